What follows belongs to an exercise in optimizing a design on an open flow for small area, a short achievable clock period and few clock cycles per item; a production flow would make more cautious choices.
Function was checked by simulation only, so behaviour that the tests miss may differ from the original.
Order is by start time. A run may have started before the one above it ended, and the first run may already hold edits.
Some runs may be left out. An edit can pass the tests and still lose a function that they never use.
No activity file was given, so power comes from the tool's default toggle rates.

File: flow/config.mk
export PLATFORM = sky130hd
export DESIGN_NAME = anchored_undo_stack_top
export DESIGN_NICKNAME = anchored_undo_stack_top
export VERILOG_FILES = /design/flow/design.v
export SDC_FILE = /design/flow/constraint.sdc
export NUM_CORES = 4
export LEC_CHECK = 0
export CAP_MARGIN = 20
export CORE_MARGIN = 2
export CORE_UTILIZATION = 40
export SLEW_MARGIN = 20
File: flow/constraint.sdc
create_clock -name core_clock -period 7.0 [get_ports {clk}]
set_input_delay 1.4000 -clock core_clock [delete_from_list [all_inputs] [get_ports {clk}]]
set_output_delay 1.4000 -clock core_clock [all_outputs]
set_load 0.01 [all_outputs]
File: flow/design.v
package aus_pkg;
  localparam int DEPTH = 64;
  localparam int PTR_W = $clog2(DEPTH);
  localparam int CNT_W = $clog2(DEPTH + 1);
  typedef logic [PTR_W-1:0] ptr_t;
  typedef logic [CNT_W-1:0] cnt_t;
  typedef struct packed {
    logic [6:0]        col;
    logic [6:0]        row;
    logic signed [7:0] value;
    logic signed [7:0] mark;
  } entry_t;
  localparam int ENTRY_W = 7 + 7 + 8 + 8;   
  localparam logic signed [7:0] MARK_ANCHOR = 8'sd1;
  localparam logic signed [7:0] MARK_NONE   = -8'sd1;
  localparam logic signed [7:0] MARK_CLEAR  = 8'sd0;
  typedef enum logic [2:0] {
    OP_PUSH   = 3'd0,
    OP_POP    = 3'd1,
    OP_PEEK   = 3'd2,
    OP_ANCHOR = 3'd3,
    OP_APPEND = 3'd4
  } op_t;
  typedef enum logic [1:0] {
    ST_OK    = 2'd0,
    ST_EMPTY = 2'd1,
    ST_FULL  = 2'd2
  } status_t;
  typedef enum logic {
    S_IDLE,
    S_EXEC
  } fsm_t;
endpackage
module aus_ram #(
  parameter int DEPTH  = 64,
  parameter int ADDR_W = 6,
  parameter int DATA_W = 30
) (
  input  logic              clk,
  input  logic              we,
  input  logic [ADDR_W-1:0] waddr,
  input  logic [DATA_W-1:0] wdata,
  input  logic              re,
  input  logic [ADDR_W-1:0] raddr,
  output logic [DATA_W-1:0] rdata
);
  logic [DATA_W-1:0] mem [DEPTH];
  always_ff @(posedge clk) begin
    if (we) begin
      mem[waddr] <= wdata;
    end
  end
  always_ff @(posedge clk) begin
    if (re) begin
      rdata <= mem[raddr];
    end
  end
endmodule
module aus_ctrl (
  input  logic                    clk,
  input  logic                    rst,
  input  logic                    start,
  output logic                    busy,
  input  logic [2:0]              operation,
  input  logic [6:0]              in_col,
  input  logic [6:0]              in_row,
  input  logic signed [7:0]       in_value,
  input  logic signed [7:0]       in_mark,
  output logic                    ram_re,
  output aus_pkg::ptr_t           ram_raddr,
  input  aus_pkg::entry_t         ram_rdata,
  output logic                    ram_we,
  output aus_pkg::ptr_t           ram_waddr,
  output aus_pkg::entry_t         ram_wdata,
  output logic                    done,
  output logic [1:0]              status,
  output logic [6:0]              out_col,
  output logic [6:0]              out_row,
  output logic signed [7:0]       out_value,
  output logic signed [7:0]       out_mark,
  output logic                    anchor_present,
  output logic                    is_empty,
  output logic [aus_pkg::CNT_W-1:0] fill_count
);
  aus_pkg::fsm_t state, state_next;
  aus_pkg::ptr_t top, top_next;
  aus_pkg::cnt_t count, count_next;
  aus_pkg::cnt_t anchors, anchors_next;
  logic [2:0]        op;
  logic [6:0]        col;
  logic [6:0]        row;
  logic signed [7:0] value;
  logic signed [7:0] mark;
  aus_pkg::ptr_t      top_idx;
  aus_pkg::ptr_t      top_inc;
  aus_pkg::ptr_t      app_idx;
  logic [aus_pkg::PTR_W:0] app_sum;
  logic [1:0]        r_status;
  logic [6:0]        r_col;
  logic [6:0]        r_row;
  logic signed [7:0] r_value;
  logic signed [7:0] r_mark;
  logic              accept;
  assign busy   = (state == aus_pkg::S_EXEC);
  assign accept = start && !busy;
  assign top_idx = (top == '0) ? aus_pkg::PTR_W'(aus_pkg::DEPTH - 1) : top - 1'b1;
  assign top_inc = (top == aus_pkg::PTR_W'(aus_pkg::DEPTH - 1)) ? '0 : top + 1'b1;
  assign app_sum = {1'b0, top} + (aus_pkg::PTR_W + 1)'(aus_pkg::DEPTH)
                 - (aus_pkg::PTR_W + 1)'(count) - 1'b1;
  assign app_idx = (app_sum >= (aus_pkg::PTR_W + 1)'(aus_pkg::DEPTH))
                 ? aus_pkg::PTR_W'(app_sum - (aus_pkg::PTR_W + 1)'(aus_pkg::DEPTH))
                 : aus_pkg::PTR_W'(app_sum);
  assign ram_re    = accept;
  assign ram_raddr = top_idx;
  always_ff @(posedge clk) begin
    if (rst) begin
      state   <= aus_pkg::S_IDLE;
      top     <= '0;
      count   <= '0;
      anchors <= '0;
      done    <= 1'b0;
    end else begin
      state   <= state_next;
      top     <= top_next;
      count   <= count_next;
      anchors <= anchors_next;
      done    <= busy;
    end
  end
  always_ff @(posedge clk) begin
    if (accept) begin
      op    <= operation;
      col   <= in_col;
      row   <= in_row;
      value <= in_value;
      mark  <= in_mark;
    end
    if (busy) begin
      status         <= r_status;
      out_col        <= r_col;
      out_row        <= r_row;
      out_value      <= r_value;
      out_mark       <= r_mark;
      anchor_present <= (anchors_next != '0);
      is_empty       <= (count_next == '0);
      fill_count     <= count_next;
    end
  end
  always_comb begin
    state_next   = state;
    top_next     = top;
    count_next   = count;
    anchors_next = anchors;
    ram_we       = 1'b0;
    ram_waddr    = top_idx;
    ram_wdata    = ram_rdata;
    r_status     = aus_pkg::ST_OK;
    r_col        = '0;
    r_row        = '0;
    r_value      = '0;
    r_mark       = aus_pkg::MARK_CLEAR;
    unique case (state)
      aus_pkg::S_IDLE: begin
        if (start) begin
          state_next = aus_pkg::S_EXEC;
        end
      end
      aus_pkg::S_EXEC: begin
        state_next = aus_pkg::S_IDLE;
        priority if ((op == aus_pkg::OP_POP || op == aus_pkg::OP_PEEK
                      || op == aus_pkg::OP_ANCHOR) && count == '0) begin
          r_status = aus_pkg::ST_EMPTY;
          r_mark   = aus_pkg::MARK_NONE;
        end else if ((op == aus_pkg::OP_PUSH || op == aus_pkg::OP_APPEND)
                     && count == aus_pkg::CNT_W'(aus_pkg::DEPTH)) begin
          r_status = aus_pkg::ST_FULL;
        end else begin
          unique case (op)
            aus_pkg::OP_PUSH: begin
              ram_we          = 1'b1;
              ram_waddr       = top;
              ram_wdata.col   = col;
              ram_wdata.row   = row;
              ram_wdata.value = value;
              ram_wdata.mark  = aus_pkg::MARK_CLEAR;
              top_next        = top_inc;
              count_next      = count + 1'b1;
            end
            aus_pkg::OP_POP: begin
              r_col   = ram_rdata.col;
              r_row   = ram_rdata.row;
              r_value = ram_rdata.value;
              r_mark  = ram_rdata.mark;
              if (ram_rdata.mark == aus_pkg::MARK_ANCHOR && anchors != '0) begin
                anchors_next = anchors - 1'b1;
              end
              top_next   = top_idx;
              count_next = count - 1'b1;
            end
            aus_pkg::OP_PEEK: begin
              r_mark = ram_rdata.mark;
              if (ram_rdata.mark == aus_pkg::MARK_ANCHOR && anchors != '0) begin
                anchors_next = anchors - 1'b1;
              end
              ram_we         = 1'b1;
              ram_wdata.mark = aus_pkg::MARK_CLEAR;
            end
            aus_pkg::OP_ANCHOR: begin
              if (ram_rdata.mark != aus_pkg::MARK_ANCHOR) begin
                anchors_next = anchors + 1'b1;
              end
              ram_we         = 1'b1;
              ram_wdata.mark = aus_pkg::MARK_ANCHOR;
            end
            aus_pkg::OP_APPEND: begin
              ram_we          = 1'b1;
              ram_waddr       = app_idx;
              ram_wdata.col   = col;
              ram_wdata.row   = row;
              ram_wdata.value = value;
              ram_wdata.mark  = mark;
              if (mark == aus_pkg::MARK_ANCHOR) begin
                anchors_next = anchors + 1'b1;
              end
              count_next = count + 1'b1;
            end
            default: begin
            end
          endcase
        end
      end
      default: begin
        state_next = aus_pkg::S_IDLE;
      end
    endcase
  end
endmodule
module anchored_undo_stack_top (
  input  logic                      clk,
  input  logic                      rst,
  input  logic                      start,
  output logic                      busy,
  input  logic [2:0]                operation,
  input  logic [6:0]                in_col,
  input  logic [6:0]                in_row,
  input  logic signed [7:0]         in_value,
  input  logic signed [7:0]         in_mark,
  output logic                      done,
  output logic [1:0]                status,
  output logic [6:0]                out_col,
  output logic [6:0]                out_row,
  output logic signed [7:0]         out_value,
  output logic signed [7:0]         out_mark,
  output logic                      anchor_present,
  output logic                      is_empty,
  output logic [aus_pkg::CNT_W-1:0] fill_count
);
  logic            ram_re;
  logic            ram_we;
  aus_pkg::ptr_t   ram_raddr;
  aus_pkg::ptr_t   ram_waddr;
  aus_pkg::entry_t ram_rdata;
  aus_pkg::entry_t ram_wdata;
  aus_ram #(
    .DEPTH  (aus_pkg::DEPTH),
    .ADDR_W (aus_pkg::PTR_W),
    .DATA_W (aus_pkg::ENTRY_W)
  ) u_ram (
    .clk   (clk),
    .we    (ram_we),
    .waddr (ram_waddr),
    .wdata (ram_wdata),
    .re    (ram_re),
    .raddr (ram_raddr),
    .rdata (ram_rdata)
  );
  aus_ctrl u_ctrl (
    .clk            (clk),
    .rst            (rst),
    .start          (start),
    .busy           (busy),
    .operation      (operation),
    .in_col         (in_col),
    .in_row         (in_row),
    .in_value       (in_value),
    .in_mark        (in_mark),
    .ram_re         (ram_re),
    .ram_raddr      (ram_raddr),
    .ram_rdata      (ram_rdata),
    .ram_we         (ram_we),
    .ram_waddr      (ram_waddr),
    .ram_wdata      (ram_wdata),
    .done           (done),
    .status         (status),
    .out_col        (out_col),
    .out_row        (out_row),
    .out_value      (out_value),
    .out_mark       (out_mark),
    .anchor_present (anchor_present),
    .is_empty       (is_empty),
    .fill_count     (fill_count)
  );
endmodule
File: flow/run.sh
#!/bin/bash
# synth_recipe.tcl (not shown) runs the flow's synth.tcl, then flattens the netlist and writes it again
# the make line also repeats each setting of config.mk as NAME=value (left out here)
make -C /OpenROAD-flow-scripts/flow DESIGN_CONFIG=/design/flow/config.mk WORK_HOME=/design/flow/orfs CLKGATE_MAP_FILE= SYNTH_SCRIPT=/design/flow/synth_recipe.tcl finish
==> results_dict.tcl, run 1 <==
set metrics [dict create \
    row_count 164 \
    die_w_um 453 \
    start_util 0.403 \
    slew_headroom 0.226 \
    r2r-start "u_ctrl.top[0]" \
    yosysWarnings 2 \
    cts_sinks 2046 \
    finalCritPeriodShare 0.782 \
    cts_tree "done" \
    die_h_um 453 \
    holdWs_ns 0.604 \
    cts.reportedPaths.clkPinSlew_ns 0.06 \
    setup.worst_path.end_class "flop" \
    dpl_worst_slack_ns 1.65 \
    grt_pass1_wl_um 334000 \
    grt_start_max_net_pins 131 \
    min-delay-start "u_ctrl.anchors[5]" \
    final-setup-viol-count 0 \
    drcViolationCount 0 \
    first_iter_violations 6017 \
    die-area_um2 206000 \
    hp-class "reg2reg" \
    ir_drop_mv 0.216 \
    maxSlewViolCount 0 \
    drv_cap 0 \
    hold_buffers 0 \
    grt_pass1_vias 45896 \
    core_region_area_um2 200000 \
    routed_wl_um 235000 \
    htree_levels 4 \
    post_cts_buffers 0 \
    cp-startpoint "u_ctrl.top[0]" \
    start_kind "flop" \
    p_per_area_nw_per_um2 273 \
    setup_ws_ns 1.52 \
    final_util 0.456 \
    synth_area_um2 80800 \
    layout.nets 5392 \
    cts-buffers-inserted 197 \
    insertion_delay_ns 0.84 \
    path_max_fanout 130 \
    synth_seq_cells 2046 \
    antenna_found_initial 10 \
    max_slew.worst_pin.slew_ns 1.16 \
    synth-edff-count 2024 \
    netlist_instances 5235 \
    cts-root-buf "clkbuf_16" \
    drt-pass1-iter-count 5 \
    fmax_mhz 183 \
    mostFrequentLayoutCells "2024 x edfxtp_1, 900 x nand2_1, 333 x mux2i_1, 287 x a21oi_1, 199 x clkbuf_16" \
    ios 79 \
    postSynthAreaPerCell_um2 15.4 \
    layout-drive-gt1-share 0.111 \
    cts_resized 0 \
    leakagePower_nw 29.0 \
    synth_ff_type "edfxtp_1" \
    synth_top_area_cell "edfxtp_1" \
    synthArstFlopShare 0 \
    wl_per_cell_um 28.7 \
    synth.yosys.seq_area_share 0.758 \
    gr-total-overflow 0 \
    syn_to_final_growth_pct 13.2 \
    finClkSkew_ns 0.0310 \
    dpl.hpwl_um 131000 \
    port_buffers 78 \
    rsz0062_at_grt "no" \
    vias 48290 \
    ant_nets 0 \
    finalHoldViolations 0 \
    synth_top_area_frac 0.753 \
    routed_via_density 5.92 \
    ys_types 86 \
    final_common_cell "edfxtp_1" \
    path_class "reg2reg" \
    critPathRequiredTime_ns 7.53 \
    place.gp.congestion 0.906 \
    period_minus_slack_ns 5.48 \
    cp_data_arrival_time_ns 6.00 \
    tns_ns 0 \
    grt.total_usage 0.224 \
    clockBufferDepth 3 \
    outcome "finished clean" \
    ys_top_cells_by_area "edfxtp_1 75%, nand2_1 4.3%, mux2i_1 4.1%" \
]
## layer usage
layer | GRT usage | up-vias | part of all wire
li1 | - | 20600 | -
met1 | 0.314 | 24784 | 0.41
met2 | 0.348 | 2534 | 0.46
met3 | 0.0409 | 370 | 0.092
met4 | 0.0876 | 2 | 0.040
met5 | 0 | - | 0.000034
## final cells by class
type	count	area, µm²
Clock buffer	252	5180
Timing Repair Buffer	243	2250
Multi-Input combinational cell	2834	18600
Antenna cell	1	2.50
Sequential cell	2046	61200
Inverter	21	78.8
Fill cell	17430	109000
Tap cell	2656	3320
Clock inverter	106	771
## cells in the mapped netlist (all sizes together), types with 4 or more instances
library cell / count
or2: 5
inv: 20
nor4: 10
nand2b: 6
or3: 4
nor2: 98
nand2: 925
buf: 158
a21o: 39
a22o: 29
o221ai: 54
ha: 12
mux4: 64
nand4: 6
a32o: 7
o22ai: 84
dfxtp: 22
nor3b: 4
and2: 32
a31oi: 129
a21oi: 288
xnor2: 16
a32oi: 58
nor3: 93
mux2i: 333
and3: 44
o21ai: 44
a21boi: 30
nand3: 136
clkbuf: 176
o31ai: 6
a221oi: 34
a22oi: 142
a2111oi: 28
a211oi: 10
edfxtp: 2024
nor2b: 8
## power by group
part | switching [W] | internal [W]
Sequential | 0.0000663 | 0.0137
Combinational | 0.000880 | 0.000238
Clock | 0.00449 | 0.00554
## flip-flops by register name, indices dropped and copies added (netlist names)
register	flops
u_ctrl.row	7
u_ram.mem	1920
u_ctrl.fill_count	7
u_ctrl.out_row	7
u_ctrl.anchors	7
u_ram.rdata	30
u_ctrl.is_empty	1
u_ctrl.state	1
u_ctrl.anchor_present	1
u_ctrl.col	7
u_ctrl.out_mark	8
u_ctrl.done	1
u_ctrl.out_value	8
u_ctrl.status	2
u_ctrl.count	7
u_ctrl.top	6
u_ctrl.value	8
u_ctrl.op	3
u_ctrl.out_col	7
u_ctrl.mark	8
## final timing paths
kind	endpoint	slack [ns]	depth (start not counted)
hold reg to reg	u_ctrl.anchors[5]	0.60	2
hold / removal	u_ctrl.anchors[5]	0.60	2
setup / recovery	u_ram.rdata[9]	1.52	11
setup reg to reg	u_ram.rdata[9]	1.52	11
## cell families (layout without fill, tap and decap cells)
kind of cell,after synthesis,count (layout),share of synthesized area
other cells,0,1,0
fa+ha+maj,13,13,0.00211
mux,399,399,0.0594
simple gates,1388,1388,0.0733
flops,2046,2046,0.758
buf+inv,355,622,0.0200
compound gates,1017,1017,0.0854
xor+xnor,17,17,0.00184
## critical path, stage by stage (launching register included)
cell	delay (ns)
dfxtp_1	0.71
inv_1	0.26
ha_1	0.32
nor2b_1	0.23
a21oi_4	0.34
buf_4	0.37
buf_12	0.63
mux2i_1	0.41
o22ai_1	0.13
a2111oi_0	0.77
a22o_1	0.61
o221ai_1	0.20
## per-stage QoR
| stage | total power, W | instances | instance area [µm²] |
|---|---|---|---|
| floorplan | 0.0145 | 5235 | 80800 |
| global placement | 0.0151 | 7795 | 85300 |
| detailed placement | 0.0152 | 7797 | 85400 |
| CTS | 0.0250 | 8155 | 91300 |
| global route | 0.0256 | 8159 | 91400 |
| finish | 0.0250 | 8159 | 91400 |
Testbench counts, summed over its fixed seeds: cycles 48,008, items 24,000.
==> run 2: changes to the inputs <==
==> flow/design.v (replaced) <==
package aus_pkg;
  localparam int DEPTH = 64;
  localparam int PTR_W = $clog2(DEPTH);
  localparam int CNT_W = $clog2(DEPTH + 1);
  typedef logic [PTR_W-1:0] ptr_t;
  typedef logic [CNT_W-1:0] cnt_t;
  typedef struct packed {
    logic [6:0]        col;
    logic [6:0]        row;
    logic signed [7:0] value;
    logic signed [7:0] mark;
  } entry_t;
  localparam int ENTRY_W = 7 + 7 + 8 + 8;   
  localparam logic signed [7:0] MARK_ANCHOR = 8'sd1;
  localparam logic signed [7:0] MARK_NONE   = -8'sd1;
  localparam logic signed [7:0] MARK_CLEAR  = 8'sd0;
  typedef enum logic [2:0] {
    OP_PUSH   = 3'd0,
    OP_POP    = 3'd1,
    OP_PEEK   = 3'd2,
    OP_ANCHOR = 3'd3,
    OP_APPEND = 3'd4
  } op_t;
  typedef enum logic [1:0] {
    ST_OK    = 2'd0,
    ST_EMPTY = 2'd1,
    ST_FULL  = 2'd2
  } status_t;
  typedef enum logic {
    S_IDLE,
    S_EXEC
  } fsm_t;
endpackage
module aus_ram #(
  parameter int DEPTH  = 64,
  parameter int BODY_W = 22,
  parameter int MARK_W = 8
) (
  input  logic                      clk,
  input  logic [DEPTH-1:0]          we_body,
  input  logic [DEPTH-1:0]          we_mark,
  input  logic [BODY_W-1:0]         wbody,
  input  logic [MARK_W-1:0]         wmark,
  input  logic [DEPTH-1:0]          rsel,
  output logic [BODY_W+MARK_W-1:0]  rdata
);
  logic [BODY_W-1:0] body [DEPTH];
  logic [MARK_W-1:0] mark [DEPTH];
  for (genvar r = 0; r < DEPTH; r++) begin : g_row
    always_ff @(posedge clk) begin
      if (we_body[r]) body[r] <= wbody;
      if (we_mark[r]) mark[r] <= wmark;
    end
  end
  always_comb begin
    rdata = '0;
    for (int r = 0; r < DEPTH; r++) begin
      rdata = rdata | ({(BODY_W + MARK_W){rsel[r]}} & {body[r], mark[r]});
    end
  end
endmodule
module aus_ctrl (
  input  logic                      clk,
  input  logic                      rst,
  input  logic                      start,
  output logic                      busy,
  input  logic [2:0]                operation,
  input  logic [6:0]                in_col,
  input  logic [6:0]                in_row,
  input  logic signed [7:0]         in_value,
  input  logic signed [7:0]         in_mark,
  output logic [aus_pkg::DEPTH-1:0] we_body,
  output logic [aus_pkg::DEPTH-1:0] we_mark,
  output logic [21:0]               wbody,
  output logic [7:0]                wmark,
  output logic [aus_pkg::DEPTH-1:0] rsel,
  input  aus_pkg::entry_t           rdata,
  output logic                      done,
  output logic [1:0]                status,
  output logic [6:0]                out_col,
  output logic [6:0]                out_row,
  output logic signed [7:0]         out_value,
  output logic signed [7:0]         out_mark,
  output logic                      anchor_present,
  output logic                      is_empty,
  output logic [aus_pkg::CNT_W-1:0] fill_count
);
  logic              a_valid;
  logic [2:0]        a_op;
  logic [6:0]        a_col;
  logic [6:0]        a_row;
  logic [7:0]        a_value;
  logic [7:0]        a_mark;
  assign busy = 1'b0;
  always_ff @(posedge clk) begin
    a_valid <= start && !rst;
    a_op    <= operation;
    a_col   <= in_col;
    a_row   <= in_row;
    a_value <= in_value;
    a_mark  <= in_mark;
  end
  aus_pkg::ptr_t top;       
  aus_pkg::ptr_t top_m1;    
  aus_pkg::ptr_t bot_m1;    
  aus_pkg::cnt_t count;
  aus_pkg::cnt_t anchors;
  logic          empty;     
  logic          full;      
  logic is_push, is_pop, is_peek, is_anchor, is_append;
  logic do_push, do_pop, do_peek, do_anchor, do_append;
  logic rd_anchor, inc, dec;
  aus_pkg::cnt_t count_next, anchors_next;
  assign is_push   = a_valid && a_op == aus_pkg::OP_PUSH;
  assign is_pop    = a_valid && a_op == aus_pkg::OP_POP;
  assign is_peek   = a_valid && a_op == aus_pkg::OP_PEEK;
  assign is_anchor = a_valid && a_op == aus_pkg::OP_ANCHOR;
  assign is_append = a_valid && a_op == aus_pkg::OP_APPEND;
  assign do_push   = is_push   && !full;
  assign do_append = is_append && !full;
  assign do_pop    = is_pop    && !empty;
  assign do_peek   = is_peek   && !empty;
  assign do_anchor = is_anchor && !empty;
  for (genvar r = 0; r < aus_pkg::DEPTH; r++) begin : g_dec
    logic at_top, at_top_m1, at_bot_m1;
    assign at_top    = (top    == aus_pkg::PTR_W'(r));
    assign at_top_m1 = (top_m1 == aus_pkg::PTR_W'(r));
    assign at_bot_m1 = (bot_m1 == aus_pkg::PTR_W'(r));
    assign rsel[r]    = at_top_m1;
    assign we_body[r] = (do_push && at_top) || (do_append && at_bot_m1);
    assign we_mark[r] = we_body[r] || ((do_peek || do_anchor) && at_top_m1);
  end
  assign wbody = {a_col, a_row, a_value};
  assign wmark = is_append ? a_mark : {7'd0, is_anchor};
  assign rd_anchor = (rdata.mark == aus_pkg::MARK_ANCHOR);
  assign inc = (do_anchor && !rd_anchor) || (do_append && a_mark == aus_pkg::MARK_ANCHOR);
  assign dec = (do_pop || do_peek) && rd_anchor;
  always_comb begin
    count_next = count;
    if (do_push || do_append) count_next = count + 1'b1;
    else if (do_pop)          count_next = count - 1'b1;
    anchors_next = anchors;
    if (inc)      anchors_next = anchors + 1'b1;
    else if (dec) anchors_next = anchors - 1'b1;
  end
  always_ff @(posedge clk) begin
    if (rst) begin
      top     <= '0;
      top_m1  <= '1;
      bot_m1  <= '1;
      count   <= '0;
      anchors <= '0;
      empty   <= 1'b1;
      full    <= 1'b0;
      done    <= 1'b0;
    end else begin
      if (do_push) begin
        top    <= top + 1'b1;
        top_m1 <= top_m1 + 1'b1;
      end else if (do_pop) begin
        top    <= top - 1'b1;
        top_m1 <= top_m1 - 1'b1;
      end
      if (do_append) bot_m1 <= bot_m1 - 1'b1;
      count   <= count_next;
      anchors <= anchors_next;
      empty   <= (count_next == '0);
      full    <= (count_next == aus_pkg::CNT_W'(aus_pkg::DEPTH));
      done    <= a_valid;
    end
  end
  always_ff @(posedge clk) begin
    status         <= aus_pkg::ST_OK;
    if ((is_pop || is_peek || is_anchor) && empty) status <= aus_pkg::ST_EMPTY;
    if ((is_push || is_append) && full)            status <= aus_pkg::ST_FULL;
    out_col        <= do_pop ? rdata.col   : '0;
    out_row        <= do_pop ? rdata.row   : '0;
    out_value      <= do_pop ? rdata.value : '0;
    out_mark       <= (do_pop || do_peek) ? rdata.mark
                    : ((is_pop || is_peek || is_anchor) && empty) ? aus_pkg::MARK_NONE
                    : aus_pkg::MARK_CLEAR;
    anchor_present <= (anchors_next != '0);
    is_empty       <= (count_next == '0);
    fill_count     <= count_next;
  end
endmodule
module anchored_undo_stack_top (
  input  logic                      clk,
  input  logic                      rst,
  input  logic                      start,
  output logic                      busy,
  input  logic [2:0]                operation,
  input  logic [6:0]                in_col,
  input  logic [6:0]                in_row,
  input  logic signed [7:0]         in_value,
  input  logic signed [7:0]         in_mark,
  output logic                      done,
  output logic [1:0]                status,
  output logic [6:0]                out_col,
  output logic [6:0]                out_row,
  output logic signed [7:0]         out_value,
  output logic signed [7:0]         out_mark,
  output logic                      anchor_present,
  output logic                      is_empty,
  output logic [aus_pkg::CNT_W-1:0] fill_count
);
  logic [aus_pkg::DEPTH-1:0] we_body;
  logic [aus_pkg::DEPTH-1:0] we_mark;
  logic [21:0]               wbody;
  logic [7:0]                wmark;
  logic [aus_pkg::DEPTH-1:0] rsel;
  aus_pkg::entry_t           rdata;
  aus_ram #(
    .DEPTH  (aus_pkg::DEPTH),
    .BODY_W (22),
    .MARK_W (8)
  ) u_ram (
    .clk     (clk),
    .we_body (we_body),
    .we_mark (we_mark),
    .wbody   (wbody),
    .wmark   (wmark),
    .rsel    (rsel),
    .rdata   (rdata)
  );
  aus_ctrl u_ctrl (
    .clk            (clk),
    .rst            (rst),
    .start          (start),
    .busy           (busy),
    .operation      (operation),
    .in_col         (in_col),
    .in_row         (in_row),
    .in_value       (in_value),
    .in_mark        (in_mark),
    .we_body        (we_body),
    .we_mark        (we_mark),
    .wbody          (wbody),
    .wmark          (wmark),
    .rsel           (rsel),
    .rdata          (rdata),
    .done           (done),
    .status         (status),
    .out_col        (out_col),
    .out_row        (out_row),
    .out_value      (out_value),
    .out_mark       (out_mark),
    .anchor_present (anchor_present),
    .is_empty       (is_empty),
    .fill_count     (fill_count)
  );
endmodule
==> run 2 against run 1 <==
Effect of this change: clock power up about 10%; critical endpoint is now u_ctrl.anchor_present; sequential power down 3%; clock skew is 0.090 ns higher; via count increased by 4.0%; combinational power down 66%; total power fell by 0.63%; still clean on timing, DRC and antenna; sequential cell count decreased by 16; die area is 7.0% lower.
==> results_dict.tcl, run 2 <==
set metrics [dict create \
    mostFrequentLayoutCells "1920 x edfxtp_1, 431 x a22oi_1, 296 x nand3_1, 202 x clkbuf_16, 181 x a22o_1" \
    synth_top_area_cell "edfxtp_1" \
    critPathRequiredTime_ns 7.75 \
    die_h_um 437 \
    synthAdderAreaFrac 0.00317 \
    ir_drop_mv 0.287 \
    reg2reg_to "u_ctrl.anchor_present" \
    ys_top_cells_by_area "edfxtp_1 77%, a22oi_1 4.3%, dfxtp_1 2.9%" \
    die-area_um2 191000 \
    post_cts_buffers 0 \
    grt.total_usage 0.324 \
    place_inst 6835 \
    wl_per_cell_um 43.9 \
    drt-pass1-iter-count 6 \
    top_register "u_ram.body" \
    rsz0062_at_grt "no" \
    vias 50210 \
    synth_seq_cells 2030 \
    insertion_delay_ns 0.90 \
    crit_path_end "u_ctrl.anchor_present" \
    hp-class "reg2reg" \
    ff2ff_path_depth 11 \
    dpl.hpwl_um 172000 \
    antenna_found_initial 11 \
    yosysWarnings 4 \
    synth.yosys.seq_area_share 0.797 \
    final_common_cell "edfxtp_1" \
    reg.largest.list "u_ram.body (1408), u_ram.mark (512)" \
    seqCellArea_um2 59900 \
    core_region_area_um2 187000 \
    synth_compound_area_frac 0.109 \
    cts-buffers-inserted 202 \
    first_iter_violations 10814 \
    place.gp.congestion 1.01 \
    grt_pass1_wl_um 417000 \
    cts_sinks 2030 \
    cts-root-buf "clkbuf_16" \
    routed_via_density 6.95 \
    postSynthAreaPerCell_um2 17.3 \
    final-setup-viol-count 0 \
    slew_headroom 0.123 \
    cts_tree "done" \
    grt_start_max_net_pins 65 \
    synth_top_area_frac 0.768 \
    ys_types 78 \
    outcome "finished clean" \
    layout.nets 4601 \
    routed_wl_um 317000 \
    start_kind "flop" \
    p_per_area_nw_per_um2 283 \
    largest_reg_flops 1408 \
    ff2ff_setup_slack_ns 1.14 \
    gr-total-overflow 0 \
    synth-edff-count 1920 \
    port_buffers 77 \
    tns_ns 0 \
    synth_comb_area_leader "compound AO/OA/AOI/OAI gates" \
    row_count 159 \
    highest_layer "met5" \
    finalHoldViolations 0 \
    cp-startpoint "u_ctrl.top_m1[4]" \
    die_w_um 437 \
    wl_met3_um 46200 \
    wl_met2_um 137000 \
    synthSimpleGateAreaFrac 0.0671 \
    grt_pass1_vias 46362 \
    yosys-top-cells-count "1920 x edfxtp_1, 431 x a22oi_1, 297 x nand3_1" \
    fmax_mhz 171 \
    start_util 0.401 \
    ios 79 \
    leakagePower_nw 27.8 \
    ant_nets 0 \
    fillers 15769 \
    synth_ff_type "edfxtp_1" \
    hold_buffers 0 \
    fin_cells 7224 \
    setup.worst_path.end_class "flop" \
    drcViolationCount 0 \
    cp_data_arrival_time_ns 6.61 \
    max_slew.worst_pin.slew_ns 1.32 \
    netlist_instances 4352 \
    drv_cap 0 \
    wl_met1_um 109000 \
    synthArstFlopShare 0 \
    synth.area.mux_share 0.00403 \
    layout-drive-gt1-share 0.144 \
    path_class "reg2reg" \
    clockBufferDepth 3 \
    cts_resized 0 \
    htree_levels 4 \
    synth-xor-area-share 0.00292 \
    cts.reportedPaths.clkPinSlew_ns 0.06 \
    multiInputGateArea_um2 15400 \
    finClkSkew_ns 0.121 \
    period_minus_slack_ns 5.86 \
    path_max_fanout 47 \
    post-synth-top-count-cell "edfxtp_1" \
    synth_area_um2 75100 \
    syn_to_final_growth_pct 16.5 \
    maxSlewViolCount 0 \
    finalCritPeriodShare 0.837 \
    r2r-start "u_ctrl.top_m1[4]" \
]
## run 2: critical path, cell delays in order, from the launching register on
cell	delay, ns
dfxtp_2	0.99
and3b_1	0.61
and3_1	0.37
a2111o_1	0.38
nor4_1	0.53
nand4_1	0.32
nor4_2	0.86
nand3_1	0.44
nor2_1	0.40
and3_1	0.21
o31ai_1	0.06
or4_1	0.54
## run 2: cell families after synthesis
kind of cell | Yosys count
AO/OA/AOI/OAI | 1053
XOR/XNOR | 25
multiplexers | 29
adder cells (fa/ha/maj) | 19
other | 1
buffers and inverters | 289
flip-flops | 2030
AND/OR/NAND/NOR | 906
## run 2: layout make-up
cell class / count / share of cell area
multi-input cells: 2033 / 0.176
clock buffers: 269 / 0.0624
well taps: 2495 / 0.0357
repair buffers: 261 / 0.0254
clock inverters: 107 / 0.0149
diodes: 11 / 0.000315
flip-flops and latches: 2030 / 0.685
inverters: 18 / 0.000772
## run 2: routing by layer
| layer | GRT usage | vias to the layer above |
|---|---|---|
| li1 | - | 18491 |
| met1 | 0.423 | 25527 |
| met2 | 0.477 | 4989 |
| met3 | 0.0882 | 1197 |
| met4 | 0.209 | 6 |
| met5 | 0.000756 | - |
## run 2: how the worst min path moves through the flow
stage	from	endpoint	slack [ns]	depth (start not counted)
after floorplan	u_ctrl.count[6]	u_ctrl.fill_count[6]	0.45	1
after global placement	u_ctrl.count[6]	u_ctrl.fill_count[6]	0.47	1
after detailed placement	u_ctrl.count[6]	u_ctrl.fill_count[6]	0.47	1
after CTS	u_ctrl.count[6]	u_ctrl.fill_count[6]	0.48	1
after global routing	u_ctrl.count[6]	u_ctrl.fill_count[6]	0.52	1
final	u_ctrl.count[6]	u_ctrl.fill_count[6]	0.49	1
## run 2: where the power goes
part	internal (W)	switching (W)
registers	0.0133	0.000134
clock network	0.00617	0.00485
logic	0.000126	0.000251
total	0.0196	0.00523
## run 2: per-stage QoR
| step | power [W] | area (µm²) | utilization | hold slack (ns) | setup slack, ns |
|---|---|---|---|---|---|
| CTS | 0.0248 | 87400 | 0.467 | 0.481 | 1.34 |
| detailed placement | 0.0140 | 80600 | 0.431 | 0.473 | 1.37 |
| floorplan | 0.0138 | 75100 | - | 0.446 | 3.11 |
| global route | 0.0253 | 87400 | 0.467 | 0.516 | 1.10 |
| global placement | 0.0140 | 80600 | 0.430 | 0.465 | 1.46 |
| finish | 0.0248 | 87500 | 0.467 | 0.485 | 1.14 |
Testbench counts for the RTL of run 2, summed over its fixed seeds: cycles 24,016, items 24,000.
==> run 3: changes to the inputs <==
==> flow/design.v (replaced) <==
package aus_pkg;
  localparam int DEPTH = 64;
  localparam int PTR_W = $clog2(DEPTH);
  localparam int CNT_W = $clog2(DEPTH + 1);
  typedef logic [PTR_W-1:0] ptr_t;
  typedef logic [CNT_W-1:0] cnt_t;
  typedef struct packed {
    logic [6:0]        col;
    logic [6:0]        row;
    logic signed [7:0] value;
    logic signed [7:0] mark;
  } entry_t;
  localparam int ENTRY_W = 7 + 7 + 8 + 8;   
  localparam logic signed [7:0] MARK_ANCHOR = 8'sd1;
  localparam logic signed [7:0] MARK_NONE   = -8'sd1;
  localparam logic signed [7:0] MARK_CLEAR  = 8'sd0;
  typedef enum logic [2:0] {
    OP_PUSH   = 3'd0,
    OP_POP    = 3'd1,
    OP_PEEK   = 3'd2,
    OP_ANCHOR = 3'd3,
    OP_APPEND = 3'd4
  } op_t;
  typedef enum logic [1:0] {
    ST_OK    = 2'd0,
    ST_EMPTY = 2'd1,
    ST_FULL  = 2'd2
  } status_t;
  typedef enum logic {
    S_IDLE,
    S_EXEC
  } fsm_t;
endpackage
module aus_ram #(
  parameter int DEPTH  = 64,
  parameter int BODY_W = 22,
  parameter int MARK_W = 8
) (
  input  logic                      clk,
  input  logic                      rst,
  input  logic [DEPTH-1:0]          we_body,
  input  logic [DEPTH-1:0]          we_mark,
  input  logic [BODY_W-1:0]         wbody_enc,
  input  logic [MARK_W-1:0]         wmark_enc,
  input  logic [DEPTH-1:0]          rsel,
  output logic [BODY_W+MARK_W-1:0]  rraw,
  output logic                      phase
);
  logic [BODY_W-1:0]         body [DEPTH];
  logic [MARK_W-1:0]         mark [DEPTH];
  always_ff @(posedge clk) begin
    if (rst) phase <= 1'b0;
    else     phase <= !phase;
  end
  for (genvar r = 0; r < DEPTH; r++) begin : g_row
    for (genvar b = 0; b < BODY_W; b++) begin : g_body
      aus_bit u_bit (
        .clk   (clk),
        .write (we_body[r]),
        .hold  (!we_body[r]),
        .wenc  (wbody_enc[b]),
        .q     (body[r][b])
      );
    end
    for (genvar b = 0; b < MARK_W; b++) begin : g_mark
      aus_bit u_bit (
        .clk   (clk),
        .write (we_mark[r]),
        .hold  (!we_mark[r]),
        .wenc  (wmark_enc[b]),
        .q     (mark[r][b])
      );
    end
  end
  always_comb begin
    rraw = '0;
    for (int r = 0; r < DEPTH; r++) begin
      rraw = rraw | ({(BODY_W + MARK_W){rsel[r]}} & {body[r], mark[r]});
    end
  end
endmodule
module aus_bit (
  input  logic clk,
  input  logic write,
  input  logic hold,
  input  logic wenc,
  output logic q
);
  always_ff @(posedge clk) begin
    q <= ~((q | write) & (wenc | hold));
  end
endmodule
module aus_ctrl (
  input  logic                      clk,
  input  logic                      rst,
  input  logic                      start,
  output logic                      busy,
  input  logic [2:0]                operation,
  input  logic [6:0]                in_col,
  input  logic [6:0]                in_row,
  input  logic signed [7:0]         in_value,
  input  logic signed [7:0]         in_mark,
  output logic [aus_pkg::DEPTH-1:0] we_body,
  output logic [aus_pkg::DEPTH-1:0] we_mark,
  output logic [21:0]               wbody_enc,
  output logic [7:0]                wmark_enc,
  output logic [aus_pkg::DEPTH-1:0] rsel,
  input  logic [29:0]               rraw,
  input  logic                      phase,
  output logic                      done,
  output logic [1:0]                status,
  output logic [6:0]                out_col,
  output logic [6:0]                out_row,
  output logic signed [7:0]         out_value,
  output logic signed [7:0]         out_mark,
  output logic                      anchor_present,
  output logic                      is_empty,
  output logic [aus_pkg::CNT_W-1:0] fill_count
);
  logic              take;
  logic              a_valid;
  logic              a_push, a_pop, a_peek, a_anchor, a_append;
  logic              a_mark_anchor;    
  logic [7:0]        wmark;
  assign busy = 1'b0;
  assign take = start && !rst;
  assign wmark = (operation == aus_pkg::OP_APPEND) ? in_mark
               : {7'd0, operation == aus_pkg::OP_ANCHOR};
  always_ff @(posedge clk) begin
    a_valid       <= take;
    a_push        <= take && operation == aus_pkg::OP_PUSH;
    a_pop         <= take && operation == aus_pkg::OP_POP;
    a_peek        <= take && operation == aus_pkg::OP_PEEK;
    a_anchor      <= take && operation == aus_pkg::OP_ANCHOR;
    a_append      <= take && operation == aus_pkg::OP_APPEND;
    a_mark_anchor <= in_mark == aus_pkg::MARK_ANCHOR;
    wbody_enc     <= {in_col, in_row, in_value} ^ {22{!phase}};
    wmark_enc     <= wmark ^ {8{!phase}};
  end
  logic [aus_pkg::DEPTH-1:0] t_oh;      
  logic [7:0]    b_hi, b_lo;            
  aus_pkg::cnt_t count;
  logic          empty;                 
  logic          full;                  
  logic do_push, do_pop, do_peek, do_anchor, do_append, do_mark;
  aus_pkg::cnt_t count_next;
  logic [aus_pkg::DEPTH-1:0] at_b;
  assign do_push   = a_push   && !full;
  assign do_append = a_append && !full;
  assign do_pop    = a_pop    && !empty;
  assign do_peek   = a_peek   && !empty;
  assign do_anchor = a_anchor && !empty;
  assign do_mark   = (a_peek || a_anchor) && !empty;
  for (genvar r = 0; r < aus_pkg::DEPTH; r++) begin : g_we
    assign at_b[r] = b_hi[r / 8] && b_lo[r % 8];
    assign we_body[r] = (do_push && t_oh[(r + aus_pkg::DEPTH - 1) % aus_pkg::DEPTH])
                     || (do_append && at_b[r]);
    assign we_mark[r] = we_body[r] || (do_mark && t_oh[r]);
  end
  assign rsel = t_oh;
  always_comb begin
    count_next = count;
    if (do_push || do_append) count_next = count + 1'b1;
    else if (do_pop)          count_next = count - 1'b1;
  end
  always_ff @(posedge clk) begin
    if (rst) begin
      t_oh    <= {1'b1, {(aus_pkg::DEPTH - 1){1'b0}}};    
      b_hi    <= 8'h80;                                   
      b_lo    <= 8'h80;
      count   <= '0;
      empty   <= 1'b1;
      full    <= 1'b0;
    end else begin
      if (do_push)     t_oh <= {t_oh[aus_pkg::DEPTH-2:0], t_oh[aus_pkg::DEPTH-1]};
      else if (do_pop) t_oh <= {t_oh[0], t_oh[aus_pkg::DEPTH-1:1]};
      if (do_append) begin
        b_lo <= {b_lo[0], b_lo[7:1]};
        if (b_lo[0]) b_hi <= {b_hi[0], b_hi[7:1]};
      end
      count   <= count_next;
      empty   <= (count_next == '0);
      full    <= (count_next == aus_pkg::CNT_W'(aus_pkg::DEPTH));
    end
  end
  logic          c_valid;
  logic          c_pop, c_peek, c_anchor, c_add_anchor;
  logic          c_empty_err, c_full_err;
  logic [29:0]   c_raw;
  aus_pkg::entry_t c_rec;
  aus_pkg::cnt_t anchors, anchors_next;
  logic          rd_anchor, inc, dec;
  always_ff @(posedge clk) begin
    c_valid      <= a_valid && !rst;
    c_pop        <= do_pop && !rst;
    c_peek       <= do_peek && !rst;
    c_anchor     <= do_anchor && !rst;
    c_add_anchor <= do_append && a_mark_anchor && !rst;
    c_empty_err  <= (a_pop || a_peek || a_anchor) && empty;
    c_full_err   <= (a_push || a_append) && full;
    c_raw        <= rraw;
  end
  assign c_rec = c_raw ^ {30{!phase}};
  assign rd_anchor = (c_rec.mark == aus_pkg::MARK_ANCHOR);
  assign inc = (c_anchor && !rd_anchor) || c_add_anchor;
  assign dec = (c_pop || c_peek) && rd_anchor;
  always_comb begin
    anchors_next = anchors;
    if (inc)      anchors_next = anchors + 1'b1;
    else if (dec) anchors_next = anchors - 1'b1;
  end
  always_ff @(posedge clk) begin
    if (rst) begin
      anchors <= '0;
      done    <= 1'b0;
    end else begin
      anchors <= anchors_next;
      done    <= c_valid;
    end
  end
  always_ff @(posedge clk) begin
    status         <= c_empty_err ? aus_pkg::ST_EMPTY
                    : c_full_err  ? aus_pkg::ST_FULL
                    : aus_pkg::ST_OK;
    out_col        <= c_pop ? c_rec.col   : '0;
    out_row        <= c_pop ? c_rec.row   : '0;
    out_value      <= c_pop ? c_rec.value : '0;
    out_mark       <= (c_pop || c_peek) ? c_rec.mark
                    : c_empty_err ? aus_pkg::MARK_NONE
                    : aus_pkg::MARK_CLEAR;
    anchor_present <= inc || (dec ? (anchors != aus_pkg::CNT_W'(1)) : (anchors != '0));
    is_empty       <= empty;
    fill_count     <= count;
  end
endmodule
module anchored_undo_stack_top (
  input  logic                      clk,
  input  logic                      rst,
  input  logic                      start,
  output logic                      busy,
  input  logic [2:0]                operation,
  input  logic [6:0]                in_col,
  input  logic [6:0]                in_row,
  input  logic signed [7:0]         in_value,
  input  logic signed [7:0]         in_mark,
  output logic                      done,
  output logic [1:0]                status,
  output logic [6:0]                out_col,
  output logic [6:0]                out_row,
  output logic signed [7:0]         out_value,
  output logic signed [7:0]         out_mark,
  output logic                      anchor_present,
  output logic                      is_empty,
  output logic [aus_pkg::CNT_W-1:0] fill_count
);
  logic [aus_pkg::DEPTH-1:0] we_body;
  logic [aus_pkg::DEPTH-1:0] we_mark;
  logic [21:0]               wbody_enc;
  logic [7:0]                wmark_enc;
  logic [aus_pkg::DEPTH-1:0] rsel;
  logic [29:0]               rraw;
  logic                      phase;
  aus_ram #(
    .DEPTH  (aus_pkg::DEPTH),
    .BODY_W (22),
    .MARK_W (8)
  ) u_ram (
    .clk     (clk),
    .rst     (rst),
    .we_body (we_body),
    .we_mark (we_mark),
    .wbody_enc (wbody_enc),
    .wmark_enc (wmark_enc),
    .rsel    (rsel),
    .rraw    (rraw),
    .phase   (phase)
  );
  aus_ctrl u_ctrl (
    .clk            (clk),
    .rst            (rst),
    .start          (start),
    .busy           (busy),
    .operation      (operation),
    .in_col         (in_col),
    .in_row         (in_row),
    .in_value       (in_value),
    .in_mark        (in_mark),
    .we_body        (we_body),
    .we_mark        (we_mark),
    .wbody_enc      (wbody_enc),
    .wmark_enc      (wmark_enc),
    .rsel           (rsel),
    .rraw           (rraw),
    .phase          (phase),
    .done           (done),
    .status         (status),
    .out_col        (out_col),
    .out_row        (out_row),
    .out_value      (out_value),
    .out_mark       (out_mark),
    .anchor_present (anchor_present),
    .is_empty       (is_empty),
    .fill_count     (fill_count)
  );
endmodule
--- a/flow/config.mk
+++ b/flow/config.mk
@@ -7,5 +7,9 @@
 export LEC_CHECK = 0
 export CAP_MARGIN = 20
 export CORE_MARGIN = 2
-export CORE_UTILIZATION = 40
+export CORE_UTILIZATION = 45
+export CTS_CLUSTER_DIAMETER = 100
+export CTS_CLUSTER_SIZE = 30
+export SETUP_SLACK_MARGIN = 4.3
 export SLEW_MARGIN = 20
+export SYNTH_HIERARCHICAL = 1
==> run 3 against run 2 <==
Effect of this change: sequential cell count increased by 103; routed wire length decreased by 18%; hold slack got worse by 0.098 ns; critical path type unchanged; first-iteration DRC count decreased by 35%; non-clock buffer count decreased by 43; synthesized cell count increased by 45%; count of clock-buffer cells in the layout decreased by 177; clock skew decreased by 0.068 ns.
==> results_dict.tcl, run 3 <==
set metrics [dict create \
    outcome "finished clean" \
    ant_nets 0 \
    leakagePower_nw 28.6 \
    seqCellArea_um2 42900 \
    core_region_area_um2 156000 \
    drv_cap 0 \
    finalCritPeriodShare 0.402 \
    max_slew.worst_pin.slew_ns 1.22 \
    routed_wl_um 261000 \
    yosys-top-cells-count "2133 x dfxtp_1, 1920 x o22ai_1, 535 x a22o_1" \
    first_iter_violations 7021 \
    clockBufferDepth 3 \
    die-area_um2 159000 \
    maxSlewViolCount 0 \
    ios 79 \
    synth-edff-count 0 \
    synth_area_um2 70300 \
    ys_top_cells_by_area "dfxtp_1 61%, o22ai_1 17%, a22o_1 6.7%" \
    finClkSkew_ns 0.0534 \
    tns_ns 0 \
    synth_top_area_frac 0.608 \
    htree_levels 3 \
    highest_layer "met5" \
    path_max_fanout 23 \
    gr-total-overflow 0 \
    grt_pass1_wl_um 378000 \
    netlist_instances 6309 \
    multiInputGateArea_um2 26100 \
    final_util 0.490 \
    die_w_um 399 \
    synthArstFlopShare 0 \
    fin_cells 8413 \
    wl_met1_um 109000 \
    cts_tree "done" \
    dpl.hpwl_um 160000 \
    cp_data_arrival_time_ns 3.44 \
    rsz0062_at_grt "yes" \
    start_util 0.451 \
    cts-buffers-inserted 82 \
    p_per_area_nw_per_um2 293 \
    synth_ff_type "dfxtp_1" \
    drcViolationCount 0 \
    final-setup-viol-count 0 \
    setup_ws_ns 4.18 \
    largest_reg_flops 1408 \
    grt_start_max_net_pins 87 \
    cts-root-buf "clkbuf_16" \
    fillers 14238 \
    wl_met2_um 118000 \
    final_common_cell "dfxtp_1" \
    slowest_stage "or4_1" \
    drt-pass1-iter-count 6 \
    yosysWarnings 11 \
    insertion_delay_ns 0.78 \
    synth.yosys.seq_area_share 0.608 \
    grt.total_usage 0.313 \
    start_kind "flop" \
    reg.largest.list "u_ram.g_row.g_body.u_bit.q (1408), u_ram.g_row.g_mark.u_bit.q (512), u_ctrl.t_oh (64)" \
    path_class "reg2reg" \
    fmax_mhz 355 \
    mostFrequentLayoutCells "2070 x dfxtp_1, 1920 x o22ai_1, 526 x a22o_1, 408 x a221oi_1, 179 x inv_1" \
    grt_pass1_vias 55090 \
    port_buffers 77 \
    die_h_um 399 \
    setup.worst_path.end_class "flop" \
    ir_drop_mv 0.225 \
    wl_met3_um 23400 \
    cts_sinks 2133 \
    row_count 145 \
    dpl_worst_slack_ns 3.42 \
    cp_slowest_stage_delay_ns 0.73 \
    finalHoldViolations 0 \
    slew_headroom 0.189 \
    hp-class "reg2reg" \
    period_minus_slack_ns 2.82 \
    wl_per_cell_um 31.0 \
    vias 59407 \
    crit_chain "buf_4, a22o_1, a221oi_1, nand4_1, or4_1" \
    layout-drive-gt1-share 0.0744 \
    layout.nets 6382 \
    routed_via_density 7.06 \
    place_inst 8305 \
    cts.reportedPaths.clkPinSlew_ns 0.11 \
    synth_top_area_cell "dfxtp_1" \
    antenna_found_initial 15 \
    synth_seq_cells 2133 \
    place.gp.congestion 0.895 \
    post-synth-top-count-cell "dfxtp_1" \
    critPathRequiredTime_ns 7.62 \
    top_register "u_ram.g_row.g_body.u_bit.q" \
    postSynthAreaPerCell_um2 11.1 \
    syn_to_final_growth_pct 8.47 \
    ys_types 59 \
]
## run 3: through the flow
stage / hold WS [ns] / power, W / area (µm²)
global placement: 0.375 / 0.0163 / 73400
detailed placement: 0.373 / 0.0164 / 73400
floorplan: 0.349 / 0.0153 / 70300
global route: 0.403 / 0.0230 / 76200
CTS: 0.392 / 0.0223 / 75900
finish: 0.387 / 0.0223 / 76200
## run 3: area by class of cell
| cell class | count | share of cell area |
|---|---|---|
| Tap cell | 2058 | 0.0338 |
| Clock inverter | 6 | 0.00108 |
| Sequential cell | 2133 | 0.562 |
| Timing Repair Buffer | 218 | 0.0222 |
| Inverter | 194 | 0.00980 |
| Clock buffer | 92 | 0.0282 |
| Timing Repair inverter | 5 | 0.000492 |
| Multi-Input combinational cell | 3706 | 0.342 |
| Antenna cell | 1 | 0.0000328 |
## run 3: path summary, 6_finish.rpt
check                           slack [ns]  depth (start not counted)              endpoint             from
worst max-delay path                  4.18                          5      u_ctrl.c_raw[14]  u_ctrl.t_oh[37]
worst min-delay path                  0.39                          0  u_ctrl.fill_count[6]  u_ctrl.count[6]
worst max register to register        4.18                          5      u_ctrl.c_raw[14]  u_ctrl.t_oh[37]
worst min register to register        0.39                          0  u_ctrl.fill_count[6]  u_ctrl.count[6]
## run 3: cell families after synthesis
logic type,count (synthesis),synth area share
flip-flops,2133,0.608
XOR/XNOR,66,0.00823
AO/OA/AOI/OAI,3117,0.315
multiplexers,7,0.00103
AND/OR/NAND/NOR,508,0.0367
buffers and inverters,471,0.0300
other,1,0.0000534
adder cells (fa/ha/maj),6,0.00107
## run 3: per-layer routing
layer,GRT usage,up-vias
li1,-,25898
met1,0.426,30209
met2,0.487,2788
met3,0.0630,500
met4,0.127,12
met5,0,-
## run 3: worst max-delay path: cells and delay by family (launching register included)
family	cells	cell delay, ns
AOI/OAI and AO/OA	2	0.70
and+or+nand+nor	2	1.23
DFF	1	0.46
buffers and inverters	1	0.29
## run 3: repair_timing
| item | in CTS | in global routing |
|---|---|---|
| pin swaps | 16 | 19 |
| resized for setup | 259 | 80 |
| endpoints found under the setup margin | 1943 | 1186 |
| hold buffers | 0 | 0 |
| setup buffers | 2 | 1 |
| cloned | 2 | 4 |
## run 3: power breakdown
part / internal, W / leakage (nW) / switching (W)
Clock: 0.00224 / 1.10 / 0.00380
Combinational: 0.000919 / 9.62 / 0.00123
Sequential: 0.0131 / 17.9 / 0.000978
Total: 0.0163 / 28.6 / 0.00601
## run 3: modules after synthesis, one instance, submodules excluded, excerpt
module    flip-flops and latches  cells inside  cell area [µm²]
aus_ctrl                     212          1037             8850
aus_bit                        1             2             26.3
Testbench counts for the RTL of run 3, summed over its fixed seeds: cycles 24,024, items 24,000.
==> run 4: changes to the inputs <==
--- a/flow/config.mk
+++ b/flow/config.mk
@@ -8,8 +8,8 @@
 export CAP_MARGIN = 20
 export CORE_MARGIN = 2
 export CORE_UTILIZATION = 45
-export CTS_CLUSTER_DIAMETER = 100
-export CTS_CLUSTER_SIZE = 30
+export CTS_CLUSTER_DIAMETER = 80
+export CTS_CLUSTER_SIZE = 20
 export SETUP_SLACK_MARGIN = 4.3
 export SLEW_MARGIN = 20
 export SYNTH_HIERARCHICAL = 1
==> run 4 against run 3 <==
Effect of this change: maximum frequency decreased by 1.0%; global-route usage grew 0.17 points; utilization increased by 0.57 points; combinational power about the same; total power rose by 4.8%; sequential power about the same; setup slack worse by 0.029 ns; clock power increased by 18%; count of clock-buffer cells in the layout grew 38; non-clock buffer count rose by 1; design area is 1.2% higher; critical path type unchanged; largest cell class unchanged.
==> results_dict.tcl, run 4 <==
set metrics [dict create \
    outcome "finished clean" \
    grt_pass1_wl_um 380000 \
    grt.total_usage 0.315 \
    p_per_area_nw_per_um2 303 \
    intPower_w 0.0172 \
    yosys-top-cells-count "2133 x dfxtp_1, 1920 x o22ai_1, 535 x a22o_1" \
    die_w_um 399 \
    seqPwrFrac 0.604 \
    path_max_fanout 32 \
    pwr-share-comb 0.092 \
    cp_data_arrival_time_ns 3.48 \
    finalCritPeriodShare 0.406 \
    synthArstFlopShare 0 \
    synth.yosys.seq_area_share 0.608 \
    leakagePower_nw 29.0 \
    wl_per_cell_um 31.0 \
    hp-class "reg2reg" \
    synth-xor-area-share 0.00823 \
    ys_types 59 \
    yosysWarnings 11 \
    min-delay-start "u_ctrl.count[6]" \
    netlist_instances 6309 \
    ios 79 \
    max_slew.worst_pin.slew_ns 1.20 \
    insertion_delay_ns 0.80 \
    switching_power_w 0.00621 \
    ys_top_cells_by_area "dfxtp_1 61%, o22ai_1 17%, a22o_1 6.7%" \
    drcViolationCount 0 \
    place.gp.congestion 0.895 \
    seqCellArea_um2 42800 \
    ir_drop_mv 0.208 \
    cts_sinks 2133 \
    first_iter_violations 6842 \
    start_kind "flop" \
    ant_nets 0 \
    final-setup-viol-count 0 \
    place_inst 8305 \
    drt-pass1-iter-count 5 \
    post-synth-top-count-cell "dfxtp_1" \
    htree_levels 3 \
    hold_buffers 0 \
    mostFrequentLayoutCells "2074 x dfxtp_1, 1920 x o22ai_1, 526 x a22o_1, 420 x a221oi_1, 180 x inv_1" \
    syn_to_final_growth_pct 9.73 \
    reg.largest.list "u_ram.g_row.g_body.u_bit.q (1408), u_ram.g_row.g_mark.u_bit.q (512), u_ctrl.t_oh (64)" \
    grt_start_max_net_pins 87 \
    cp-startpoint "u_ctrl.t_oh[51]" \
    slew_headroom 0.201 \
    final_common_cell "dfxtp_1" \
    synth_top_area_cell "dfxtp_1" \
    row_count 145 \
    clockBufferDepth 3 \
    synthAdderAreaFrac 0.00107 \
    grt_pass1_vias 55411 \
    clkPwrFrac 0.305 \
    setup.worst_path.end_class "flop" \
    vias 59714 \
    fmax_mhz 352 \
    routed_wl_um 262000 \
    finalHoldViolations 0 \
    synth_compound_area_frac 0.315 \
    r2r-start "u_ctrl.t_oh[51]" \
    period_minus_slack_ns 2.84 \
    layout.nets 6420 \
    synth.area.mux_share 0.00103 \
    core_region_area_um2 156000 \
    fillers 14159 \
    cts-buffers-inserted 119 \
    gr-total-overflow 0 \
    cts-root-buf "clkbuf_16" \
    synth_comb_area_leader "compound AO/OA/AOI/OAI gates" \
    synth_area_um2 70300 \
    synthSimpleGateAreaFrac 0.0367 \
    dpl.hpwl_um 160000 \
    maxSlewViolCount 0 \
    drv_cap 0 \
    cts.reportedPaths.clkPinSlew_ns 0.08 \
    path_class "reg2reg" \
    synth_top_area_frac 0.608 \
    total_power_w 0.0234 \
    layout-drive-gt1-share 0.0775 \
    tns_ns 0 \
    largest_reg_flops 1408 \
    rsz0062_at_grt "yes" \
    die-area_um2 159000 \
    synth_seq_cells 2133 \
    top_register "u_ram.g_row.g_body.u_bit.q" \
    power.share.switching 0.265 \
    multiInputGateArea_um2 26000 \
    cts_tree "done" \
    synth_ff_type "dfxtp_1" \
    postSynthAreaPerCell_um2 11.1 \
    critPathRequiredTime_ns 7.63 \
    routed_via_density 7.06 \
    fin_cells 8455 \
    antenna_found_initial 18 \
    port_buffers 77 \
    antenna_cells 0 \
    die_h_um 399 \
    synth-edff-count 0 \
    start_util 0.451 \
    holdWs_ns 0.383 \
    finClkSkew_ns 0.0507 \
]
==> run 4: kinds of logic (layout without fill, tap and decap cells) <==
group	Yosys count	in the layout
fa+ha+maj	6	6
other cells	1	1
flops	2133	2133
buf+inv	471	558
xor+xnor	66	66
compound gates	3117	3117
simple gates	508	509
mux	7	7
==> run 4: per-module statistics from Yosys, one instance, submodules excluded, excerpt <==
module    cells inside  cell area, µm²  copies in the design  flip-flops and latches
aus_ctrl          1037            8850                     1                     212
aus_bit              2            26.3                  1920                       1
==> run 4: layout make-up <==
| cell class | count | share of cell area |
|---|---|---|
| clock buffers | 130 | 0.0401 |
| clock inverters | 10 | 0.00141 |
| inverters | 194 | 0.00969 |
| multi-input cells | 3706 | 0.337 |
| flip-flops and latches | 2133 | 0.556 |
| well taps | 2058 | 0.0334 |
| repair buffers | 219 | 0.0221 |
| repair inverters | 5 | 0.000454 |
==> run 4: final timing paths <==
| path | cells after the start | slack, ns | endpoint |
|---|---|---|---|
| worst max-delay path | 4 | 4.16 | u_ctrl.c_raw[16] |
| worst min-delay path | 0 | 0.38 | u_ctrl.fill_count[6] |
| worst max register to register | 4 | 4.16 | u_ctrl.c_raw[16] |
| worst min register to register | 0 | 0.38 | u_ctrl.fill_count[6] |
==> run 4: repair_timing <==
action                                  4_1_cts  5_1_grt
endpoints found under the setup margin     1942      991
setup buffers                                 3        1
resized for setup                           255       63
pin swaps                                    14       17
cloned                                        3        3
==> run 4: critical path, stage by stage, from the launching register on <==
cell      delay, ns
dfxtp_1        0.45
buf_4          0.38
a221oi_1       0.56
nand4_1        0.48
or4_1          0.76
==> run 4: per-stage QoR <==
step	util	setup slack (ns)	instance area (µm²)
after floorplan	-	4.47	70300
after global placement	0.472	3.39	73400
after detailed placement	0.472	3.42	73400
after CTS	0.494	4.19	76800
after global routing	0.495	4.21	77100
final	0.495	4.16	77100
==> run 4: power by group through the flow <==
stage | Sequential [W] | Combinational, W | Clock, W
after CTS | 0.0141 | 0.00207 | 0.00721
after floorplan | 0.0141 | 0.00120 | 0
final | 0.0141 | 0.00214 | 0.00714
after global routing | 0.0142 | 0.00224 | 0.00762
after detailed placement | 0.0144 | 0.00206 | 0
after global placement | 0.0143 | 0.00202 | 0
==> run 4: layer usage <==
metal | part of all wire | up-vias | GRT usage
met1 | 0.41 | 30308 | 0.430
met4 | 0.047 | 12 | 0.130
met3 | 0.091 | 541 | 0.0617
met5 | 0.00027 | - | 0
met2 | 0.45 | 2875 | 0.489
li1 | - | 25978 | -
==> run 5: changes to the inputs <==
--- a/flow/design.v
+++ b/flow/design.v
@@ -72,11 +72,25 @@
       );
     end
   end
-  always_comb begin
-    rraw = '0;
-    for (int r = 0; r < DEPTH; r++) begin
-      rraw = rraw | ({(BODY_W + MARK_W){rsel[r]}} & {body[r], mark[r]});
+  localparam int NGRP = (DEPTH + 2) / 3;
+  logic [DEPTH-1:0]         col_q [BODY_W+MARK_W];
+  logic [3*NGRP-1:0]        rsel_pad;
+  logic [NGRP-1:0]          grp_n [BODY_W+MARK_W];
+  assign rsel_pad = {{(3 * NGRP - DEPTH){1'b0}}, rsel};
+  for (genvar b = 0; b < BODY_W + MARK_W; b++) begin : g_col
+    logic [3*NGRP-1:0] q_pad;
+    for (genvar r = 0; r < DEPTH; r++) begin : g_r
+      assign col_q[b][r] = (b < MARK_W) ? mark[r][b] : body[r][b - MARK_W];
     end
+    assign q_pad = {{(3 * NGRP - DEPTH){1'b0}}, col_q[b]};
+    for (genvar g = 0; g < NGRP; g++) begin : g_grp
+      aus_rd3 u_rd (
+        .sel (rsel_pad[3*g +: 3]),
+        .q   (q_pad[3*g +: 3]),
+        .y_n (grp_n[b][g])
+      );
+    end
+    assign rraw[b] = !(&grp_n[b]);
   end
 endmodule
 module aus_bit (
@@ -90,6 +104,13 @@
     q <= ~((q | write) & (wenc | hold));
   end
 endmodule
+module aus_rd3 (
+  input  logic [2:0] sel,
+  input  logic [2:0] q,
+  output logic       y_n
+);
+  assign y_n = !((sel[0] && q[0]) || (sel[1] && q[1]) || (sel[2] && q[2]));
+endmodule
 module aus_ctrl (
   input  logic                      clk,
   input  logic                      rst,
==> run 5 against run 4 <==
Effect of this change: still clean; clock skew shrank 0.0010 ns; via count up 0.74%; sequential power about the same; clock power increased by 1%; utilization rose by 1.6 points; sequential cell count did not move; die area shrank 3.5%; maximum frequency rose by 0.48%; synthesized cell count decreased by 6.8%; count of clock-buffer cells in the layout increased by 5; critical path type unchanged; largest power group unchanged.
==> results_dict.tcl, run 5 <==
set metrics [dict create \
    ys_top_cells_by_area "dfxtp_1 63%, o22ai_1 18%, a222oi_1 9.7%" \
    die_w_um 392 \
    period_minus_slack_ns 2.83 \
    maxSlewViolCount 0 \
    grt_pass1_wl_um 382000 \
    drcViolationCount 0 \
    ant_nets 0 \
    max_slew.worst_pin.slew_ns 1.19 \
    place.gp.congestion 0.908 \
    finalCritPeriodShare 0.404 \
    min_to "u_ctrl.fill_count[6]" \
    layout-drive-gt1-share 0.0793 \
    core_region_area_um2 150000 \
    finClkSkew_ns 0.0496 \
    drt-pass1-iter-count 10 \
    grt.total_usage 0.329 \
    synthArstFlopShare 0 \
    fillers 13366 \
    vias 60158 \
    path_max_fanout 5 \
    fmax_mhz 353 \
    synth-edff-count 0 \
    grt_pass1_vias 55374 \
    wl_met2_um 112000 \
    synth_comb_area_leader "compound AO/OA/AOI/OAI gates" \
    synthAdderAreaFrac 0.00111 \
    leakagePower_nw 28.7 \
    start_util 0.453 \
    holdWs_ns 0.374 \
    ios 79 \
    p_per_area_nw_per_um2 306 \
    cts-root-buf "clkbuf_16" \
    multiInputGateArea_um2 25000 \
    htree_levels 3 \
    cts_tree "done" \
    min_path_cells 0 \
    dpl_worst_slack_ns 2.98 \
    netlist_instances 5878 \
    highest_layer "met5" \
    final_common_cell "dfxtp_1" \
    mostFrequentLayoutCells "2085 x dfxtp_1, 1920 x o22ai_1, 660 x a222oi_1, 176 x inv_1, 174 x nand2_1" \
    wl_met1_um 108000 \
    reg2reg_to "u_ctrl.c_raw[23]" \
    synthSimpleGateAreaFrac 0.0444 \
    synth-xor-area-share 0.00852 \
    port_buffers 77 \
    top_register "u_ram.g_row.g_body.u_bit.q" \
    largest_reg_flops 1408 \
    place_inst 8166 \
    gr-total-overflow 0 \
    dpl.hpwl_um 163000 \
    grt_start_max_net_pins 65 \
    postSynthAreaPerCell_um2 11.5 \
    final-setup-viol-count 0 \
    outcome "finished clean" \
    r2r-start "u_ctrl.t_oh[45]" \
    synth_compound_area_frac 0.300 \
    wl_met3_um 30100 \
    fin_cells 8350 \
    ys_types 54 \
    antenna_found_initial 10 \
    drv_cap 0 \
    synth.area.mux_share 0.00107 \
    row_count 142 \
    ir_drop_mv 0.222 \
    finalHoldViolations 0 \
    cts-buffers-inserted 120 \
    setup.worst_path.end_class "flop" \
    setup_ws_ns 4.17 \
    synth.yosys.seq_area_share 0.630 \
    ff2ff_setup_slack_ns 4.17 \
    die_h_um 392 \
    layout.nets 6347 \
    insertion_delay_ns 0.81 \
    seqCellArea_um2 42800 \
    post-synth-top-count-cell "dfxtp_1" \
    synth_top_area_frac 0.630 \
    critPathRequiredTime_ns 7.63 \
    path_class "reg2reg" \
    synth_top_area_cell "dfxtp_1" \
    start_kind "flop" \
    ff2ff_path_depth 6 \
    tns_ns 0 \
    die-area_um2 154000 \
    synth_ff_type "dfxtp_1" \
    routed_via_density 7.20 \
    clockBufferDepth 3 \
    cts_sinks 2133 \
    min-delay-start "u_ctrl.count[6]" \
    synth_seq_cells 2133 \
    reg.largest.list "u_ram.g_row.g_body.u_bit.q (1408), u_ram.g_row.g_mark.u_bit.q (512), u_ctrl.t_oh (64)" \
    first_iter_violations 10228 \
    yosys-top-cells-count "2133 x dfxtp_1, 1920 x o22ai_1, 660 x a222oi_1" \
    hp-class "reg2reg" \
    cp_data_arrival_time_ns 3.46 \
    wl_per_cell_um 31.5 \
    routed_wl_um 263000 \
    syn_to_final_growth_pct 12.9 \
    slew_headroom 0.205 \
    rsz0062_at_grt "yes" \
    yosysWarnings 14 \
    cts.reportedPaths.clkPinSlew_ns 0.08 \
    hold_buffers 0 \
    synth_area_um2 67800 \
]
run 5: changes by cell type after synthesis, moves of 32 or more:
cell,previous run,this run
a222oi_1,0,660
clkbuf_1,187,67
buf_2,36,2
a22o_1,535,56
nor4_1,1,33
buf_6,34,0
a221oi_1,474,0
and4_1,0,32
run 5: through the flow:
step	util	area, µm²	total power (W)
after floorplan	-	68300	0.0150
after global placement	0.485	72600	0.0162
after detailed placement	0.485	72600	0.0163
after CTS	0.509	76300	0.0233
after global routing	0.511	76500	0.0240
final	0.511	76500	0.0234
run 5: logic make-up after synthesis:
group | Yosys count
AOI/OAI and AO/OA | 2817
xor gates and xnor gates | 66
adders and majority gates | 6
buffers and inverters | 277
DFF | 2133
muxes | 7
other | 2
and+or+nand+nor | 570
run 5: modules after synthesis (local to each module, per instance), excerpt:
| module | flops+latches | times used |
|---|---|---|
| aus_ctrl | 212 | 1 |
| aus_bit | 1 | 1920 |
| aus_rd3 | 0 | 660 |
run 5: area by class of cell:
cell class,count,area share
clock inverters,12,0.00211
multi-input cells,3589,0.326
repair buffers,261,0.0280
well taps,2016,0.0330
diodes,4,0.000131
inverters,192,0.00981
flip-flops and latches,2133,0.560
repair inverters,8,0.000719
clock buffers,135,0.0406
run 5: what timing repair did:
| action | in CTS | in global routing |
|---|---|---|
| resized for setup | 278 | 47 |
| setup endpoints to repair | 1882 | 424 |
| setup buffers | 14 | 7 |
| pin swaps | 32 | 28 |
| cloned | 10 | 2 |
run 5: how the worst max path moves through the flow:
stage / from / cells past startpoint / end
global route: u_ctrl.t_oh[47] / 6 / u_ctrl.c_raw[23]
global placement: u_ram.phase / 8 / u_ctrl.anchors[6]
detailed placement: u_ram.phase / 8 / u_ctrl.anchors[6]
floorplan: u_ctrl.t_oh[63] / 4 / u_ram.g_row[0].g_body[0].u_bit.q
finish: u_ctrl.t_oh[45] / 6 / u_ctrl.c_raw[23]
CTS: u_ctrl.t_oh[45] / 6 / u_ctrl.c_raw[23]
run 5: worst max-delay path, stage by stage (launching register included):
cell and delay [ns]:
dfxtp_4 0.37, buf_12 0.14, a222oi_1 0.78, nand4_1 0.59
nor4_2 0.36, buf_4 0.23, nand4_1 0.17
run 5: power by group:
group	switching, W	internal (W)	leakage (nW)
registers	0.000873	0.0131	17.9
clock network	0.00403	0.00319	1.60
logic	0.00135	0.000863	9.26
total	0.00626	0.0171	28.7
run 5: layer usage:
metal  GRT usage  vias to the layer above
met5           0                        -
met2       0.474                     3534
met3      0.0770                      540
li1            -                    25868
met1       0.461                    30208
met4       0.161                        8
Testbench counts for the RTL of run 5, summed over its fixed seeds: cycles 24,024, items 24,000.
==> run 6: changes to the inputs <==
--- a/flow/config.mk
+++ b/flow/config.mk
@@ -8,8 +8,8 @@
 export CAP_MARGIN = 20
 export CORE_MARGIN = 2
 export CORE_UTILIZATION = 45
-export CTS_CLUSTER_DIAMETER = 80
-export CTS_CLUSTER_SIZE = 20
+export CTS_CLUSTER_DIAMETER = 90
+export CTS_CLUSTER_SIZE = 25
 export SETUP_SLACK_MARGIN = 4.3
 export SLEW_MARGIN = 20
 export SYNTH_HIERARCHICAL = 1
==> run 6 against run 5 <==
Effect of this change: sequential share of layout area rose by 0.49 points; synthesized area did not move; first-iteration DRC count rose by 0.87%; clock power fell by about 10%; synthesized cell count did not move; final cell count fell by 0.41%; critical path type unchanged; largest cell class unchanged; highest routed layer unchanged.
==> results_dict.tcl, run 6 <==
set metrics [dict create \
    outcome "finished clean" \
    grt.total_usage 0.327 \
    place.gp.congestion 0.908 \
    layout.nets 6324 \
    min_path_cells 0 \
    switching_power_w 0.00612 \
    synth.yosys.seq_area_share 0.630 \
    drcViolationCount 0 \
    layout-drive-gt1-share 0.0762 \
    routed_wl_um 263000 \
    first_iter_violations 10317 \
    synth-xor-area-share 0.00852 \
    htree_levels 3 \
    ff2ff_path_depth 6 \
    min-delay-start "u_ctrl.count[6]" \
    wl_met3_um 29500 \
    synthAdderAreaFrac 0.00111 \
    synth_compound_area_frac 0.300 \
    seqPwrFrac 0.616 \
    slew_headroom 0.217 \
    path_class "reg2reg" \
    intPower_w 0.0165 \
    netlist_instances 5878 \
    yosysWarnings 14 \
    die_w_um 392 \
    leakagePower_nw 28.4 \
    final_common_cell "dfxtp_1" \
    drv_cap 0 \
    hp-class "reg2reg" \
    grt_pass1_vias 54959 \
    rsz0062_at_grt "yes" \
    r2r-start "u_ctrl.t_oh[47]" \
    post-synth-top-count-cell "dfxtp_1" \
    dpl_worst_slack_ns 2.98 \
    grt_pass1_wl_um 380000 \
    finalHoldViolations 0 \
    drt-pass1-iter-count 8 \
    synth.area.mux_share 0.00107 \
    synth_area_um2 67800 \
    start_kind "flop" \
    max_slew.worst_pin.slew_ns 1.17 \
    cts_sinks 2133 \
    path_max_fanout 12 \
    setup.worst_path.end_class "flop" \
    power.share.switching 0.270 \
    finalCritPeriodShare 0.413 \
    synth_top_area_cell "dfxtp_1" \
    min_to "u_ctrl.fill_count[6]" \
    ir_drop_mv 0.207 \
    reg.largest.list "u_ram.g_row.g_body.u_bit.q (1408), u_ram.g_row.g_mark.u_bit.q (512), u_ctrl.t_oh (64)" \
    wl_per_cell_um 31.6 \
    period_minus_slack_ns 2.89 \
    ys_types 54 \
    synthSimpleGateAreaFrac 0.0444 \
    ant_nets 0 \
    maxSlewViolCount 0 \
    synth_top_area_frac 0.630 \
    total_power_w 0.0226 \
    clkPwrFrac 0.286 \
    fmax_mhz 346 \
    final-setup-viol-count 0 \
    p_per_area_nw_per_um2 299 \
    pwr-share-comb 0.098 \
    syn_to_final_growth_pct 11.9 \
    gr-total-overflow 0 \
    critPathRequiredTime_ns 7.61 \
    wl_met2_um 110000 \
    grt_start_max_net_pins 65 \
    setup_ws_ns 4.11 \
    postSynthAreaPerCell_um2 11.5 \
    reg2reg_to "u_ctrl.c_raw[23]" \
    synth_comb_area_leader "compound AO/OA/AOI/OAI gates" \
    clockBufferDepth 3 \
    dpl_cell_area_um2 72600 \
    top_register "u_ram.g_row.g_body.u_bit.q" \
    synth-edff-count 0 \
    fin_area_um2 75900 \
    yosys-top-cells-count "2133 x dfxtp_1, 1920 x o22ai_1, 660 x a222oi_1" \
    start_util 0.453 \
    die-area_um2 154000 \
    cts-root-buf "clkbuf_16" \
    ys_top_cells_by_area "dfxtp_1 63%, o22ai_1 18%, a222oi_1 9.7%" \
    wl_met1_um 108000 \
    synthArstFlopShare 0 \
    cts.reportedPaths.clkPinSlew_ns 0.11 \
    synth_ff_type "dfxtp_1" \
    largest_reg_flops 1408 \
    cts-buffers-inserted 97 \
    highest_layer "met5" \
    synth_seq_cells 2133 \
    ff2ff_setup_slack_ns 4.11 \
    finClkSkew_ns 0.0573 \
    insertion_delay_ns 0.79 \
    mostFrequentLayoutCells "2084 x dfxtp_1, 1920 x o22ai_1, 660 x a222oi_1, 178 x inv_1, 174 x nand2_1" \
    antenna_found_initial 8 \
    dpl.hpwl_um 163000 \
    row_count 142 \
    tns_ns 0 \
    vias 60066 \
    ios 79 \
    routed_via_density 7.22 \
    cp_data_arrival_time_ns 3.50 \
    die_h_um 392 \
    cts_tree "done" \
    port_buffers 77 \
    core_region_area_um2 150000 \
]
## run 6: cell counts after synthesis
No cell type changed its count.
## run 6: layout make-up
class	count	area (µm²)
tap	2016	2520
fill	13388	73900
inverter	192	743
clock inverter	9	109
multi-input combinational	3589	25000
clock buffer	106	2510
antenna	2	5.00
timing repair inverter	6	42.5
timing repair buffer	263	2150
sequential	2133	42800
## run 6: worst max-delay path by stage
stage                               start  slack [ns]                               end
after floorplan           u_ctrl.t_oh[63]        4.41  u_ram.g_row[0].g_body[0].u_bit.q
after global placement        u_ram.phase        3.04                 u_ctrl.anchors[6]
after detailed placement      u_ram.phase        2.98                 u_ctrl.anchors[6]
after CTS                 u_ctrl.t_oh[45]        4.22                  u_ctrl.c_raw[23]
after global routing      u_ctrl.t_oh[47]        4.25                  u_ctrl.c_raw[23]
final                     u_ctrl.t_oh[47]        4.11                  u_ctrl.c_raw[23]
## run 6: repair_timing
| item | CTS | global route |
|---|---|---|
| cloned | 8 | 2 |
| setup endpoints to repair | 1884 | 507 |
| resized for setup | 276 | 47 |
| pin swaps | 31 | 25 |
| hold buffers | 0 | 0 |
| hold endpoints to repair | 0 | 0 |
| setup buffers | 16 | 7 |
## run 6: critical path: stages (launching register included)
cell,delay [ns]
dfxtp_4,0.37
buf_12,0.14
a222oi_1,0.78
nand4_1,0.62
nor4_2,0.38
buf_4,0.22
nand4_1,0.17
## run 6: power groups by stage
stage | Sequential, W | Combinational, W | Clock (W)
floorplan | 0.0140 | 0.00104 | 0
detailed placement | 0.0142 | 0.00207 | 0
finish | 0.0140 | 0.00222 | 0.00648
global route | 0.0140 | 0.00228 | 0.00694
global placement | 0.0142 | 0.00203 | 0
CTS | 0.0139 | 0.00213 | 0.00653
## run 6: kinds of logic after synthesis
kind of cell             Yosys count
AO/OA/AOI/OAI                   2817
XOR/XNOR                          66
adder cells (fa/ha/maj)            6
buffers and inverters            277
flip-flops                      2133
multiplexers                       7
other                              2
AND/OR/NAND/NOR                  570
## run 6: routing by layer
layer / vias to the layer above / global-route usage
met5: - / 0
met4: 6 / 0.171
met3: 568 / 0.0794
met2: 3588 / 0.468
met1: 30093 / 0.456
li1: 25811 / -
## run 6: Yosys stat by module, one instance, submodules excluded, excerpt
module    flip-flops and latches  cells inside  copies in the design  area (µm²)
aus_ctrl                     212          1037                     1        8860
aus_bit                        1             2                  1920        26.3
aus_rd3                        0             1                   660        10.0
## run 6: through the flow
stage          hold slack, ns  std cells  utilization
2_1_floorplan           0.349       5997            -
3_3_place_gp            0.360       8166        0.485
3_5_place_dp            0.371       8166        0.485
4_1_cts                 0.383       8305        0.505
5_1_grt                 0.395       8314        0.507
6_report                0.379       8316        0.507
==> run 7: changes to the inputs <==
--- a/flow/design.v
+++ b/flow/design.v
@@ -43,7 +43,8 @@
   input  logic [BODY_W-1:0]         wbody_enc,
   input  logic [MARK_W-1:0]         wmark_enc,
   input  logic [DEPTH-1:0]          rsel,
-  output logic [BODY_W+MARK_W-1:0]  rraw,
+  output logic [BODY_W+MARK_W-1:0]  rraw_a,
+  output logic [BODY_W+MARK_W-1:0]  rraw_b,
   output logic                      phase
 );
   logic [BODY_W-1:0]         body [DEPTH];
@@ -90,7 +91,8 @@
         .y_n (grp_n[b][g])
       );
     end
-    assign rraw[b] = !(&grp_n[b]);
+    assign rraw_a[b] = !(&grp_n[b][NGRP/2-1:0]);
+    assign rraw_b[b] = !(&grp_n[b][NGRP-1:NGRP/2]);
   end
 endmodule
 module aus_bit (
@@ -126,7 +128,8 @@
   output logic [21:0]               wbody_enc,
   output logic [7:0]                wmark_enc,
   output logic [aus_pkg::DEPTH-1:0] rsel,
-  input  logic [29:0]               rraw,
+  input  logic [29:0]               rraw_a,
+  input  logic [29:0]               rraw_b,
   input  logic                      phase,
   output logic                      done,
   output logic [1:0]                status,
@@ -207,7 +210,7 @@
   logic          c_valid;
   logic          c_pop, c_peek, c_anchor, c_add_anchor;
   logic          c_empty_err, c_full_err;
-  logic [29:0]   c_raw;
+  logic [29:0]   c_raw_a, c_raw_b;
   aus_pkg::entry_t c_rec;
   aus_pkg::cnt_t anchors, anchors_next;
   logic          rd_anchor, inc, dec;
@@ -219,9 +222,10 @@
     c_add_anchor <= do_append && a_mark_anchor && !rst;
     c_empty_err  <= (a_pop || a_peek || a_anchor) && empty;
     c_full_err   <= (a_push || a_append) && full;
-    c_raw        <= rraw;
+    c_raw_a      <= rraw_a;
+    c_raw_b      <= rraw_b;
   end
-  assign c_rec = c_raw ^ {30{!phase}};
+  assign c_rec = (c_raw_a | c_raw_b) ^ {30{!phase}};
   assign rd_anchor = (c_rec.mark == aus_pkg::MARK_ANCHOR);
   assign inc = (c_anchor && !rd_anchor) || c_add_anchor;
   assign dec = (c_pop || c_peek) && rd_anchor;
@@ -279,7 +283,8 @@
   logic [21:0]               wbody_enc;
   logic [7:0]                wmark_enc;
   logic [aus_pkg::DEPTH-1:0] rsel;
-  logic [29:0]               rraw;
+  logic [29:0]               rraw_a;
+  logic [29:0]               rraw_b;
   logic                      phase;
   aus_ram #(
     .DEPTH  (aus_pkg::DEPTH),
@@ -293,7 +298,8 @@
     .wbody_enc (wbody_enc),
     .wmark_enc (wmark_enc),
     .rsel    (rsel),
-    .rraw    (rraw),
+    .rraw_a  (rraw_a),
+    .rraw_b  (rraw_b),
     .phase   (phase)
   );
   aus_ctrl u_ctrl (
@@ -311,7 +317,8 @@
     .wbody_enc      (wbody_enc),
     .wmark_enc      (wmark_enc),
     .rsel           (rsel),
-    .rraw           (rraw),
+    .rraw_a         (rraw_a),
+    .rraw_b         (rraw_b),
     .phase          (phase),
     .done           (done),
     .status         (status),
==> run 7 against run 6 <==
Effect of this change: count of clock-buffer cells in the layout is the same; setup slack gained 0.13 ns; synthesized area grew 1.3%; first-iteration DRC count shrank 1.6%; clock power is essentially flat; critical path depth shrank 2; die area grew 1.3%; still clean; highest routed layer unchanged; final cell count grew 0.99%.
==> results_dict.tcl, run 7 <==
set metrics [dict create \
    top_register "u_ram.g_row.g_body.u_bit.q" \
    cts_sinks 2163 \
    ios 79 \
    synth.yosys.seq_area_share 0.630 \
    yosys-top-cells-count "2163 x dfxtp_1, 1926 x o22ai_1, 660 x a222oi_1" \
    synth_top_area_cell "dfxtp_1" \
    post-synth-top-count-cell "dfxtp_1" \
    leakagePower_nw 28.8 \
    reg.largest.list "u_ram.g_row.g_body.u_bit.q (1408), u_ram.g_row.g_mark.u_bit.q (512), u_ctrl.t_oh (64)" \
    syn_to_final_growth_pct 10.6 \
    vias 60125 \
    fin_cells 8398 \
    routed_via_density 7.16 \
    drt-pass1-iter-count 7 \
    slowest_stage "a222oi_1" \
    cts.reportedPaths.clkPinSlew_ns 0.10 \
    synth_area_um2 68700 \
    finalCritPeriodShare 0.394 \
    die-area_um2 156000 \
    ant_nets 0 \
    core_region_area_um2 152000 \
    die_w_um 395 \
    wl_per_cell_um 30.1 \
    crit_chain "buf_4, a222oi_1, nand4_1, or3_1" \
    die_h_um 395 \
    start_kind "flop" \
    first_iter_violations 10152 \
    grt_start_max_net_pins 72 \
    final-setup-viol-count 0 \
    ys_types 57 \
    maxSlewViolCount 0 \
    cts-buffers-inserted 97 \
    grt_pass1_vias 54491 \
    finClkSkew_ns 0.0323 \
    synthArstFlopShare 0 \
    dpl.hpwl_um 153000 \
    slew_headroom 0.195 \
    fillers 13891 \
    gr-total-overflow 0 \
    grt_pass1_wl_um 368000 \
    holdWs_ns 0.390 \
    drv_cap 0 \
    start_util 0.453 \
    finalHoldViolations 0 \
    row_count 143 \
    synth_ff_type "dfxtp_1" \
    max_slew.worst_pin.slew_ns 1.21 \
    cp_slowest_stage_delay_ns 0.84 \
    final_common_cell "dfxtp_1" \
    multiInputGateArea_um2 25000 \
    hold_buffers 0 \
    path_max_fanout 26 \
    critPathRequiredTime_ns 7.60 \
    crit_family "simple AND/OR/NAND/NOR gates" \
    place.gp.congestion 0.848 \
    hp-class "reg2reg" \
    tns_ns 0 \
    p_per_area_nw_per_um2 296 \
    setup.worst_path.end_class "flop" \
    cts_tree "done" \
    ir_drop_mv 0.199 \
    layout.nets 6386 \
    fin_area_um2 76000 \
    rsz0062_at_grt "yes" \
    dpl_cell_area_um2 73300 \
    clockBufferDepth 3 \
    synth-edff-count 0 \
    netlist_instances 5989 \
    place_inst 8262 \
    total_power_w 0.0225 \
    path_buf_inv 1 \
    period_minus_slack_ns 2.76 \
    antenna_found_initial 12 \
    outcome "finished clean" \
    cp_data_arrival_time_ns 3.36 \
    routed_wl_um 252000 \
    largest_reg_flops 1408 \
    postSynthAreaPerCell_um2 11.5 \
    ys_top_cells_by_area "dfxtp_1 63%, o22ai_1 18%, a222oi_1 9.6%" \
    layout-drive-gt1-share 0.0648 \
    insertion_delay_ns 0.75 \
    port_buffers 77 \
    seqCellArea_um2 43400 \
    mostFrequentLayoutCells "2108 x dfxtp_1, 1926 x o22ai_1, 660 x a222oi_1, 178 x inv_1, 176 x nand2_1" \
    cts-root-buf "clkbuf_16" \
    yosysWarnings 14 \
    drcViolationCount 0 \
    grt.total_usage 0.306 \
    synth_seq_cells 2163 \
    synth_top_area_frac 0.630 \
    path_class "reg2reg" \
    htree_levels 3 \
    fmax_mhz 362 \
]
==> run 7: cell types whose count changed after synthesis, sizes merged, moves of 26 or more <==
cell	before	now
dfxtp	2133	2163
or3	1	83
nand4	154	128
and4	32	2
nand3	6	66
nor4	35	3
==> run 7: worst register-to-register path: stages (launching register included) <==
cell and delay, ns:
dfxtp_1 0.47, buf_4 0.32, a222oi_1 0.86, nand4_1 0.40, or3_1 0.58
==> run 7: cell type report <==
type	instances	share of cell area
clock inverters	7	0.00138
diodes	10	0.000329
flip-flops and latches	2163	0.571
repair inverters	8	0.000724
well taps	2030	0.0334
multi-input cells	3669	0.329
inverters	189	0.00973
repair buffers	216	0.0214
clock buffers	106	0.0327
==> run 7: path summary, 6_finish.rpt <==
check,from,end,slack (ns),cells past startpoint
worst max register to register,u_ctrl.t_oh[6],u_ctrl.c_raw_a[20],4.24,4
worst min-delay path,u_ctrl.count[6],u_ctrl.fill_count[6],0.39,0
worst min register to register,u_ctrl.count[6],u_ctrl.fill_count[6],0.39,0
worst max-delay path,u_ctrl.t_oh[6],u_ctrl.c_raw_a[20],4.24,4
==> run 7: logic make-up after synthesis <==
group                    after synthesis  synth area share
flip-flops                          2163             0.630
AO/OA/AOI/OAI                       2862             0.300
adder cells (fa/ha/maj)                6           0.00109
buffers and inverters                277            0.0154
multiplexers                          13           0.00200
XOR/XNOR                              42           0.00535
AND/OR/NAND/NOR                      624            0.0456
other                                  2          0.000109
==> run 7: what timing repair did <==
action | 4_1_cts | 5_1_grt
pin swaps | 1 | 2
gates resized for setup | 227 | 37
setup buffers | 1 | 3
cloned | 7 | 2
setup endpoints to repair | 1917 | 1049
==> run 7: per-stage QoR <==
stage          setup slack, ns  utilization
2_1_floorplan             4.64            -
3_3_place_gp              3.39        0.483
3_5_place_dp              3.24        0.483
4_1_cts                   4.28        0.500
5_1_grt                   4.23        0.501
6_report                  4.24        0.501
==> run 7: per-module statistics from Yosys, one instance, submodules excluded, excerpt <==
module	flops+latches	times used	cell area, µm²	cells
aus_ctrl	242	1	9720	1118
aus_rd3	0	660	10.0	1
aus_bit	1	1920	26.3	2
==> run 7: power by group <==
part	switching (W)	leakage (nW)	total [W]	internal [W]
Sequential	0.000898	18.1	0.0141	0.0132
Combinational	0.00110	9.37	0.00192	0.000823
Clock	0.00386	1.27	0.00645	0.00259
==> run 7: routing by layer <==
metal,vias to the layer above,GRT usage,part of all wire
met3,396,0.0595,0.11
met5,-,0,0.00017
li1,26056,-,-
met2,3584,0.430,0.41
met1,30083,0.463,0.44
met4,6,0.108,0.036
Testbench counts for the RTL of run 7, summed over its fixed seeds: cycles 24,024, items 24,000.
==> run 8: changes to the inputs <==
--- a/flow/config.mk
+++ b/flow/config.mk
@@ -7,7 +7,7 @@
 export LEC_CHECK = 0
 export CAP_MARGIN = 20
 export CORE_MARGIN = 2
-export CORE_UTILIZATION = 45
+export CORE_UTILIZATION = 55
 export CTS_CLUSTER_DIAMETER = 90
 export CTS_CLUSTER_SIZE = 25
 export SETUP_SLACK_MARGIN = 4.3
==> run 8 against run 7 <==
Effect of this change: still clean on timing, DRC and antenna; final cell count decreased by 4.9%; design area decreased by 0.78%; total power decreased by 0.27%; non-clock buffer count decreased by 5; synthesized cell count unchanged; via count increased by 0.11%; first-iteration DRC count increased by 5.3%; hold slack improved by 0.016 ns; register-to-register slack about the same; setup slack improved by 0.0038 ns; largest power group unchanged; highest routed layer unchanged.
==> results_dict.tcl, run 8 <==
set metrics [dict create \
    synthSimpleGateAreaFrac 0.0456 \
    synth.yosys.seq_area_share 0.630 \
    grt.total_usage 0.371 \
    largest_reg_flops 1408 \
    seqCellArea_um2 43400 \
    final-setup-viol-count 0 \
    htree_levels 3 \
    ios 79 \
    vias 60194 \
    die_w_um 357 \
    wl_met2_um 103000 \
    place_inst 7868 \
    dpl.hpwl_um 153000 \
    holdWs_ns 0.406 \
    gr-total-overflow 0 \
    layout.nets 6376 \
    syn_to_final_growth_pct 9.76 \
    slew_headroom 0.198 \
    path_max_fanout 27 \
    drv_cap 0 \
    wl_met3_um 28600 \
    synth.area.mux_share 0.00200 \
    grt_start_max_net_pins 101 \
    synth_seq_cells 2163 \
    path_class "reg2reg" \
    ir_drop_mv 0.315 \
    maxSlewViolCount 0 \
    core_region_area_um2 124000 \
    final_common_cell "dfxtp_1" \
    tns_ns 0 \
    cts-root-buf "clkbuf_16" \
    synth_compound_area_frac 0.300 \
    yosysWarnings 14 \
    hp-class "reg2reg" \
    synth_area_um2 68700 \
    cp_slowest_stage_delay_ns 0.72 \
    finalCritPeriodShare 0.394 \
    critPathRequiredTime_ns 7.60 \
    p_per_area_nw_per_um2 298 \
    row_count 129 \
    die-area_um2 128000 \
    drt-pass1-iter-count 10 \
    finClkSkew_ns 0.0357 \
    crit_chain "buf_6, a222oi_1, nand4_1, or3_1" \
    cp_data_arrival_time_ns 3.35 \
    routed_via_density 7.54 \
    max_slew.worst_pin.slew_ns 1.20 \
    cts.reportedPaths.clkPinSlew_ns 0.10 \
    synth_top_area_cell "dfxtp_1" \
    slowest_stage "a222oi_1" \
    cts_sinks 2163 \
    finalHoldViolations 0 \
    outcome "finished clean" \
    start_util 0.555 \
    ys_top_cells_by_area "dfxtp_1 63%, o22ai_1 18%, a222oi_1 9.6%" \
    die_h_um 357 \
    place.gp.congestion 0.882 \
    cts_tree "done" \
    synth_ff_type "dfxtp_1" \
    synth-xor-area-share 0.00535 \
    layout-drive-gt1-share 0.0629 \
    antenna_found_initial 12 \
    routed_wl_um 248000 \
    yosys-top-cells-count "2163 x dfxtp_1, 1926 x o22ai_1, 660 x a222oi_1" \
    grt_pass1_vias 53782 \
    post_cts_buffers 0 \
    wl_per_cell_um 31.1 \
    wl_met1_um 106000 \
    mostFrequentLayoutCells "2117 x dfxtp_1, 1926 x o22ai_1, 660 x a222oi_1, 178 x inv_1, 176 x nand2_1" \
    insertion_delay_ns 0.76 \
    period_minus_slack_ns 2.76 \
    postSynthAreaPerCell_um2 11.5 \
    clockBufferDepth 3 \
    netlist_instances 5989 \
    ant_nets 0 \
    cts-buffers-inserted 96 \
    fin_cells 7986 \
    setup.worst_path.end_class "flop" \
    post-synth-top-count-cell "dfxtp_1" \
    hold_buffers 0 \
    synth-edff-count 0 \
    synthAdderAreaFrac 0.00109 \
    highest_layer "met5" \
    fillers 10310 \
    start_kind "flop" \
    grt_pass1_wl_um 360000 \
    multiInputGateArea_um2 25000 \
    port_buffers 77 \
    rsz0062_at_grt "yes" \
    reg.largest.list "u_ram.g_row.g_body.u_bit.q (1408), u_ram.g_row.g_mark.u_bit.q (512), u_ctrl.t_oh (64)" \
    leakagePower_nw 28.7 \
    top_register "u_ram.g_row.g_body.u_bit.q" \
    first_iter_violations 10685 \
    synth_top_area_frac 0.630 \
    synth_comb_area_leader "compound AO/OA/AOI/OAI gates" \
    fmax_mhz 363 \
    synthArstFlopShare 0 \
    drcViolationCount 0 \
    ys_types 57 \
]
run 8: cell counts after synthesis:
Identical to the previous run, type by type.
run 8: critical path, delay by kind of cell (launching register included):
family	cells	cell delay (ns)
flip-flops	1	0.46
AND/OR/NAND/NOR	2	1.15
AO/OA/AOI/OAI	1	0.72
buffers and inverters	1	0.27
run 8: kinds of logic (layout without fill, tap and decap cells):
logic type / after synthesis / count (layout)
muxes: 13 / 13
DFF: 2163 / 2163
xor gates and xnor gates: 42 / 42
other: 2 / 125
adders and majority gates: 6 / 6
and+or+nand+nor: 624 / 624
buffers and inverters: 277 / 514
AOI/OAI and AO/OA: 2862 / 2862
run 8: final cells by class:
class,instances,share of cell area
inverter,189,0.00966
sequential,2163,0.576
antenna,4,0.000133
timing repair buffer,211,0.0212
tap,1637,0.0272
timing repair inverter,5,0.000465
clock inverter,4,0.000564
clock buffer,105,0.0331
multi-input combinational,3668,0.332
run 8: metrics by stage:
stage	setup WS, ns	total power (W)	area [µm²]	utilization
detailed placement	3.24	0.0163	72800	0.588
global placement	3.44	0.0162	72800	0.588
global route	4.28	0.0231	75400	0.609
CTS	4.30	0.0224	75300	0.609
finish	4.24	0.0225	75400	0.609
floorplan	4.64	0.0152	69200	-
run 8: what timing repair did:
action                                  4_1_cts  5_1_grt
pin swaps                                     0        8
gates resized for setup                     237       28
endpoints found under the setup margin     1931      713
cloned                                        4        1
run 8: path summary, 6_finish.rpt:
check                           from  depth (start not counted)            endpoint  slack (ns)
setup / recovery      u_ctrl.t_oh[3]                          4  u_ctrl.c_raw_a[11]        4.24
hold / removal    u_ctrl.c_empty_err                          0    u_ctrl.status[0]        0.41
setup reg to reg      u_ctrl.t_oh[3]                          4  u_ctrl.c_raw_a[11]        4.24
hold reg to reg   u_ctrl.c_empty_err                          0    u_ctrl.status[0]        0.41
run 8: modules after synthesis, one instance, submodules excluded, a selection:
module    cells inside  flip-flops and latches
aus_ctrl          1118                     242
aus_bit              2                       1
aus_rd3              1                       0
run 8: where the power goes:
part | total [W] | switching [W] | internal (W)
Clock | 0.00637 | 0.00382 | 0.00255
Combinational | 0.00196 | 0.00113 | 0.000827
Sequential | 0.0141 | 0.000881 | 0.0132
Total | 0.0225 | 0.00583 | 0.0166
run 8: routing by layer:
metal | vias up | global-route usage
met3 | 427 | 0.0782
met4 | 8 | 0.137
met5 | - | 0
li1 | 26023 | -
met2 | 3547 | 0.515
met1 | 30189 | 0.563
==> run 9: changes to the inputs <==
--- a/flow/design.v
+++ b/flow/design.v
@@ -73,26 +73,27 @@
       );
     end
   end
-  localparam int NGRP = (DEPTH + 2) / 3;
+  localparam int NGRP = DEPTH / 3;
+  localparam int NREM = DEPTH - 3 * NGRP;
+  localparam int NTRM = NGRP + NREM;
   logic [DEPTH-1:0]         col_q [BODY_W+MARK_W];
-  logic [3*NGRP-1:0]        rsel_pad;
-  logic [NGRP-1:0]          grp_n [BODY_W+MARK_W];
-  assign rsel_pad = {{(3 * NGRP - DEPTH){1'b0}}, rsel};
+  logic [NTRM-1:0]          term_n [BODY_W+MARK_W];
   for (genvar b = 0; b < BODY_W + MARK_W; b++) begin : g_col
-    logic [3*NGRP-1:0] q_pad;
     for (genvar r = 0; r < DEPTH; r++) begin : g_r
       assign col_q[b][r] = (b < MARK_W) ? mark[r][b] : body[r][b - MARK_W];
     end
-    assign q_pad = {{(3 * NGRP - DEPTH){1'b0}}, col_q[b]};
     for (genvar g = 0; g < NGRP; g++) begin : g_grp
       aus_rd3 u_rd (
-        .sel (rsel_pad[3*g +: 3]),
-        .q   (q_pad[3*g +: 3]),
-        .y_n (grp_n[b][g])
+        .sel (rsel[3*g +: 3]),
+        .q   (col_q[b][3*g +: 3]),
+        .y_n (term_n[b][g])
       );
     end
-    assign rraw_a[b] = !(&grp_n[b][NGRP/2-1:0]);
-    assign rraw_b[b] = !(&grp_n[b][NGRP-1:NGRP/2]);
+    for (genvar r = 3 * NGRP; r < DEPTH; r++) begin : g_rem
+      assign term_n[b][NGRP + r - 3 * NGRP] = !(rsel[r] && col_q[b][r]);
+    end
+    assign rraw_a[b] = !(&term_n[b][NTRM/2-1:0]);
+    assign rraw_b[b] = !(&term_n[b][NTRM-1:NTRM/2]);
   end
 endmodule
 module aus_bit (
--- a/flow/config.mk
+++ b/flow/config.mk
@@ -7,7 +7,7 @@
 export LEC_CHECK = 0
 export CAP_MARGIN = 20
 export CORE_MARGIN = 2
-export CORE_UTILIZATION = 55
+export CORE_UTILIZATION = 45
 export CTS_CLUSTER_DIAMETER = 90
 export CTS_CLUSTER_SIZE = 25
 export SETUP_SLACK_MARGIN = 4.3
==> run 9 against run 8 <==
Effect of this change: maximum frequency down 4.2%; total power is 1.3% higher; via count fell by 0.98%; count of clock-buffer cells in the layout grew 3; clock skew is 0.0054 ns higher; die area up 22%; setup slack worse by 0.12 ns; global-route usage fell by 5.9 points; combinational power down 2%; final cell count is 3.2% higher; first-iteration DRC count shrank 12%; synthesized area decreased by 0.25%; critical path type unchanged; highest routed layer unchanged.
==> results_dict.tcl, run 9 <==
set metrics [dict create \
    outcome "finished clean" \
    holdWs_ns 0.424 \
    syn_to_final_growth_pct 10.2 \
    synth_seq_cells 2163 \
    port_buffers 77 \
    die_w_um 394 \
    top_register "u_ram.g_row.g_body.u_bit.q" \
    ir_drop_mv 0.252 \
    gr-total-overflow 0 \
    cts-buffers-inserted 98 \
    fmax_mhz 348 \
    yosys-top-cells-count "2163 x dfxtp_1, 1926 x o22ai_1, 630 x a222oi_1" \
    drt-pass1-iter-count 11 \
    leakagePower_nw 28.6 \
    dpl.hpwl_um 161000 \
    dpl_worst_slack_ns 3.38 \
    cts.reportedPaths.clkPinSlew_ns 0.10 \
    netlist_instances 5961 \
    cp_data_arrival_time_ns 3.53 \
    path_max_fanout 23 \
    reg.largest.list "u_ram.g_row.g_body.u_bit.q (1408), u_ram.g_row.g_mark.u_bit.q (512), u_ctrl.t_oh (64)" \
    insertion_delay_ns 0.78 \
    layout-drive-gt1-share 0.0672 \
    ant_nets 0 \
    critPathRequiredTime_ns 7.66 \
    layout.nets 6230 \
    finalHoldViolations 0 \
    drcViolationCount 0 \
    start_util 0.452 \
    period_minus_slack_ns 2.88 \
    wl_per_cell_um 31.1 \
    first_iter_violations 9433 \
    min_path_cells 0 \
    final_util 0.498 \
    start_kind "flop" \
    grt.total_usage 0.312 \
    synth_area_um2 68500 \
    hold_buffers 0 \
    final-setup-viol-count 0 \
    finClkSkew_ns 0.0412 \
    vias 59607 \
    die_h_um 394 \
    antenna_found_initial 12 \
    hp-class "reg2reg" \
    routed_via_density 7.23 \
    clockBufferDepth 3 \
    seqCellArea_um2 43500 \
    maxSlewViolCount 0 \
    place.gp.congestion 0.880 \
    synth.yosys.seq_area_share 0.632 \
    htree_levels 3 \
    path_class "reg2reg" \
    cp-startpoint "u_ctrl.t_oh[3]" \
    mostFrequentLayoutCells "2106 x dfxtp_1, 1926 x o22ai_1, 630 x a222oi_1, 207 x nand2_1, 183 x inv_1" \
    ys_types 58 \
    core_region_area_um2 152000 \
    routed_wl_um 257000 \
    synthArstFlopShare 0 \
    fillers 13736 \
    synth_ff_type "dfxtp_1" \
    cts-root-buf "clkbuf_16" \
    ff2ff_path_depth 4 \
    ff2ff_setup_slack_ns 4.12 \
    row_count 143 \
    cts_sinks 2163 \
    largest_reg_flops 1408 \
    setup_ws_ns 4.12 \
    finalCritPeriodShare 0.411 \
    postSynthAreaPerCell_um2 11.5 \
    synth_top_area_cell "dfxtp_1" \
    grt_start_max_net_pins 70 \
    yosysWarnings 15 \
    r2r-start "u_ctrl.t_oh[3]" \
    synth-edff-count 0 \
    final_common_cell "dfxtp_1" \
    p_per_area_nw_per_um2 301 \
    tns_ns 0 \
    post-synth-top-count-cell "dfxtp_1" \
    ios 79 \
    rsz0062_at_grt "yes" \
    die-area_um2 155000 \
    grt_pass1_wl_um 370000 \
    multiInputGateArea_um2 24400 \
    ys_top_cells_by_area "dfxtp_1 63%, o22ai_1 18%, a222oi_1 9.2%" \
    slew_headroom 0.171 \
    max_slew.worst_pin.slew_ns 1.24 \
    setup.worst_path.end_class "flop" \
    min_to "u_ctrl.fill_count[5]" \
    cts_tree "done" \
    min-delay-start "u_ctrl.count[5]" \
    reg2reg_to "u_ctrl.c_raw_a[19]" \
    drv_cap 0 \
    grt_pass1_vias 53600 \
    synth_top_area_frac 0.632 \
]
## run 9: cell count changes after synthesis
cell      delta
nand2_1     +30
a2111o_1    +30
buf_6        +1
a222oi_1    -30
nand3_1     -30
or3_1       -30
buf_2        +2
conb_1       -1
## run 9: critical path: stages, from the launching register on
cell and delay (ns):
dfxtp_2 0.46, buf_4 0.29, a222oi_1 0.80, nand4_1 0.66, or3_1 0.51
## run 9: worst max-delay path by stage
stage,to,slack [ns]
detailed placement,u_ram.g_row[11].g_mark[1].u_bit.q,3.38
finish,u_ctrl.c_raw_a[19],4.12
floorplan,u_ctrl.wmark_enc[1],4.64
global placement,u_ram.g_row[11].g_mark[6].u_bit.q,3.52
global route,u_ctrl.c_raw_a[19],4.23
CTS,out_col[4],4.30
## run 9: logic make-up after synthesis
| group | count (synthesis) | share of synthesized area |
|---|---|---|
| xor gates and xnor gates | 42 | 0.00537 |
| adders and majority gates | 6 | 0.00110 |
| buffers and inverters | 280 | 0.0157 |
| and+or+nand+nor | 594 | 0.0424 |
| other | 1 | 0.0000547 |
| muxes | 13 | 0.00201 |
| DFF | 2163 | 0.632 |
| AOI/OAI and AO/OA | 2862 | 0.302 |
## run 9: per-stage QoR
stage	cells	instance area (µm²)	power [W]
after floorplan	5961	68500	0.0152
after global placement	8114	72700	0.0163
after detailed placement	8114	72700	0.0164
after CTS	8238	75400	0.0227
after global routing	8239	75500	0.0234
final	8245	75500	0.0228
## run 9: Yosys stat by module (local to each module, per instance), a selection
module | cells inside | flip-flops and latches
aus_bit | 2 | 1
aus_rd3 | 1 | 0
aus_ctrl | 1118 | 242
## run 9: area by class of cell
| type | count | share of cell area |
|---|---|---|
| flip-flops and latches | 2163 | 0.576 |
| repair buffers | 215 | 0.0223 |
| diodes | 6 | 0.000199 |
| well taps | 2030 | 0.0336 |
| repair inverters | 2 | 0.000199 |
| clock buffers | 108 | 0.0337 |
| clock inverters | 13 | 0.00222 |
| multi-input cells | 3519 | 0.323 |
| inverters | 189 | 0.00949 |
## run 9: timing repair
| item | in CTS | in global routing |
|---|---|---|
| cloned | 2 | 1 |
| pin swaps | 5 | 10 |
| resized for setup | 252 | 32 |
| setup endpoints to repair | 1897 | 860 |
| setup buffers | 1 | 0 |
## run 9: layer usage
metal | share of wire | GRT usage | routed length, µm | up-vias
met5 | 0.00012 | 0 | 31 | -
met4 | 0.049 | 0.131 | 12600 | 6
met2 | 0.44 | 0.468 | 112000 | 3333
met3 | 0.093 | 0.0558 | 23900 | 531
met1 | 0.42 | 0.440 | 108000 | 29991
li1 | - | - | - | 25746
## run 9: power breakdown
part	switching (W)	leakage [nW]	internal, W
Clock	0.00392	1.33	0.00266
Combinational	0.00109	9.10	0.000825
Sequential	0.000993	18.2	0.0133
Testbench counts for the RTL of run 9, summed over its fixed seeds: cycles 24,024, items 24,000.
==> run 10: changes to the inputs <==
--- a/flow/config.mk
+++ b/flow/config.mk
@@ -10,6 +10,6 @@
 export CORE_UTILIZATION = 45
 export CTS_CLUSTER_DIAMETER = 90
 export CTS_CLUSTER_SIZE = 25
-export SETUP_SLACK_MARGIN = 4.3
+export SETUP_SLACK_MARGIN = 4.45
 export SLEW_MARGIN = 20
 export SYNTH_HIERARCHICAL = 1
==> run 10 against run 9 <==
Effect of this change: sequential power is essentially flat; synthesized area did not move; die area unchanged; clock skew rose by 0.0027 ns; synthesized cell count stayed put; first-iteration DRC count up 1.1%.
==> results_dict.tcl, run 10 <==
set metrics [dict create \
    reg2reg_to "u_ctrl.c_raw_a[16]" \
    p_per_area_nw_per_um2 299 \
    fmax_mhz 372 \
    hp-class "reg2reg" \
    layout.nets 6250 \
    hold_buffers 0 \
    antenna_found_initial 8 \
    drt-pass1-iter-count 10 \
    cts.reportedPaths.clkPinSlew_ns 0.10 \
    layout-drive-gt1-share 0.0785 \
    synth_top_area_frac 0.632 \
    synth_seq_cells 2163 \
    die_w_um 394 \
    syn_to_final_growth_pct 10.9 \
    drcViolationCount 0 \
    cts-buffers-inserted 98 \
    period_minus_slack_ns 2.69 \
    worst-path-stages 1 \
    path_class "reg2out" \
    yosysWarnings 15 \
    final-setup-viol-count 0 \
    synth_compound_area_frac 0.302 \
    setup.worst_path.end_class "output pin" \
    synth_top_area_cell "dfxtp_1" \
    mostFrequentLayoutCells "2087 x dfxtp_1, 1926 x o22ai_1, 630 x a222oi_1, 207 x nand2_1, 155 x inv_1" \
    synth_ff_type "dfxtp_1" \
    die_h_um 394 \
    cp-startpoint "u_ctrl.out_col[4]" \
    ys_types 58 \
    maxSlewViolCount 0 \
    ir_drop_mv 0.252 \
    synth.yosys.seq_area_share 0.632 \
    vias 59576 \
    synth_area_um2 68500 \
    r2r-start "u_ctrl.t_oh[0]" \
    drv_cap 0 \
    grt.total_usage 0.312 \
    ant_nets 0 \
    routed_via_density 7.21 \
    grt_start_max_net_pins 70 \
    grt_pass1_wl_um 371000 \
    row_count 143 \
    largest_reg_flops 1408 \
    cp_data_arrival_time_ns 1.29 \
    path_max_fanout 1 \
    post-synth-top-count-cell "dfxtp_1" \
    insertion_delay_ns 0.78 \
    postSynthAreaPerCell_um2 11.5 \
    crit_chain "buf_6" \
    start_kind "flop" \
    dpl_cell_area_um2 72700 \
    htree_levels 3 \
    finalHoldViolations 0 \
    routed_wl_um 258000 \
    yosys-top-cells-count "2163 x dfxtp_1, 1926 x o22ai_1, 630 x a222oi_1" \
    top_register "u_ram.g_row.g_body.u_bit.q" \
    die-area_um2 155000 \
    critPathRequiredTime_ns 5.60 \
    cts_sinks 2163 \
    first_iter_violations 9539 \
    fin_cells 8263 \
    place_inst 8114 \
    reg.largest.list "u_ram.g_row.g_body.u_bit.q (1408), u_ram.g_row.g_mark.u_bit.q (512), u_ctrl.t_oh (64)" \
    tns_ns 0 \
    netlist_instances 5961 \
    ff2ff_path_depth 4 \
    final_common_cell "dfxtp_1" \
    synthArstFlopShare 0 \
    port_buffers 77 \
    crit_family "flip-flops" \
    ff2ff_setup_slack_ns 4.32 \
    cts_tree "done" \
    highest_layer "met5" \
    synth_comb_area_leader "compound AO/OA/AOI/OAI gates" \
    ys_top_cells_by_area "dfxtp_1 63%, o22ai_1 18%, a222oi_1 9.2%" \
    core_region_area_um2 152000 \
    gr-total-overflow 0 \
    clockBufferDepth 3 \
    start_util 0.452 \
    slowest_stage "dfxtp_4" \
    rsz0062_at_grt "yes" \
    cp_slowest_stage_delay_ns 0.41 \
    synth-xor-area-share 0.00537 \
    finClkSkew_ns 0.0439 \
    synth-edff-count 0 \
    dpl.hpwl_um 161000 \
    fin_area_um2 76000 \
    crit_path_end "out_col[4]" \
    synth.area.mux_share 0.00201 \
    wl_met1_um 107000 \
    finalCritPeriodShare 0.384 \
    leakagePower_nw 28.7 \
    synthAdderAreaFrac 0.00110 \
    grt_pass1_vias 53615 \
    cts-root-buf "clkbuf_16" \
    slew_headroom 0.186 \
    wl_met3_um 25000 \
    outcome "finished clean" \
    path_buf_inv 1 \
    wl_met2_um 114000 \
    wl_per_cell_um 31.2 \
    place.gp.congestion 0.880 \
    ios 79 \
    max_slew.worst_pin.slew_ns 1.22 \
    synthSimpleGateAreaFrac 0.0424 \
]
## run 10: changes by cell type in the layout (fill, tap and decap cells not counted), moves of 16 or more
cell and delta:
buf_6 +30, inv_2 +16, dfxtp_1 -19, clkinvlp_4 +21, buf_2 -21, inv_1 -28
## run 10: Yosys stat by module, one instance, submodules excluded, a selection
| module | cells | copies in the design | area [µm²] | flip-flops and latches |
|---|---|---|---|---|
| aus_rd3 | 1 | 630 | 10.0 | 0 |
| aus_bit | 2 | 1920 | 26.3 | 1 |
| aus_ctrl | 1118 | 1 | 9720 | 242 |
## run 10: worst reg2reg max path: cells and delay by family, from the launching register on
kind                   cells  cell delay [ns]
DFF                        1             0.37
AOI/OAI and AO/OA          1             0.90
and+or+nand+nor            2             1.13
buffers and inverters      1             0.16
## run 10: layout make-up
| class | instances | area [µm²] |
|---|---|---|
| repair inverters | 14 | 97.6 |
| well taps | 2030 | 2540 |
| flip-flops and latches | 2163 | 43500 |
| repair buffers | 222 | 1970 |
| clock inverters | 13 | 168 |
| inverters | 189 | 762 |
| fillers | 13689 | 75500 |
| diodes | 4 | 10.0 |
| clock buffers | 108 | 2540 |
| multi-input cells | 3520 | 24400 |
## run 10: cells by family (layout without fill, tap and decap cells)
kind of cell | count (synthesis) | in the layout
mux | 13 | 13
fa+ha+maj | 6 | 6
simple gates | 594 | 596
buf+inv | 280 | 546
flops | 2163 | 2163
xor+xnor | 42 | 42
other cells | 1 | 5
compound gates | 2862 | 2862
## run 10: timing repair
action	CTS	global route
setup buffers	1	6
endpoints found under the setup margin	1952	1307
pin swaps	14	6
resized for setup	309	95
gates cloned	6	11
## run 10: how the worst min path moves through the flow
stage,from,end,slack (ns),cells past startpoint
after global routing,u_ctrl.count[5],u_ctrl.fill_count[5],0.45,0
after global placement,u_ctrl.count[5],u_ctrl.fill_count[5],0.42,0
after floorplan,u_ctrl.c_empty_err,u_ctrl.status[0],0.35,0
final,u_ctrl.count[5],u_ctrl.fill_count[5],0.41,0
after detailed placement,u_ctrl.count[5],u_ctrl.fill_count[5],0.42,0
after CTS,u_ctrl.count[5],u_ctrl.fill_count[5],0.42,0
## run 10: stage by stage
step,hold slack (ns),util,setup slack (ns),total power [W]
global placement,0.416,0.479,3.52,0.0163
CTS,0.423,0.499,4.30,0.0228
detailed placement,0.419,0.479,3.38,0.0164
floorplan,0.352,-,4.64,0.0152
finish,0.412,0.502,4.31,0.0228
global route,0.445,0.502,4.30,0.0234
## run 10: report_power, final
part / leakage (nW) / internal (W) / switching (W)
Combinational: 9.17 / 0.000834 / 0.00110
Clock: 1.33 / 0.00266 / 0.00392
Sequential: 18.2 / 0.0133 / 0.000990
Total: 28.7 / 0.0168 / 0.00601
## run 10: routing by layer
metal | vias up | track usage
li1 | 25794 | -
met1 | 29886 | 0.441
met2 | 3349 | 0.470
met3 | 539 | 0.0550
met4 | 8 | 0.131
met5 | - | 0
==> run 11: changes to the inputs <==
--- a/flow/config.mk
+++ b/flow/config.mk
@@ -10,6 +10,6 @@
 export CORE_UTILIZATION = 45
 export CTS_CLUSTER_DIAMETER = 90
 export CTS_CLUSTER_SIZE = 25
-export SETUP_SLACK_MARGIN = 4.45
+export SETUP_SLACK_MARGIN = 4.6
 export SLEW_MARGIN = 20
 export SYNTH_HIERARCHICAL = 1
==> run 11 against run 10 <==
Effect of this change: still clean; hold slack gained 0.0038 ns; setup slack better by 0.0044 ns; maximum frequency grew 0.16%; total power increased by 0.21%; sequential share of layout area fell by 0.67 points; utilization increased by 0.61 points; synthesized area unchanged.
==> results_dict.tcl, run 11 <==
set metrics [dict create \
    outcome "finished clean" \
    drv_cap 0 \
    total_power_w 0.0228 \
    path_max_fanout 1 \
    synth_compound_area_frac 0.302 \
    post-synth-top-count-cell "dfxtp_1" \
    clockBufferDepth 3 \
    finClkSkew_ns 0.0396 \
    cp_slowest_stage_delay_ns 0.41 \
    row_count 143 \
    max_slew.worst_pin.slew_ns 1.19 \
    htree_levels 3 \
    wl_per_cell_um 31.7 \
    gr-total-overflow 0 \
    syn_to_final_growth_pct 12.3 \
    synth.yosys.seq_area_share 0.632 \
    yosysWarnings 15 \
    intPower_w 0.0168 \
    cp_data_arrival_time_ns 1.28 \
    top_register "u_ram.g_row.g_body.u_bit.q" \
    dpl.hpwl_um 161000 \
    port_buffers 77 \
    final-setup-viol-count 0 \
    critPathRequiredTime_ns 5.60 \
    reg.largest.list "u_ram.g_row.g_body.u_bit.q (1408), u_ram.g_row.g_mark.u_bit.q (512), u_ctrl.t_oh (64)" \
    crit_family "flip-flops" \
    rsz0062_at_grt "yes" \
    fillers 13639 \
    clkPwrFrac 0.290 \
    grt_start_max_net_pins 70 \
    dpl_cell_area_um2 72700 \
    cts-buffers-inserted 98 \
    period_minus_slack_ns 2.68 \
    leakagePower_nw 28.9 \
    first_iter_violations 9930 \
    path_class "reg2out" \
    ys_types 58 \
    synth-edff-count 0 \
    pwr-share-comb 0.086 \
    cts_sinks 2163 \
    power.share.switching 0.265 \
    yosys-top-cells-count "2163 x dfxtp_1, 1926 x o22ai_1, 630 x a222oi_1" \
    die_w_um 394 \
    multiInputGateArea_um2 24500 \
    ant_nets 0 \
    ys_top_cells_by_area "dfxtp_1 63%, o22ai_1 18%, a222oi_1 9.2%" \
    synth_comb_area_leader "compound AO/OA/AOI/OAI gates" \
    mostFrequentLayoutCells "2081 x dfxtp_1, 1926 x o22ai_1, 630 x a222oi_1, 207 x nand2_1, 130 x buf_4" \
    path_buf_inv 1 \
    seqCellArea_um2 43500 \
    routed_wl_um 264000 \
    place_inst 8114 \
    synth-xor-area-share 0.00537 \
    layout.nets 6321 \
    synth_top_area_cell "dfxtp_1" \
    antenna_found_initial 7 \
    finalCritPeriodShare 0.383 \
    drt-pass1-iter-count 8 \
    drcViolationCount 0 \
    die-area_um2 155000 \
    synth_top_area_frac 0.632 \
    insertion_delay_ns 0.78 \
    start_kind "flop" \
    tns_ns 0 \
    core_region_area_um2 152000 \
    setup.worst_path.end_class "output pin" \
    postSynthAreaPerCell_um2 11.5 \
    ios 79 \
    slew_headroom 0.206 \
    slowest_stage "dfxtp_4" \
    synthArstFlopShare 0 \
    synth.area.mux_share 0.00201 \
    synth_area_um2 68500 \
    cts.reportedPaths.clkPinSlew_ns 0.10 \
    final_common_cell "dfxtp_1" \
    start_util 0.452 \
    maxSlewViolCount 0 \
    hp-class "reg2reg" \
    grt_pass1_wl_um 375000 \
    cts_tree "done" \
    vias 60481 \
    finalHoldViolations 0 \
    seqPwrFrac 0.625 \
    fin_area_um2 77000 \
    die_h_um 394 \
    largest_reg_flops 1408 \
    synth_ff_type "dfxtp_1" \
    layout-drive-gt1-share 0.0983 \
    p_per_area_nw_per_um2 296 \
    grt_pass1_vias 54000 \
    cts-root-buf "clkbuf_16" \
    synth_seq_cells 2163 \
    synthAdderAreaFrac 0.00110 \
    crit_chain "buf_6" \
    hold_buffers 0 \
    final_util 0.508 \
    grt.total_usage 0.316 \
    fin_cells 8333 \
    synthSimpleGateAreaFrac 0.0424 \
    place.gp.congestion 0.880 \
    fmax_mhz 373 \
    switching_power_w 0.00604 \
    netlist_instances 5961 \
    routed_via_density 7.26 \
    ir_drop_mv 0.253 \
]
-- run 11: cell types whose count changed in the layout (fill, tap and decap cells not counted), sizes merged, moves of 2 or more --
cell      change
clkinvlp     +68
buf          +34
a22o          +3
clkbuf        -3
inv          -34
bufbuf        +2
-- run 11: cell families after synthesis --
group	Yosys count
AOI/OAI and AO/OA	2862
xor gates and xnor gates	42
adders and majority gates	6
buffers and inverters	280
DFF	2163
muxes	13
other	1
and+or+nand+nor	594
-- run 11: metal layers --
layer | vias up | wire, µm | GRT usage
li1 | 25961 | - | -
met1 | 30339 | 109000 | 0.444
met2 | 3597 | 116000 | 0.473
met3 | 576 | 26500 | 0.0588
met4 | 8 | 13500 | 0.137
met5 | - | 45 | 0
-- run 11: repair_timing --
item | CTS | global route
pin swaps | 25 | 20
resized for setup | 409 | 132
cloned | 27 | 29
setup buffers | 19 | 20
setup endpoints to repair | 1993 | 1635
-- run 11: per-module statistics from Yosys, one instance, submodules excluded, a selection --
module | times used | area, µm² | cells | flops+latches
aus_bit | 1920 | 26.3 | 2 | 1
aus_ctrl | 1 | 9720 | 1118 | 242
aus_rd3 | 630 | 10.0 | 1 | 0
-- run 11: path summary, 6_finish.rpt --
path	from	to	slack (ns)	depth (start not counted)
max	u_ctrl.out_col[4]	out_col[4]	4.32	1
min	u_ctrl.count[5]	u_ctrl.fill_count[5]	0.42	0
max reg2reg	u_ctrl.t_oh[0]	u_ctrl.c_raw_a[19]	4.34	4
min reg2reg	u_ctrl.count[5]	u_ctrl.fill_count[5]	0.42	0
-- run 11: power groups by stage --
| stage | Combinational, W | Clock (W) | Sequential, W |
|---|---|---|---|
| 2_1_floorplan | 0.00105 | 0 | 0.0142 |
| 3_5_place_dp | 0.00187 | 0 | 0.0145 |
| 3_3_place_gp | 0.00183 | 0 | 0.0145 |
| 4_1_cts | 0.00189 | 0.00666 | 0.0142 |
| 5_1_grt | 0.00203 | 0.00708 | 0.0143 |
| 6_report | 0.00195 | 0.00660 | 0.0143 |
-- run 11: layout make-up --
class | instances | share of cell area
flip-flops and latches | 2163 | 0.566
multi-input cells | 3524 | 0.319
clock buffers | 108 | 0.0330
well taps | 2030 | 0.0330
repair buffers | 255 | 0.0313
inverters | 189 | 0.0116
repair inverters | 48 | 0.00462
clock inverters | 13 | 0.00218
diodes | 3 | 0.0000975
-- run 11: metrics by stage --
step	hold WS [ns]	setup WS (ns)
floorplan	0.352	4.64
global placement	0.416	3.52
detailed placement	0.419	3.38
CTS	0.423	4.30
global route	0.445	4.30
finish	0.415	4.32
==> run 12: changes to the inputs <==
--- a/flow/config.mk
+++ b/flow/config.mk
@@ -10,6 +10,6 @@
 export CORE_UTILIZATION = 45
 export CTS_CLUSTER_DIAMETER = 90
 export CTS_CLUSTER_SIZE = 25
-export SETUP_SLACK_MARGIN = 4.6
+export SETUP_SLACK_MARGIN = 4.75
 export SLEW_MARGIN = 20
 export SYNTH_HIERARCHICAL = 1
==> run 12 against run 11 <==
Effect of this change: still clean on timing, DRC and antenna; synthesized cell count did not move; total power decreased by 0.34%; largest cell class unchanged; combinational power rose by 3%.
==> results_dict.tcl, run 12 <==
set metrics [dict create \
    outcome "finished clean" \
    synth.yosys.seq_area_share 0.632 \
    synth_seq_cells 2163 \
    worst-path-stages 1 \
    min_path_cells 0 \
    first_iter_violations 11202 \
    row_count 143 \
    top_register "u_ram.g_row.g_body.u_bit.q" \
    die_w_um 394 \
    fmax_mhz 368 \
    holdWs_ns 0.418 \
    cts.reportedPaths.clkPinSlew_ns 0.10 \
    ys_types 58 \
    finClkSkew_ns 0.0292 \
    crit_chain "buf_6" \
    ios 79 \
    largest_reg_flops 1408 \
    ir_drop_mv 0.210 \
    fillers 13253 \
    place_inst 8072 \
    wl_per_cell_um 34.1 \
    synth_ff_type "dfxtp_1" \
    synth_top_area_frac 0.632 \
    start_util 0.452 \
    drv_cap 0 \
    crit_family "flip-flops" \
    htree_levels 3 \
    final-setup-viol-count 0 \
    setup.worst_path.end_class "output pin" \
    routed_via_density 7.43 \
    setup_ws_ns 4.29 \
    reg.largest.list "u_ram.g_row.g_body.u_bit.q (1408), u_ram.g_row.g_mark.u_bit.q (512), u_ctrl.t_oh (64)" \
    layout-drive-gt1-share 0.154 \
    final_common_cell "dfxtp_1" \
    tns_ns 0 \
    dpl_cell_area_um2 72400 \
    synthArstFlopShare 0 \
    synth_top_area_cell "dfxtp_1" \
    grt_pass1_vias 57383 \
    dpl.hpwl_um 156000 \
    die-area_um2 155000 \
    fin_cells 8564 \
    die_h_um 394 \
    cts-root-buf "clkbuf_16" \
    synth_area_um2 68500 \
    finalCritPeriodShare 0.388 \
    clockBufferDepth 3 \
    cp_data_arrival_time_ns 1.31 \
    cts_tree "done" \
    insertion_delay_ns 0.77 \
    leakagePower_nw 30.4 \
    vias 63617 \
    mostFrequentLayoutCells "2052 x dfxtp_1, 1926 x o22ai_1, 630 x a222oi_1, 254 x buf_4, 197 x nand2_1" \
    ant_nets 0 \
    p_per_area_nw_per_um2 283 \
    yosysWarnings 15 \
    path_class "reg2out" \
    grt_start_max_net_pins 73 \
    grt_pass1_wl_um 407000 \
    cp_slowest_stage_delay_ns 0.44 \
    port_buffers 77 \
    core_region_area_um2 152000 \
    netlist_instances 5961 \
    hold_buffers 0 \
    max_slew.worst_pin.slew_ns 1.27 \
    syn_to_final_growth_pct 17.2 \
    slowest_stage "dfxtp_4" \
    post-synth-top-count-cell "dfxtp_1" \
    postSynthAreaPerCell_um2 11.5 \
    synth-edff-count 0 \
    routed_wl_um 292000 \
    finalHoldViolations 0 \
    start_kind "flop" \
    critPathRequiredTime_ns 5.60 \
    path_max_fanout 1 \
    grt.total_usage 0.348 \
    gr-total-overflow 0 \
    drt-pass1-iter-count 10 \
    period_minus_slack_ns 2.71 \
    layout.nets 6562 \
    path_buf_inv 1 \
    hp-class "reg2reg" \
    fin_area_um2 80300 \
    rsz0062_at_grt "yes" \
    cts-buffers-inserted 96 \
    ff2ff_path_depth 5 \
    ys_top_cells_by_area "dfxtp_1 63%, o22ai_1 18%, a222oi_1 9.2%" \
    maxSlewViolCount 0 \
    antenna_found_initial 12 \
    slew_headroom 0.155 \
    yosys-top-cells-count "2163 x dfxtp_1, 1926 x o22ai_1, 630 x a222oi_1" \
    cts_sinks 2163 \
    drcViolationCount 0 \
    place.gp.congestion 0.850 \
    dpl_worst_slack_ns 3.53 \
]
[run 12: cell counts after synthesis]
No cell type changed its count.
[run 12: path summary, 6_finish.rpt]
path	end	slack, ns	from
max	out_mark[1]	4.29	u_ctrl.out_mark[1]
min reg2reg	u_ctrl.fill_count[5]	0.42	u_ctrl.count[5]
max reg2reg	u_ctrl.c_raw_b[17]	4.54	u_ctrl.t_oh[60]
min	u_ctrl.fill_count[5]	0.42	u_ctrl.count[5]
[run 12: cells by family after synthesis]
group,synth area share
other cells,0.0000547
compound gates,0.302
flops,0.632
mux,0.00201
simple gates,0.0424
xor+xnor,0.00537
fa+ha+maj,0.00110
buf+inv,0.0157
[run 12: report_power, final]
group	internal [W]	switching (W)
sequential	0.0133	0.00102
clock	0.00257	0.00389
combinational	0.000880	0.00112
[run 12: layout make-up]
class | count | area, µm² | area share
timing repair buffer | 435 | 4590 | 0.0571
antenna | 2 | 5.00 | 0.0000623
clock inverter | 4 | 35.0 | 0.000436
clock buffer | 106 | 2510 | 0.0313
timing repair inverter | 63 | 473 | 0.00589
multi-input combinational | 3572 | 25600 | 0.318
sequential | 2163 | 43600 | 0.543
tap | 2030 | 2540 | 0.0316
inverter | 189 | 1020 | 0.0126
[run 12: modules after synthesis, one instance, submodules excluded, a selection]
module	cells	area, µm²	flip-flops and latches
aus_bit	2	26.3	1
aus_ctrl	1118	9720	242
aus_rd3	1	10.0	0
[run 12: through the flow]
step | utilization | total power (W)
6_report | 0.530 | 0.0227
5_1_grt | 0.530 | 0.0233
4_1_cts | 0.519 | 0.0226
3_5_place_dp | 0.478 | 0.0163
3_3_place_gp | 0.478 | 0.0162
2_1_floorplan | - | 0.0152
[run 12: repair_timing]
item                                    4_1_cts  5_1_grt
pin swaps                                    63       74
gates cloned                                107       26
setup buffers                               157       89
gates resized for setup                     616      162
endpoints found under the setup margin     2056     1288
[run 12: layer usage]
layer	track usage	vias to the layer above	routed length, µm	share of wire
met4	0.201	14	21700	0.074
met2	0.517	4477	124000	0.43
met1	0.459	31655	111000	0.38
li1	-	26572	-	-
met5	0	-	178	0.00061
met3	0.0875	899	34900	0.12

==> afterwards: timing with drivers on the ports <==
How much do the figures lean on ideal ports? The routed layouts below were timed once more, with nothing changed but the port constraints.
Step 1 assumes that a clkbuf_16 drives the clock port and a buf_2 every other input.
Step 2 moves the port delays by t, midway between the first and last clock arrival at a register: inputs arrive t later, outputs are due t later. That takes back most of the time a late clock gives input paths.
Slacks: ideal / step 1 / step 2; pairs: ideal / step 1.
run	t, ns	setup slack, ns	pins driven straight from the clock port
run 1	0.914	1.524 / 1.524 / 1.524	1
run 2	0.924	1.141 / 1.141 / 1.141	1
run 3	0.844	4.185 / 4.185 / 3.825	1
run 4	0.858	4.156 / 4.156 / 3.839	1
run 5	0.866	4.170 / 4.170 / 3.655	1
run 6	0.841	4.109 / 4.109 / 3.685	1
run 7	0.817	4.240 / 4.240 / 3.646	1
run 8	0.825	4.244 / 4.244 / 3.588	1
run 9	0.841	4.123 / 4.123 / 3.795	1
run 10	0.839	4.314 / 4.236 / 3.784	1
run 11	0.842	4.319 / 4.238 / 3.966	1
run 12	0.830	4.286 / 4.209 / 4.069	1
After both steps every run listed still meets setup and hold. The setup slack of run 8, which loses most, moves by 0.000 ns with the drivers and by -0.656 ns with both steps.
